This is an optimization exercise on Yosys and OpenROAD, whose aim is small area, a short achievable clock period and few clock cycles per item, not a production implementation. Only simulation tests tie the RTL to the original design; equivalence was not proved. Order is by start time. A run may have started before the one above it ended, and the first run may already hold edits. Not every run is shown, and edits may drop behaviour that the tests do not exercise. Power is estimated from default activity; no workload was simulated.

### design/flow/run.sh
#!/bin/bash
# synth_recipe.tcl (not shown) runs the flow's synth.tcl, then flattens the netlist and writes it again
# the make line also repeats each setting of config.mk as NAME=value (left out here)
make -C /OpenROAD-flow-scripts/flow DESIGN_CONFIG=/design/flow/config.mk WORK_HOME=/design/flow/orfs CLKGATE_MAP_FILE= SYNTH_SCRIPT=/design/flow/synth_recipe.tcl finish
### design/flow/config.mk
export PLATFORM = sky130hd
export DESIGN_NAME = rpr8_top
export DESIGN_NICKNAME = rpr8_top
export VERILOG_FILES = /design/flow/design.v
export SDC_FILE = /design/flow/constraint.sdc
export NUM_CORES = 4
export LEC_CHECK = 0
export CAP_MARGIN = 20
export CORE_MARGIN = 2
export CORE_UTILIZATION = 40
export SLEW_MARGIN = 20
### design/flow/constraint.sdc
create_clock -name core_clock -period 9.0 [get_ports {clk}]
set_input_delay 1.8000 -clock core_clock [delete_from_list [all_inputs] [get_ports {clk}]]
set_output_delay 1.8000 -clock core_clock [all_outputs]
set_load 0.01 [all_outputs]
### design/flow/design.v
`timescale 1ns / 1ps
package rpr8_pkg;
  localparam int CFG_INDEX_W = 2;
  localparam int CFG_DATA_W  = 13;
  localparam int FMT_W       = 4;
  localparam int DIM_REG_W   = 13;
  localparam logic [CFG_INDEX_W-1:0] REG_PIXEL_FORMAT = 2'd0;
  localparam logic [CFG_INDEX_W-1:0] REG_FRAME_WIDTH  = 2'd1;
  localparam logic [CFG_INDEX_W-1:0] REG_FRAME_HEIGHT = 2'd2;
  localparam int DEFAULT_MAX_DIM = 4096;
  localparam int POS_W = 12;
  typedef enum logic [FMT_W-1:0] {
    FMT_U8_GRAY  = 4'd0,
    FMT_U8_RGBA  = 4'd1,
    FMT_U8_RGB   = 4'd2,
    FMT_F32_RGBA = 4'd3,
    FMT_F32_GRAY = 4'd4,
    FMT_F32_RGB  = 4'd5,
    FMT_F16_GRAY = 4'd6,
    FMT_F16_RGBA = 4'd7,
    FMT_F16_RGB  = 4'd8,
    FMT_ID       = 4'd9,
    FMT_DEPTH    = 4'd10
  } pixel_format_t;
  localparam logic [31:0] HASH_RED   = 32'd1315423911;
  localparam logic [31:0] HASH_GREEN = 32'd2654435761;
  localparam logic [31:0] HASH_BLUE  = 32'd374761393;
  localparam logic [7:0] BYTE_MAX = 8'hFF;
  typedef struct packed {
    logic [31:0] chan0;
    logic [31:0] chan1;
    logic [31:0] chan2;
    logic [31:0] chan3;
  } pixel_in_t;
  typedef struct packed {
    logic [POS_W-1:0] dest_x;
    logic [POS_W-1:0] dest_y;
    logic [7:0]       red;
    logic [7:0]       green;
    logic [7:0]       blue;
    logic [7:0]       alpha;
    logic             frame_end;
  } pixel_out_t;
  typedef struct packed {
    logic [7:0] red;
    logic [7:0] green;
    logic [7:0] blue;
    logic [7:0] alpha;
  } rgba_t;
  typedef struct packed {
    logic [POS_W-1:0] dest_x;
    logic [POS_W-1:0] dest_y;
    logic             frame_end;
  } raster_pos_t;
endpackage
`timescale 1ns / 1ps
module rpr8_chan_conv (
  input  logic [31:0] raw,
  input  logic        half,
  input  logic        vec,
  output logic [7:0]  value
);
  localparam logic [7:0] SHIFT_LIMIT = 8'd32;
  logic        neg;
  logic        exp_max;
  logic        is_zero;
  logic        frac_nz;
  logic        ge_one;
  logic [23:0] mant;
  logic [7:0]  shift;
  logic [31:0] scaled;
  logic [32:0] rounded;
  logic [32:0] quot;
  always_comb begin
    if (half) begin
      neg     = raw[15];
      exp_max = (raw[14:10] == 5'h1F);
      is_zero = (raw[14:0] == 15'd0);
      frac_nz = (raw[9:0] != 10'd0);
      ge_one  = (raw[14:10] >= 5'd15);
      if (raw[14:10] == 5'd0) begin
        mant  = {14'd0, raw[9:0]};
        shift = 8'd24;
      end else begin
        mant  = {13'd0, 1'b1, raw[9:0]};
        shift = 8'd25 - {3'd0, raw[14:10]};
      end
    end else begin
      neg     = raw[31];
      exp_max = (raw[30:23] == 8'hFF);
      is_zero = (raw[30:0] == 31'd0);
      frac_nz = (raw[22:0] != 23'd0);
      ge_one  = (raw[30:23] >= 8'd127);
      if (raw[30:23] == 8'd0) begin
        mant  = {1'b0, raw[22:0]};
        shift = 8'd149;
      end else begin
        mant  = {1'b1, raw[22:0]};
        shift = 8'd150 - raw[30:23];
      end
    end
  end
  assign scaled  = {mant, 8'h00} - {8'h00, mant};
  assign rounded = {1'b0, scaled} + (33'd1 << (shift - 8'd1));
  assign quot    = rounded >> shift;
  always_comb begin
    if (exp_max) begin
      value = (vec && (frac_nz || !neg)) ? rpr8_pkg::BYTE_MAX : 8'd0;
    end else if (is_zero || neg) begin
      value = 8'd0;
    end else if (ge_one) begin
      value = rpr8_pkg::BYTE_MAX;
    end else if (shift > SHIFT_LIMIT) begin
      value = 8'd0;
    end else begin
      value = quot[7:0];
    end
  end
endmodule
`timescale 1ns / 1ps
module rpr8_pixel_conv (
  input  logic [rpr8_pkg::FMT_W-1:0] pixel_format,
  input  rpr8_pkg::pixel_in_t        pixel,
  output rpr8_pkg::rgba_t            colour
);
  logic       vec;
  logic       half;
  logic [7:0] cv0;
  logic [7:0] cv1;
  logic [7:0] cv2;
  logic [7:0] cv3;
  always_comb begin
    vec  = 1'b0;
    half = 1'b0;
    case (pixel_format)
      rpr8_pkg::FMT_F32_RGBA, rpr8_pkg::FMT_F32_RGB: begin
        vec = 1'b1;
      end
      rpr8_pkg::FMT_F16_RGBA, rpr8_pkg::FMT_F16_RGB: begin
        vec  = 1'b1;
        half = 1'b1;
      end
      rpr8_pkg::FMT_F16_GRAY: begin
        half = 1'b1;
      end
      default: begin
        vec  = 1'b0;
        half = 1'b0;
      end
    endcase
  end
  rpr8_chan_conv u_conv0 (.raw(pixel.chan0), .half(half), .vec(vec), .value(cv0));
  rpr8_chan_conv u_conv1 (.raw(pixel.chan1), .half(half), .vec(vec), .value(cv1));
  rpr8_chan_conv u_conv2 (.raw(pixel.chan2), .half(half), .vec(vec), .value(cv2));
  rpr8_chan_conv u_conv3 (.raw(pixel.chan3), .half(half), .vec(vec), .value(cv3));
  always_comb begin
    logic [15:0] hash_r;
    logic [15:0] hash_g;
    logic [15:0] hash_b;
    hash_r = pixel.chan0[7:0] * rpr8_pkg::HASH_RED[7:0];
    hash_g = pixel.chan0[7:0] * rpr8_pkg::HASH_GREEN[7:0];
    hash_b = pixel.chan0[7:0] * rpr8_pkg::HASH_BLUE[7:0];
    colour.red   = rpr8_pkg::BYTE_MAX;
    colour.green = rpr8_pkg::BYTE_MAX;
    colour.blue  = rpr8_pkg::BYTE_MAX;
    colour.alpha = rpr8_pkg::BYTE_MAX;
    case (pixel_format)
      rpr8_pkg::FMT_U8_GRAY: begin
        colour.red   = pixel.chan0[7:0];
        colour.green = pixel.chan0[7:0];
        colour.blue  = pixel.chan0[7:0];
      end
      rpr8_pkg::FMT_U8_RGBA: begin
        colour.red   = pixel.chan0[7:0];
        colour.green = pixel.chan1[7:0];
        colour.blue  = pixel.chan2[7:0];
        colour.alpha = pixel.chan3[7:0];
      end
      rpr8_pkg::FMT_U8_RGB: begin
        colour.red   = pixel.chan0[7:0];
        colour.green = pixel.chan1[7:0];
        colour.blue  = pixel.chan2[7:0];
      end
      rpr8_pkg::FMT_F32_RGBA, rpr8_pkg::FMT_F16_RGBA: begin
        colour.red   = cv0;
        colour.green = cv1;
        colour.blue  = cv2;
        colour.alpha = cv3;
      end
      rpr8_pkg::FMT_F32_RGB, rpr8_pkg::FMT_F16_RGB: begin
        colour.red   = cv0;
        colour.green = cv1;
        colour.blue  = cv2;
      end
      rpr8_pkg::FMT_F32_GRAY, rpr8_pkg::FMT_F16_GRAY, rpr8_pkg::FMT_DEPTH: begin
        colour.red   = cv0;
        colour.green = cv0;
        colour.blue  = cv0;
      end
      rpr8_pkg::FMT_ID: begin
        if (pixel.chan0 == 32'd0) begin
          colour.red   = 8'd0;
          colour.green = 8'd0;
          colour.blue  = 8'd0;
        end else begin
          colour.red   = hash_r[7:0];
          colour.green = hash_g[7:0];
          colour.blue  = hash_b[7:0];
        end
      end
      default: begin
        colour.alpha = rpr8_pkg::BYTE_MAX;
      end
    endcase
  end
endmodule
`timescale 1ns / 1ps
module rpr8_raster_cnt #(
  parameter int MAX_DIM = rpr8_pkg::DEFAULT_MAX_DIM
) (
  input  logic                           clk,
  input  logic                           rst,
  input  logic [rpr8_pkg::DIM_REG_W-1:0] frame_width,
  input  logic [rpr8_pkg::DIM_REG_W-1:0] frame_height,
  input  logic                           advance,
  output rpr8_pkg::raster_pos_t          pos
);
  localparam int CW = $clog2(MAX_DIM);
  localparam int DW = $clog2(MAX_DIM + 1);
  localparam int EW = (DW > rpr8_pkg::DIM_REG_W) ? DW : rpr8_pkg::DIM_REG_W;
  localparam int XW = (DW > rpr8_pkg::POS_W) ? DW : rpr8_pkg::POS_W;
  logic [CW-1:0] column_count;
  logic [CW-1:0] row_count;
  logic [CW-1:0] column_count_next;
  logic [CW-1:0] row_count_next;
  logic [DW-1:0] w_eff;
  logic [DW-1:0] h_eff;
  logic [DW-1:0] col_eff;
  logic [DW-1:0] row_eff;
  logic [DW-1:0] col_inc;
  logic [DW-1:0] row_inc;
  logic [DW-1:0] y_val;
  logic [XW-1:0] x_ext;
  logic [XW-1:0] y_ext;
  function automatic logic [DW-1:0] eff_dim(input logic [rpr8_pkg::DIM_REG_W-1:0] dim);
    logic [EW-1:0] dim_ext;
    dim_ext = EW'(dim);
    if (dim_ext == EW'(0)) begin
      eff_dim = DW'(1);
    end else if (dim_ext > EW'(MAX_DIM)) begin
      eff_dim = DW'(MAX_DIM);
    end else begin
      eff_dim = DW'(dim_ext);
    end
  endfunction
  assign w_eff = eff_dim(frame_width);
  assign h_eff = eff_dim(frame_height);
  assign col_eff = (DW'(column_count) >= w_eff) ? DW'(0) : DW'(column_count);
  assign row_eff = (DW'(row_count) >= h_eff) ? DW'(0) : DW'(row_count);
  assign col_inc = col_eff + DW'(1);
  assign row_inc = row_eff + DW'(1);
  assign y_val         = h_eff - DW'(1) - row_eff;
  assign x_ext         = XW'(col_eff);
  assign y_ext         = XW'(y_val);
  assign pos.dest_x    = x_ext[rpr8_pkg::POS_W-1:0];
  assign pos.dest_y    = y_ext[rpr8_pkg::POS_W-1:0];
  assign pos.frame_end = (col_eff == w_eff - DW'(1)) && (row_eff == h_eff - DW'(1));
  always_comb begin
    if (col_inc >= w_eff) begin
      column_count_next = '0;
      row_count_next    = (row_inc >= h_eff) ? '0 : CW'(row_inc);
    end else begin
      column_count_next = CW'(col_inc);
      row_count_next    = CW'(row_eff);
    end
  end
  always_ff @(posedge clk) begin
    if (rst) begin
      column_count <= '0;
      row_count    <= '0;
    end else if (advance) begin
      column_count <= column_count_next;
      row_count    <= row_count_next;
    end
  end
endmodule
`timescale 1ns / 1ps
module render_pixel_to_rgba8_core #(
  parameter int MAX_DIM = rpr8_pkg::DEFAULT_MAX_DIM
) (
  input  logic                             clk,
  input  logic                             rst,
  input  logic                             src_valid,
  output logic                             src_ready,
  input  rpr8_pkg::pixel_in_t              src_pixel,
  output logic                             dst_valid,
  input  logic                             dst_ready,
  output rpr8_pkg::pixel_out_t             dst_pixel,
  input  logic                             cfg_valid,
  output logic                             cfg_ready,
  input  logic [rpr8_pkg::CFG_INDEX_W-1:0] cfg_index,
  input  logic [rpr8_pkg::CFG_DATA_W-1:0]  cfg_data
);
  logic [rpr8_pkg::FMT_W-1:0]     pixel_format;
  logic [rpr8_pkg::DIM_REG_W-1:0] frame_width;
  logic [rpr8_pkg::DIM_REG_W-1:0] frame_height;
  logic                  s1_valid;
  rpr8_pkg::pixel_in_t   s1_pixel;
  logic                  out_en;
  logic                  s1_adv;
  rpr8_pkg::rgba_t       colour;
  rpr8_pkg::raster_pos_t pos;
  assign cfg_ready = 1'b1;
  always_ff @(posedge clk) begin
    if (rst) begin
      pixel_format <= rpr8_pkg::FMT_U8_GRAY;
      frame_width  <= rpr8_pkg::DIM_REG_W'(1);
      frame_height <= rpr8_pkg::DIM_REG_W'(1);
    end else if (cfg_valid && cfg_ready) begin
      case (cfg_index)
        rpr8_pkg::REG_PIXEL_FORMAT: pixel_format <= cfg_data[rpr8_pkg::FMT_W-1:0];
        rpr8_pkg::REG_FRAME_WIDTH:  frame_width  <= cfg_data[rpr8_pkg::DIM_REG_W-1:0];
        rpr8_pkg::REG_FRAME_HEIGHT: frame_height <= cfg_data[rpr8_pkg::DIM_REG_W-1:0];
        default: begin
        end
      endcase
    end
  end
  assign out_en    = !dst_valid || dst_ready;
  assign s1_adv    = s1_valid && out_en;
  assign src_ready = !s1_valid || out_en;
  always_ff @(posedge clk) begin
    if (rst) begin
      s1_valid <= 1'b0;
    end else if (src_ready) begin
      s1_valid <= src_valid;
    end
  end
  always_ff @(posedge clk) begin
    if (src_valid && src_ready) begin
      s1_pixel <= src_pixel;
    end
  end
  rpr8_pixel_conv u_pixel_conv (
    .pixel_format(pixel_format),
    .pixel       (s1_pixel),
    .colour      (colour)
  );
  rpr8_raster_cnt #(
    .MAX_DIM(MAX_DIM)
  ) u_raster_cnt (
    .clk         (clk),
    .rst         (rst),
    .frame_width (frame_width),
    .frame_height(frame_height),
    .advance     (s1_adv),
    .pos         (pos)
  );
  always_ff @(posedge clk) begin
    if (rst) begin
      dst_valid <= 1'b0;
    end else if (out_en) begin
      dst_valid <= s1_valid;
    end
  end
  always_ff @(posedge clk) begin
    if (s1_adv) begin
      dst_pixel.dest_x    <= pos.dest_x;
      dst_pixel.dest_y    <= pos.dest_y;
      dst_pixel.red       <= colour.red;
      dst_pixel.green     <= colour.green;
      dst_pixel.blue      <= colour.blue;
      dst_pixel.alpha     <= colour.alpha;
      dst_pixel.frame_end <= pos.frame_end;
    end
  end
endmodule
`timescale 1ns / 1ps
module rpr8_top (
  input  logic        clk,
  input  logic        rst,
  input  logic        src_valid,
  output logic        src_ready,
  input  logic [31:0] src_chan0,
  input  logic [31:0] src_chan1,
  input  logic [31:0] src_chan2,
  input  logic [31:0] src_chan3,
  output logic        dst_valid,
  input  logic        dst_ready,
  output logic [11:0] dst_x,
  output logic [11:0] dst_y,
  output logic [7:0]  dst_red,
  output logic [7:0]  dst_green,
  output logic [7:0]  dst_blue,
  output logic [7:0]  dst_alpha,
  output logic        dst_frame_end,
  input  logic        cfg_valid,
  output logic        cfg_ready,
  input  logic [1:0]  cfg_index,
  input  logic [12:0] cfg_data
);
  rpr8_pkg::pixel_in_t  src_pixel;
  rpr8_pkg::pixel_out_t dst_pixel;
  assign src_pixel.chan0 = src_chan0;
  assign src_pixel.chan1 = src_chan1;
  assign src_pixel.chan2 = src_chan2;
  assign src_pixel.chan3 = src_chan3;
  assign dst_x         = dst_pixel.dest_x;
  assign dst_y         = dst_pixel.dest_y;
  assign dst_red       = dst_pixel.red;
  assign dst_green     = dst_pixel.green;
  assign dst_blue      = dst_pixel.blue;
  assign dst_alpha     = dst_pixel.alpha;
  assign dst_frame_end = dst_pixel.frame_end;
  render_pixel_to_rgba8_core u_core (
    .clk      (clk),
    .rst      (rst),
    .src_valid(src_valid),
    .src_ready(src_ready),
    .src_pixel(src_pixel),
    .dst_valid(dst_valid),
    .dst_ready(dst_ready),
    .dst_pixel(dst_pixel),
    .cfg_valid(cfg_valid),
    .cfg_ready(cfg_ready),
    .cfg_index(cfg_index),
    .cfg_data (cfg_data)
  );
endmodule
==> results.cfg, run 1 <==
[synthesis]
synth.mux.area_fraction_pct = 2.70
synth_ff_type = edfxtp_1
synth_seq_cells = 241
synth_comb_area_leader = compound AO/OA/AOI/OAI gates
synth_seq_area_share_pct = 19.9
ys_warn_count = 4
synth-adder-area-share_pct = 12.4
async_flop_share_pct = 0
synth_edf_count = 185
syn-num-nets = 4896
synthSimpleGateAreaFrac_pct = 23.7
syn_area_per_cell_um2 = 7.57
synth_xor_area_share_pct = 8.03
synth_compound_area_share_pct = 28.6
synth_area_mm2 = 0.0335
synth.distinct_cells = 97
synth_cells = 4424

[layout]
drive_above_1_share_pct = 4.69
fin_cells = 5643
antenna_cells = 0
final-seq-area_mm2 = 0.00668
multi_input_area_mm2 = 0.0253
nets = 5013
area_growth_pct = 12.6
nFillCells = 8434

[sta]
finalHoldViolations = 0
post-route-min-period_ns = 8.56
finalClockSkew_ns = 0.0197
worstMarginPinSlew_ns = 1.05
setup_violations = 0
rsz0062_at_grt = true
max-slew-margin-rel_pct = 29.4
post-route-period-util_pct = 95.2
hold_slack_ns = 0.478
drv_slew = 0
clock.fmax_ghz = 0.117

[cts]
cts_resized = 0
clk_pin_slew_ns = 0.08
root_buffer = clkbuf_16
h-tree-depth = 1
clock_latency_ns = 0.61
cts_sinks = 241
cts_setup_buffers = 0
clockBufferDepth = 3
cts_buffers = 29
cts_hold_buffers = 0
cts_tree = done

[routing]
via_count = 34900
drtAntennaViolNets = 0
drtIter0Drc = 3058
wl_mm = 122
dr.pass1.iters = 6
drc = 0
post_drt_via_cell_ratio = 6.19
avgRoutedWirePerCell_um = 21.6

[min_path]
min_to = u_core.frame_width[1]
holdPathStages = 2
min_path_type = register to register
hold_path_startpoint = u_core.frame_width[1]

[power]
vdd_drop_max_v = 0.000161
p_leak_nw = 15.3
p_total_mw = 5.08
powerDensity_mw_per_mm2 = 135

[worst_setup_path]
r2r_slack_ns = 0.44
cp_max_fo = 26
critical_path_required_ns = 9.32
rr_worst_depth = 24
cpMaxStageDelayCell = dfxtp_1
r2r-start = u_core.pixel_format[3]
cp_slowest_stage_delay_ns = 0.67
reg2reg_to = u_core.dst_pixel[13]
arrival_ns = 8.88
worst_setup_path_end_kind = register
worstSetupPathType = register to register
cp_cell_sequence = nor4b_2 > nor2_4 > buf_4 > buf_4 > o22ai_1 > nand2_1 > nor4b_2 > xnor2_1 > nor2_1 > nand3_1 > nor2_1 > ha_1 > a2111oi_0 > o21ai_0 > a31oi_1 > o21ai_0 > a21oi_1 > o211ai_1 > a221oi_1 > xnor2_1 > a22o_1 > o211a_1 > o211a_1 > or4_1
critPathLaunchType = register

[die]
num_io_pins = 208
fp.dieW_um = 293
die_area_mm2 = 0.0860
start_util_pct = 40.2
num_rows = 106
core_mm2 = 0.0833
die_h_um = 293

[global_routing]
grt_max_degree = 70
grt_pass1_wl_mm = 188
track_usage_pct = 27.3
antenna_found_initial = 10
grt_pass1_vias = 32500
overflow = 0

[place]
port_buffers = 206
dp_cells = 5590
place_congestion = 0.990
hpwl_mm = 95.8

[flow_run]
maxCapViolCount = 0

[run_status]
outcome = complete, no violations
[sequential cells by signal (all words and copies together), names as in the netlist]
name	count
u_core.frame_width	13
u_core.u_raster_cnt.row_count	12
u_core.frame_height	13
u_core.dst_pixel	57
u_core.s1_pixel	128
u_core.pixel_format	4
u_core.u_raster_cnt.column_count	12
u_core.dst_valid	1
u_core.s1_valid	1
[critical path: cells and delay by family (launching register included)]
family | cells | cell delay [ns]
compound gates | 11 | 3.57
simple gates | 8 | 2.84
flops | 1 | 0.67
buf+inv | 2 | 0.54
xor+xnor | 2 | 0.36
fa+ha+maj | 1 | 0.29
[worst max-delay path by stage]
stage                           start  slack (ns)                    to
2_1_floorplan  u_core.pixel_format[3]        1.02  u_core.dst_pixel[13]
3_3_place_gp   u_core.pixel_format[3]        0.26  u_core.dst_pixel[10]
3_5_place_dp   u_core.pixel_format[3]        0.24  u_core.dst_pixel[10]
4_1_cts        u_core.pixel_format[3]        0.19  u_core.dst_pixel[10]
5_1_grt        u_core.pixel_format[3]       -0.05  u_core.dst_pixel[13]
6_report       u_core.pixel_format[3]        0.44  u_core.dst_pixel[13]
[cell usage after synthesis (36+ instances only)]
cell type | count | area (um^2)
nor4_1 | 38 | 238
a21o_1 | 116 | 871
o21ai_0 | 224 | 1120
clkbuf_1 | 158 | 593
nor2b_1 | 55 | 344
nand2b_1 | 36 | 225
a211oi_1 | 55 | 413
o211ai_1 | 60 | 450
nand4_1 | 58 | 363
or3_1 | 38 | 238
ha_1 | 312 | 3900
xnor2_1 | 205 | 1800
nor2_1 | 426 | 1600
a21oi_1 | 347 | 1740
edfxtp_1 | 185 | 5560
dfxtp_1 | 56 | 1120
inv_1 | 202 | 758
nand3_1 | 146 | 731
mux2i_1 | 61 | 611
o21a_1 | 53 | 398
xor2_1 | 102 | 893
and2_1 | 48 | 300
and3_1 | 46 | 288
o21bai_1 | 40 | 300
nand2_1 | 517 | 1940
a31oi_1 | 65 | 407
nor3_1 | 131 | 656
[per-layer routing]
layer	vias up	track usage, %	share of wire [%]
li1	16900	-	-
met1	16500	37.5	45
met2	1347	44.6	45
met3	207	3.73	6.9
met4	18	8.15	3.4
met5	-	0	0.086
[logic make-up (layout without fill, tap and decap cells)]
family          after synthesis  count (layout)
compound gates             1407            1407
xor+xnor                    307             307
fa+ha+maj                   324             324
buf+inv                     395             534
flops                       241             241
mux                          83              83
other cells                   1               1
simple gates               1666            1666
[through the flow]
| stage | TNS, ns | area (um^2) | utilization, % | worst slack (ns) |
|---|---|---|---|---|
| floorplan | 0 | 33500 | - | 1.02 |
| global placement | 0 | 36700 | 44.0 | 0.264 |
| detailed placement | 0 | 36700 | 44.1 | 0.239 |
| CTS | 0 | 37700 | 45.2 | 0.191 |
| global route | -0.0528 | 37700 | 45.3 | -0.0528 |
| finish | 0 | 37700 | 45.3 | 0.436 |
[where the power goes]
part / total, mW / internal (mW) / switching (mW)
clock network: 1.24 / 0.718 / 0.523
logic: 2.47 / 0.939 / 1.53
registers: 1.36 / 1.27 / 0.0893
[cells in the final DEF (no fill, tap or decap), drive strengths merged, types with 46 or more instances in the layout]
| cell | instances |
|---|---|
| xnor2 | 205 |
| nand2 | 518 |
| xor2 | 102 |
| and2 | 50 |
| clkdlybuf4s50 | 205 |
| mux2i | 61 |
| a21o | 116 |
| a211oi | 55 |
| inv | 207 |
| nor2 | 427 |
| nand4 | 58 |
| ha | 312 |
| a21oi | 347 |
| dfxtp | 56 |
| nand3 | 148 |
| nor2b | 55 |
| and3 | 46 |
| edfxtp | 185 |
| a31oi | 65 |
| buf | 71 |
| o21ai | 228 |
| o211ai | 60 |
| o21a | 53 |
| nor3 | 131 |
[final cells by class]
class	count	share of cell area, %
Tap cell	1080	3.58
Inverter	205	2.04
Multi-Input combinational cell	3788	67.2
Clock inverter	17	0.518
Sequential cell	241	17.7
Timing Repair Buffer	276	6.85
Clock buffer	36	2.10
Testbench counts, summed over its fixed seeds: cycles 25,056, items 24,576.
==> run 2, diff against run 1 <==
==> design/flow/design.v (replaced) <==
`timescale 1ns / 1ps
package rpr8_pkg;
  localparam int CFG_INDEX_W = 2;
  localparam int CFG_DATA_W  = 13;
  localparam int FMT_W       = 4;
  localparam int DIM_REG_W   = 13;
  localparam logic [CFG_INDEX_W-1:0] REG_PIXEL_FORMAT = 2'd0;
  localparam logic [CFG_INDEX_W-1:0] REG_FRAME_WIDTH  = 2'd1;
  localparam logic [CFG_INDEX_W-1:0] REG_FRAME_HEIGHT = 2'd2;
  localparam int DEFAULT_MAX_DIM = 4096;
  localparam int POS_W = 12;
  typedef enum logic [FMT_W-1:0] {
    FMT_U8_GRAY  = 4'd0,
    FMT_U8_RGBA  = 4'd1,
    FMT_U8_RGB   = 4'd2,
    FMT_F32_RGBA = 4'd3,
    FMT_F32_GRAY = 4'd4,
    FMT_F32_RGB  = 4'd5,
    FMT_F16_GRAY = 4'd6,
    FMT_F16_RGBA = 4'd7,
    FMT_F16_RGB  = 4'd8,
    FMT_ID       = 4'd9,
    FMT_DEPTH    = 4'd10
  } pixel_format_t;
  localparam logic [31:0] HASH_RED   = 32'd1315423911;
  localparam logic [31:0] HASH_GREEN = 32'd2654435761;
  localparam logic [31:0] HASH_BLUE  = 32'd374761393;
  localparam logic [7:0] BYTE_MAX = 8'hFF;
  typedef struct packed {
    logic [31:0] chan0;
    logic [31:0] chan1;
    logic [31:0] chan2;
    logic [31:0] chan3;
  } pixel_in_t;
  typedef struct packed {
    logic [POS_W-1:0] dest_x;
    logic [POS_W-1:0] dest_y;
    logic [7:0]       red;
    logic [7:0]       green;
    logic [7:0]       blue;
    logic [7:0]       alpha;
    logic             frame_end;
  } pixel_out_t;
  typedef struct packed {
    logic [7:0] red;
    logic [7:0] green;
    logic [7:0] blue;
    logic [7:0] alpha;
  } rgba_t;
  typedef struct packed {
    logic [POS_W-1:0] dest_x;
    logic [POS_W-1:0] dest_y;
    logic             frame_end;
  } raster_pos_t;
endpackage
`timescale 1ns / 1ps
module rpr8_chan_conv (
  input  logic [31:0] raw,
  input  logic        half,
  input  logic        vec,
  input  logic        byte_mode,
  input  logic        white,
  output logic [7:0]  h_out,
  output logic        inc_out,
  output logic        dec_out
);
  logic        neg;
  logic        exp_max;
  logic        frac_nz;
  logic        ge_one;
  logic        in_range;
  logic [3:0]  e4;
  logic [7:0]  frac_top;
  logic        borrow;
  logic [8:0]  a9;
  logic [7:0]  h;
  logic        rbit;
  logic        low_nz;
  logic        low_nz1;
  always_comb begin
    if (half) begin
      neg      = raw[15];
      exp_max  = (raw[14:10] == 5'h1F);
      frac_nz  = (raw[9:0] != 10'd0);
      ge_one   = (raw[14:10] >= 5'd15);
      in_range = !raw[14];
      e4       = raw[13:10];
      frac_top = raw[9:2];
    end else begin
      neg      = raw[31];
      exp_max  = (raw[30:23] == 8'hFF);
      frac_nz  = (raw[22:0] != 23'd0);
      ge_one   = (raw[30:23] >= 8'd127);
      in_range = (raw[30:27] == 4'b0111);
      e4       = raw[26:23];
      frac_top = raw[22:15];
    end
  end
  assign borrow = half ? (raw[9:0] > {raw[1:0], 8'd0}) : (raw[22:0] > {raw[14:0], 8'd0});
  assign a9     = {1'b1, frac_top};
  always_comb begin
    h       = '0;
    rbit    = 1'b0;
    low_nz  = 1'b0;
    low_nz1 = 1'b0;
    case (e4)
      4'd14: begin h = a9[8:1];         rbit = a9[0]; end
      4'd13: begin h = {1'b0, a9[8:2]}; rbit = a9[1]; low_nz = a9[0];    end
      4'd12: begin h = {2'b0, a9[8:3]}; rbit = a9[2]; low_nz = |a9[1:0]; low_nz1 = a9[1];    end
      4'd11: begin h = {3'b0, a9[8:4]}; rbit = a9[3]; low_nz = |a9[2:0]; low_nz1 = |a9[2:1]; end
      4'd10: begin h = {4'b0, a9[8:5]}; rbit = a9[4]; low_nz = |a9[3:0]; low_nz1 = |a9[3:1]; end
      4'd9:  begin h = {5'b0, a9[8:6]}; rbit = a9[5]; low_nz = |a9[4:0]; low_nz1 = |a9[4:1]; end
      4'd8:  begin h = {6'b0, a9[8:7]}; rbit = a9[6]; low_nz = |a9[5:0]; low_nz1 = |a9[5:1]; end
      4'd7:  begin h = {7'b0, a9[8]};   rbit = a9[7]; low_nz = |a9[6:0]; low_nz1 = |a9[6:1]; end
      4'd6:  begin h = 8'd0;            rbit = a9[8]; low_nz = |a9[7:0]; low_nz1 = |a9[7:1]; end
      default: begin end
    endcase
  end
  always_comb begin
    inc_out = 1'b0;
    dec_out = 1'b0;
    if (white) begin
      h_out = rpr8_pkg::BYTE_MAX;
    end else if (byte_mode) begin
      h_out = raw[7:0];
    end else if (exp_max) begin
      h_out = (vec && (frac_nz || !neg)) ? rpr8_pkg::BYTE_MAX : 8'd0;
    end else if (neg || !(ge_one || (in_range && (e4 >= 4'd6)))) begin
      h_out = 8'd0;
    end else if (ge_one) begin
      h_out = rpr8_pkg::BYTE_MAX;
    end else begin
      h_out   = h;
      inc_out = rbit && (borrow ? low_nz1 : low_nz);
      dec_out = (e4 == 4'd14) && !a9[0] && borrow;
    end
  end
endmodule
module rpr8_chan_round (
  input  logic [7:0] h,
  input  logic       inc,
  input  logic       dec,
  output logic [7:0] value
);
  assign value = h + {{7{dec}}, inc | dec};
endmodule
`timescale 1ns / 1ps
module rpr8_pixel_conv (
  input  logic [rpr8_pkg::FMT_W-1:0] pixel_format,
  input  rpr8_pkg::pixel_in_t        pixel,
  output logic [4*10-1:0]            part      
);
  localparam logic [9:0] PASS_ZERO = {8'h00, 2'b00};
  logic        vec;
  logic        half;
  logic        byte_mode;
  logic        white_rgb;
  logic        white_alpha;
  logic        gray;
  logic        id_mode;
  logic [9:0]  cv0;
  logic [9:0]  cv1;
  logic [9:0]  cv2;
  logic [9:0]  cv3;
  logic [7:0]  lo_r;
  logic [3:0]  lo_gb;
  logic [3:0]  hi_r;
  logic [7:0]  hash_r;
  logic [7:0]  hash_gb;
  logic [9:0]  red;
  logic [9:0]  green;
  logic [9:0]  blue;
  logic [9:0]  alpha;
  always_comb begin
    vec         = 1'b0;
    half        = 1'b0;
    byte_mode   = 1'b0;
    white_rgb   = 1'b0;
    white_alpha = 1'b1;
    gray        = 1'b0;
    id_mode     = 1'b0;
    case (pixel_format)
      rpr8_pkg::FMT_U8_GRAY: begin
        byte_mode = 1'b1;
        gray      = 1'b1;
      end
      rpr8_pkg::FMT_U8_RGBA: begin
        byte_mode   = 1'b1;
        white_alpha = 1'b0;
      end
      rpr8_pkg::FMT_U8_RGB: begin
        byte_mode = 1'b1;
      end
      rpr8_pkg::FMT_F32_RGBA: begin
        vec         = 1'b1;
        white_alpha = 1'b0;
      end
      rpr8_pkg::FMT_F32_RGB: begin
        vec = 1'b1;
      end
      rpr8_pkg::FMT_F16_RGBA: begin
        vec         = 1'b1;
        half        = 1'b1;
        white_alpha = 1'b0;
      end
      rpr8_pkg::FMT_F16_RGB: begin
        vec  = 1'b1;
        half = 1'b1;
      end
      rpr8_pkg::FMT_F16_GRAY: begin
        half = 1'b1;
        gray = 1'b1;
      end
      rpr8_pkg::FMT_F32_GRAY, rpr8_pkg::FMT_DEPTH: begin
        gray = 1'b1;
      end
      rpr8_pkg::FMT_ID: begin
        id_mode = 1'b1;
      end
      default: begin
        white_rgb = 1'b1;
      end
    endcase
  end
  rpr8_chan_conv u_conv0 (.raw(pixel.chan0), .half(half), .vec(vec),
                          .byte_mode(byte_mode), .white(white_rgb),
                          .h_out(cv0[9:2]), .inc_out(cv0[1]), .dec_out(cv0[0]));
  rpr8_chan_conv u_conv1 (.raw(pixel.chan1), .half(half), .vec(vec),
                          .byte_mode(byte_mode), .white(white_rgb),
                          .h_out(cv1[9:2]), .inc_out(cv1[1]), .dec_out(cv1[0]));
  rpr8_chan_conv u_conv2 (.raw(pixel.chan2), .half(half), .vec(vec),
                          .byte_mode(byte_mode), .white(white_rgb),
                          .h_out(cv2[9:2]), .inc_out(cv2[1]), .dec_out(cv2[0]));
  rpr8_chan_conv u_conv3 (.raw(pixel.chan3), .half(half), .vec(vec),
                          .byte_mode(byte_mode), .white(white_alpha),
                          .h_out(cv3[9:2]), .inc_out(cv3[1]), .dec_out(cv3[0]));
  always_comb begin
    case (pixel.chan0[3:0])
      4'd0: begin lo_r = 8'd0; lo_gb = 4'd0; end
      4'd1: begin lo_r = 8'd167; lo_gb = 4'd11; end
      4'd2: begin lo_r = 8'd78; lo_gb = 4'd6; end
      4'd3: begin lo_r = 8'd245; lo_gb = 4'd1; end
      4'd4: begin lo_r = 8'd156; lo_gb = 4'd12; end
      4'd5: begin lo_r = 8'd67; lo_gb = 4'd7; end
      4'd6: begin lo_r = 8'd234; lo_gb = 4'd2; end
      4'd7: begin lo_r = 8'd145; lo_gb = 4'd13; end
      4'd8: begin lo_r = 8'd56; lo_gb = 4'd8; end
      4'd9: begin lo_r = 8'd223; lo_gb = 4'd3; end
      4'd10: begin lo_r = 8'd134; lo_gb = 4'd14; end
      4'd11: begin lo_r = 8'd45; lo_gb = 4'd9; end
      4'd12: begin lo_r = 8'd212; lo_gb = 4'd4; end
      4'd13: begin lo_r = 8'd123; lo_gb = 4'd15; end
      4'd14: begin lo_r = 8'd34; lo_gb = 4'd10; end
      4'd15: begin lo_r = 8'd201; lo_gb = 4'd5; end
      default: begin lo_r = 8'd0; lo_gb = 4'd0; end
    endcase
    case (pixel.chan0[7:4])
      4'd0: hi_r = 4'd0;
      4'd1: hi_r = 4'd7;
      4'd2: hi_r = 4'd14;
      4'd3: hi_r = 4'd5;
      4'd4: hi_r = 4'd12;
      4'd5: hi_r = 4'd3;
      4'd6: hi_r = 4'd10;
      4'd7: hi_r = 4'd1;
      4'd8: hi_r = 4'd8;
      4'd9: hi_r = 4'd15;
      4'd10: hi_r = 4'd6;
      4'd11: hi_r = 4'd13;
      4'd12: hi_r = 4'd4;
      4'd13: hi_r = 4'd11;
      4'd14: hi_r = 4'd2;
      4'd15: hi_r = 4'd9;
      default: hi_r = 4'd0;
    endcase
  end
  assign hash_gb = {4'(pixel.chan0[7:4] + lo_gb), pixel.chan0[3:0]};
  assign hash_r  = {4'(lo_r[7:4] + hi_r), lo_r[3:0]};
  always_comb begin
    if (id_mode) begin
      if (pixel.chan0 == 32'd0) begin
        red   = PASS_ZERO;
        green = PASS_ZERO;
        blue  = PASS_ZERO;
      end else begin
        red   = {hash_r, 2'b00};
        green = {hash_gb, 2'b00};
        blue  = {hash_gb, 2'b00};
      end
    end else begin
      red   = cv0;
      green = gray ? cv0 : cv1;
      blue  = gray ? cv0 : cv2;
    end
    alpha = cv3;
  end
  assign part = {alpha, blue, green, red};
endmodule
module rpr8_pixel_round (
  input  logic [4*10-1:0] part,
  output rpr8_pkg::rgba_t colour
);
  rpr8_chan_round u_round0 (.h(part[9:2]),   .inc(part[1]),  .dec(part[0]),  .value(colour.red));
  rpr8_chan_round u_round1 (.h(part[19:12]), .inc(part[11]), .dec(part[10]), .value(colour.green));
  rpr8_chan_round u_round2 (.h(part[29:22]), .inc(part[21]), .dec(part[20]), .value(colour.blue));
  rpr8_chan_round u_round3 (.h(part[39:32]), .inc(part[31]), .dec(part[30]), .value(colour.alpha));
endmodule
`timescale 1ns / 1ps
module rpr8_raster_cnt (
  input  logic                       clk,
  input  logic                       rst,
  input  logic [rpr8_pkg::POS_W-1:0] w_last,    
  input  logic [rpr8_pkg::POS_W-1:0] h_last,    
  input  logic                       set_w,     
  input  logic                       set_h,     
  input  logic [rpr8_pkg::POS_W-1:0] new_last,
  input  logic                       advance,
  output logic [rpr8_pkg::POS_W-1:0] col,
  output logic [rpr8_pkg::POS_W-1:0] y,
  output logic                       frame_end
);
  localparam int PW = rpr8_pkg::POS_W;
  logic          wrap_col;
  logic          wrap_row;
  logic          clamp_col;
  logic          clamp_row;
  logic [PW-1:0] row;
  logic [PW-1:0] col_cand;
  logic [PW-1:0] row_cand;
  logic [PW-1:0] col_next;
  logic [PW-1:0] row_next;
  logic          beyond;
  assign col_cand = wrap_col ? '0 : col + PW'(1);
  assign row_cand = !wrap_col ? row : (wrap_row ? '0 : row + PW'(1));
  assign col_next = clamp_col ? '0 : col_cand;
  assign row_next = clamp_row ? '0 : row_cand;
  assign beyond = ((set_h ? row_cand : col_cand) > new_last);
  assign frame_end = wrap_col && wrap_row;
  always_ff @(posedge clk) begin
    if (rst) begin
      wrap_col  <= 1'b1;
      wrap_row  <= 1'b1;
      clamp_col <= 1'b0;
      clamp_row <= 1'b0;
    end else if (advance) begin
      wrap_col  <= (col_next == w_last);
      wrap_row  <= (row_next == h_last);
      clamp_col <= 1'b0;
      clamp_row <= 1'b0;
    end else begin
      if (set_w) begin
        clamp_col <= beyond;
      end
      if (set_h) begin
        clamp_row <= beyond;
      end
    end
  end
  always_ff @(posedge clk) begin
    if (advance) begin
      col <= col_next;
      row <= row_next;
      y   <= h_last - row_next;
    end
  end
endmodule
`timescale 1ns / 1ps
module render_pixel_to_rgba8_core (
  input  logic                             clk,
  input  logic                             rst,
  input  logic                             src_valid,
  output logic                             src_ready,
  input  rpr8_pkg::pixel_in_t              src_pixel,
  output logic                             dst_valid,
  input  logic                             dst_ready,
  output rpr8_pkg::pixel_out_t             dst_pixel,
  input  logic                             cfg_valid,
  output logic                             cfg_ready,
  input  logic [rpr8_pkg::CFG_INDEX_W-1:0] cfg_index,
  input  logic [rpr8_pkg::CFG_DATA_W-1:0]  cfg_data
);
  localparam int PW = rpr8_pkg::POS_W;
  logic [rpr8_pkg::FMT_W-1:0] pixel_format;
  logic [PW-1:0]              w_last;
  logic [PW-1:0]              h_last;
  logic [PW-1:0]              dim_last;
  logic                       accept;
  logic [4*10-1:0]            part;
  logic [4*10-1:0]            part_q;
  rpr8_pkg::rgba_t            colour;
  logic [PW-1:0]              col;
  logic [PW-1:0]              y;
  logic                       frame_end;
  always_comb begin
    if (cfg_data == '0) begin
      dim_last = '0;
    end else if (cfg_data[rpr8_pkg::DIM_REG_W-1] && (cfg_data[PW-1:0] != '0)) begin
      dim_last = '1;
    end else begin
      dim_last = PW'(cfg_data - rpr8_pkg::DIM_REG_W'(1));
    end
  end
  assign cfg_ready = 1'b1;
  always_ff @(posedge clk) begin
    if (rst) begin
      pixel_format <= rpr8_pkg::FMT_U8_GRAY;
      w_last       <= '0;
      h_last       <= '0;
    end else if (cfg_valid) begin
      case (cfg_index)
        rpr8_pkg::REG_PIXEL_FORMAT: pixel_format <= cfg_data[rpr8_pkg::FMT_W-1:0];
        rpr8_pkg::REG_FRAME_WIDTH:  w_last       <= dim_last;
        rpr8_pkg::REG_FRAME_HEIGHT: h_last       <= dim_last;
        default: begin
        end
      endcase
    end
  end
  assign src_ready = !dst_valid || dst_ready;
  assign accept    = src_valid && src_ready;
  always_ff @(posedge clk) begin
    if (rst) begin
      dst_valid <= 1'b0;
    end else if (src_ready) begin
      dst_valid <= src_valid;
    end
  end
  rpr8_pixel_conv u_pixel_conv (
    .pixel_format(pixel_format),
    .pixel       (src_pixel),
    .part        (part)
  );
  always_ff @(posedge clk) begin
    if (accept) begin
      part_q <= part;
    end
  end
  rpr8_pixel_round u_pixel_round (
    .part  (part_q),
    .colour(colour)
  );
  rpr8_raster_cnt u_raster_cnt (
    .clk      (clk),
    .rst      (rst),
    .w_last   (w_last),
    .h_last   (h_last),
    .set_w    (cfg_valid && (cfg_index == rpr8_pkg::REG_FRAME_WIDTH)),
    .set_h    (cfg_valid && (cfg_index == rpr8_pkg::REG_FRAME_HEIGHT)),
    .new_last (dim_last),
    .advance  (accept),
    .col      (col),
    .y        (y),
    .frame_end(frame_end)
  );
  assign dst_pixel.dest_x    = col;
  assign dst_pixel.dest_y    = y;
  assign dst_pixel.red       = colour.red;
  assign dst_pixel.green     = colour.green;
  assign dst_pixel.blue      = colour.blue;
  assign dst_pixel.alpha     = colour.alpha;
  assign dst_pixel.frame_end = frame_end;
endmodule
`timescale 1ns / 1ps
module rpr8_top (
  input  logic        clk,
  input  logic        rst,
  input  logic        src_valid,
  output logic        src_ready,
  input  logic [31:0] src_chan0,
  input  logic [31:0] src_chan1,
  input  logic [31:0] src_chan2,
  input  logic [31:0] src_chan3,
  output logic        dst_valid,
  input  logic        dst_ready,
  output logic [11:0] dst_x,
  output logic [11:0] dst_y,
  output logic [7:0]  dst_red,
  output logic [7:0]  dst_green,
  output logic [7:0]  dst_blue,
  output logic [7:0]  dst_alpha,
  output logic        dst_frame_end,
  input  logic        cfg_valid,
  output logic        cfg_ready,
  input  logic [1:0]  cfg_index,
  input  logic [12:0] cfg_data
);
  rpr8_pkg::pixel_in_t  src_pixel;
  rpr8_pkg::pixel_out_t dst_pixel;
  assign src_pixel.chan0 = src_chan0;
  assign src_pixel.chan1 = src_chan1;
  assign src_pixel.chan2 = src_chan2;
  assign src_pixel.chan3 = src_chan3;
  assign dst_x         = dst_pixel.dest_x;
  assign dst_y         = dst_pixel.dest_y;
  assign dst_red       = dst_pixel.red;
  assign dst_green     = dst_pixel.green;
  assign dst_blue      = dst_pixel.blue;
  assign dst_alpha     = dst_pixel.alpha;
  assign dst_frame_end = dst_pixel.frame_end;
  render_pixel_to_rgba8_core u_core (
    .clk      (clk),
    .rst      (rst),
    .src_valid(src_valid),
    .src_ready(src_ready),
    .src_pixel(src_pixel),
    .dst_valid(dst_valid),
    .dst_ready(dst_ready),
    .dst_pixel(dst_pixel),
    .cfg_valid(cfg_valid),
    .cfg_ready(cfg_ready),
    .cfg_index(cfg_index),
    .cfg_data (cfg_data)
  );
endmodule
--- a/design/flow/config.mk
+++ b/design/flow/config.mk
@@ -8,4 +8,5 @@
 export CAP_MARGIN = 20
 export CORE_MARGIN = 2
 export CORE_UTILIZATION = 40
+export SETUP_SLACK_MARGIN = 5
 export SLEW_MARGIN = 20
==> run 2 against run 1 <==
Effect of this change: sequential share of layout area is 0.25 points higher; flip-flop and latch count is 125 lower; largest power group unchanged; power is 57% lower; first-iteration DRC count is 61% lower; count of clock-buffer cells in the layout is 11 lower; die area is 60% lower.
==> results.cfg, run 2 <==
[global_routing]
grt_pass1_wl_mm = 72.5
grt-busiest-layer = met2
overflow = 0
met1_usage_pct = 34.6
antenna_found_initial = 1
grt_util_met3_pct = 4.50
grt_pass1_vias = 13300
track_usage_pct = 26.7
grt_max_degree = 57
use_met2_pct = 45.4

[run_status]
outcome = complete, no violations

[cts]
h-tree-depth = 4
clk_pin_slew_ns = 0.06
cts_buffers = 17
clockBufferDepth = 2
clock_latency_ns = 0.43
cts_tree = done
cts_hold_buffers = 0
cts_sinks = 116
root_buffer = clkbuf_16

[synthesis]
yosysTopAreaCell = edfxtp_1
synth_top_area_share_pct = 17.2
synth_ff_type = edfxtp_1
synth_seq_cells = 116
synth_cells = 1628
synth_area_mm2 = 0.0132
synth_area_leaders = edfxtp_1 17%, ha_1 12%, dfxtp_1 6.0%, a21oi_1 4.8%, xnor2_1 4.8%
ys_warn_count = 4
synth_edf_count = 76
synthTopCellsByCount = 147 x inv_1, 129 x ha_1, 128 x a21oi_1
yosysMostFrequentCell = inv_1
syn_area_per_cell_um2 = 8.14
synth_seq_area_share_pct = 23.3
synth.distinct_cells = 104
async_flop_share_pct = 0
syn-num-nets = 1912

[sta]
setup_tns_ns = 0
clock.fmax_ghz = 0.239
layout_setup_ws_ns = 4.81
worstMarginPinSlew_ns = 0.764
setup_violations = 0
max-slew-margin-rel_pct = 48.9
finalHoldViolations = 0
drv_slew = 0
rsz0062_at_grt = true
hold_slack_ns = 0.469
finalClockSkew_ns = 0.0132
post-route-period-util_pct = 46.6
post-route-min-period_ns = 4.19

[layout]
area_growth_pct = 29.8
final_common_cell = inv_1
drive_above_1_share_pct = 16.0
final_cell_mix = 136 x inv_1, 125 x nand2_1, 123 x nor2_1, 123 x clkdlybuf4s50_1, 120 x ha_1
fin_util_pct = 52.8
final_area_mm2 = 0.0172
fin_cells = 2312
antenna_cells = 0
nets = 2141
largest_register_ffs = 40
regMostFlops = u_core.part_q

[place]
dp_cells = 2223
hpwl_mm = 35.7
place_area_mm2 = 0.0156
place_congestion = 0.921
port_buffers = 206
pre_cts_slack_ns = 3.71

[die]
die_area_mm2 = 0.0346
num_rows = 66
die_h_um = 186
core_mm2 = 0.0325
num_io_pins = 208
start_util_pct = 40.7
fp.dieW_um = 186

[routing]
wl_mm = 46.1
post_drt_via_cell_ratio = 5.87
avgRoutedWirePerCell_um = 20.0
drc = 0
drtIter0Drc = 1206
dr.pass1.iters = 7
drtAntennaViolNets = 0
via_count = 13600

[power]
powerDensity_mw_per_mm2 = 128
p_leak_nw = 7.06
vdd_drop_max_v = 0.0000934
p_total_mw = 2.21

[worst_setup_path]
worst_setup_path_end_kind = output pin
arrival_ns = 2.39
worstSetupPathType = register to output pin
critPathLaunchType = register
cp_max_fo = 2
critical_path_required_ns = 7.20

[min_path]
min_path_type = register to register

[flow_run]
maxCapViolCount = 0
run 2: layout make-up:
type	count	area, um^2
clock buffers	25	538
clock inverters	7	90.1
fillers	3056	15300
inverters	149	572
multi-input cells	1307	9910
flip-flops and latches	116	3090
well taps	442	553
repair buffers	266	2430
run 2: final timing paths:
path	to	startpoint	cells past startpoint	slack [ns]
worst min-delay path	u_core.w_last[5]	u_core.w_last[5]	2	0.47
worst max register to register	u_core.part_q[10]	u_core.u_pixel_conv.u_conv0.half	8	5.55
worst max-delay path	dst_green[6]	u_core.part_q[10]	11	4.81
worst min register to register	u_core.w_last[5]	u_core.w_last[5]	2	0.47
run 2: kinds of logic (layout without fill, tap and decap cells):
| logic type | count (synthesis) | after routing | synth area share (%) |
|---|---|---|---|
| xor gates and xnor gates | 86 | 86 | 5.69 |
| and+or+nand+nor | 514 | 516 | 19.7 |
| DFF | 116 | 116 | 23.3 |
| muxes | 77 | 77 | 6.41 |
| buffers and inverters | 207 | 447 | 6.67 |
| adders and majority gates | 137 | 137 | 13.3 |
| other | 1 | 1 | 0.0283 |
| AOI/OAI and AO/OA | 490 | 490 | 24.9 |
run 2: timing repair:
action	CTS	global route
setup endpoints to repair	62	56
pin swaps	74	22
setup buffers	46	9
gates cloned	2	0
resized for setup	224	76
run 2: per-layer routing:
| metal | up-vias | routed length (um) |
|---|---|---|
| met5 | - | 13 |
| met2 | 514 | 22000 |
| li1 | 6545 | - |
| met4 | 2 | 1310 |
| met3 | 86 | 2970 |
| met1 | 6428 | 19900 |
run 2: worst max-delay path, stage by stage (launching register included):
cell and delay, ns:
edfxtp_1 0.38, or2_4 0.25, ha_4 0.16, inv_2 0.05
fa_2 0.20, inv_2 0.04, a21o_1 0.16, a21oi_2 0.14
o21bai_1 0.11, a21oi_2 0.19, xnor2_2 0.14, buf_2 0.16
run 2: power breakdown:
group,switching [mW],internal [mW]
logic,0.463,0.372
clock network,0.245,0.469
registers,0.0329,0.624
total,0.741,1.46
Testbench counts for the RTL of run 2, summed over its fixed seeds: cycles 24,960, items 24,576.
==> run 3, diff against run 2 <==
==> design/flow/flow/run.sh (new file) <==
#!/bin/bash
# Layout flow: the standard flow (standard.sh, which runs its own synthesis
# script unchanged), with two settings changed:
#  - ports are buffered with sky130_fd_sc_hd__buf_1 cells (buffer_ports picks a
#    10 um2 delay buffer, clkdlybuf4s50_1, by default; the resizer still sizes
#    any port buffer up where timing needs it);
#  - ADDER_MAP_FILE is empty, so Yosys leaves adders, counters and comparators
#    to ABC as plain logic instead of extracting half and full adder cells.
# Registers, their names and their cell types are those of the standard
# synthesis. make's output goes to flow.log; each ORFS step writes its own log
# under orfs/logs/.
set -euo pipefail
export BUFFER_PORTS_ARGS="-buffer_cell sky130_fd_sc_hd__buf_1"
bash standard.sh ADDER_MAP_FILE= finish > flow.log 2>&1
==> design/flow/standard.sh (new file) <==
#!/bin/bash
# synth_recipe.tcl (not shown) runs the flow's synth.tcl, then flattens the netlist and writes it again
# the make line also repeats each setting of config.mk as NAME=value (left out here)
make -C /OpenROAD-flow-scripts/flow DESIGN_CONFIG=/design/flow/config.mk WORK_HOME=/design/flow/orfs CLKGATE_MAP_FILE= SYNTH_SCRIPT=/design/flow/synth_recipe.tcl "${@:-finish}"
removed: design/flow/run.sh
==> run 3 against run 2 <==
Effect of this change: cell count shrank 2.1%; largest cell class unchanged; sequential share of layout area grew 2.4 points; register-to-register slack lost 0.44 ns; die area shrank 6.0%; still clean; synthesized area shrank 6.1%; cell area shrank 12%.
==> results.cfg, run 3 <==
[run_status]
outcome = complete, no violations

[routing]
dr.pass1.iters = 6
drtIter0Drc = 1216
drc = 0
via_count = 13700
drtAntennaViolNets = 0
avgRoutedWirePerCell_um = 18.9
post_drt_via_cell_ratio = 6.03
wl_mm = 42.8

[min_path]
min_path_type = register to register
holdPathStages = 2
hold_path_startpoint = u_core.w_last[6]
min_to = u_core.w_last[6]

[layout]
regMostFlops = u_core.part_q
nets = 2003
final_area_mm2 = 0.0152
antenna_cells = 0
area_growth_pct = 22.0
largest_register_ffs = 40
fin_util_pct = 49.6
drive_above_1_share_pct = 15.1
final_cell_mix = 181 x nor2_1, 170 x buf_1, 137 x nand2_1, 110 x a21oi_1, 80 x o21ai_0
final_common_cell = nor2_1

[worst_setup_path]
r2r_slack_ns = 5.11
cp_max_fo = 3
rr_worst_depth = 10
r2r-start = u_core.u_pixel_conv.u_conv0.half
worstSetupPathType = register to output pin
critPathLaunchType = register
worst_setup_path_end_kind = output pin
cp_cell_sequence = o21ai_2 > nand2_2 > buf_12 > a31oi_2 > o21ai_2 > nor4b_2 > a31o_2 > xor2_2 > buf_2
crit_top_cell = o21ai_2
reg2reg_to = u_core.part_q[20]
cp_slowest_stage_delay_ns = 0.43
critical_path_required_ns = 7.20
arrival_ns = 2.32
cpMaxStageDelayCell = edfxtp_1
worst-path-buf-inv = 2
crit_family = compound AO/OA/AOI/OAI gates

[synthesis]
ys_warn_count = 4
synth_ff_type = edfxtp_1
synth_area_leaders = edfxtp_1 18%, dfxtp_1 6.4%, nor2_1 5.6%, xnor2_1 5.6%, a21oi_1 5.0%
syn-num-nets = 1802
synthTopCellsByCount = 186 x nor2_1, 142 x nand2_1, 124 x a21oi_1
async_flop_share_pct = 0
synth_top_area_share_pct = 18.4
synth_seq_area_share_pct = 24.8
synth_area_mm2 = 0.0124
synth_cells = 1654
yosysMostFrequentCell = nor2_1
syn_area_per_cell_um2 = 7.52
yosysTopAreaCell = edfxtp_1
synth.distinct_cells = 88
synth_edf_count = 76
synth_seq_cells = 116

[cts]
cts_tree = done
cts_buffers = 17
h-tree-depth = 4
cts_hold_buffers = 0
clock_latency_ns = 0.42
clockBufferDepth = 2
root_buffer = clkbuf_16
cts_sinks = 116
clk_pin_slew_ns = 0.06

[die]
die_h_um = 180
start_util_pct = 40.6
num_io_pins = 208
core_mm2 = 0.0306
fp.dieW_um = 180
die_area_mm2 = 0.0325
num_rows = 64

[sta]
max-slew-margin-rel_pct = 22.8
rsz0062_at_grt = true
finalHoldViolations = 0
worstMarginPinSlew_ns = 1.16
setup_tns_ns = 0
post-route-min-period_ns = 4.12
post-route-period-util_pct = 45.8
setup_violations = 0
clock.fmax_ghz = 0.243
drv_slew = 0
finalClockSkew_ns = 0.0165

[global_routing]
grt_pass1_vias = 12600
track_usage_pct = 25.1
grt_pass1_wl_mm = 66.9
overflow = 0
antenna_found_initial = 0
grt_max_degree = 66

[place]
place_area_mm2 = 0.0135
place_congestion = 0.928
port_buffers = 206
hpwl_mm = 31.7

[power]
vdd_drop_max_v = 0.000130
p_leak_nw = 5.24
powerDensity_mw_per_mm2 = 136
p_total_mw = 2.07

[flow_run]
maxCapViolCount = 0
-- run 3: cell types whose count changed after synthesis, moves of 33 or more --
cell / before / now
ha_1: 129 / 0
inv_1: 147 / 72
nor2_1: 127 / 186
xor2_1: 14 / 61
a211oi_1: 20 / 60
o21ai_0: 74 / 107
-- run 3: layout make-up --
type                       instances  area (um^2)
inverter                          73          280
timing repair buffer             264         1310
clock inverter                     8         93.8
fill                            3008        15400
multi-input combinational       1383         9380
tap                              396          495
sequential                       116         3090
clock buffer                      24          514
-- run 3: tightest hold or removal path, delay by kind of cell (launching register included) --
family	cells	cell delay [ns]
AND/OR/NAND/NOR	1	0.10
AO/OA/AOI/OAI	1	0.05
flip-flops	1	0.32
-- run 3: timing repair --
| item | CTS | global route |
|---|---|---|
| gates cloned | 0 | 1 |
| setup endpoints to repair | 42 | 41 |
| resized for setup | 65 | 130 |
| setup buffers | 27 | 21 |
| pin swaps | 14 | 42 |
-- run 3: layer usage --
metal | global-route usage [%] | up-vias | share of wire [%]
met5 | 0 | - | 0
met4 | 9.13 | 0 | 2.8
met3 | 2.99 | 91 | 6.1
met2 | 41.4 | 605 | 47
met1 | 33.8 | 6379 | 44
li1 | - | 6586 | -
-- run 3: kinds of logic after synthesis --
kind of cell | after synthesis | synth area share, %
AND/OR/NAND/NOR | 625 | 24.9
AO/OA/AOI/OAI | 527 | 28.1
buffers and inverters | 155 | 4.85
XOR/XNOR | 140 | 9.86
flip-flops | 116 | 24.8
multiplexers | 63 | 5.29
adder cells (fa/ha/maj) | 27 | 2.17
other | 1 | 0.0302
-- run 3: worst max-delay path by stage --
stage,from,end,slack (ns),cells after the start
finish,u_core.part_q[13],dst_green[7],4.88,9
global route,cfg_index[1],u_core.u_raster_cnt.clamp_col,4.75,11
CTS,cfg_data[0],u_core.u_raster_cnt.clamp_col,4.93,11
detailed placement,src_chan0[2],u_core.part_q[21],4.06,11
global placement,src_chan1[26],u_core.part_q[12],4.13,11
floorplan,cfg_data[0],u_core.u_raster_cnt.clamp_col,4.66,10
-- run 3: through the flow --
step           worst slack [ns]  cells  hold slack, ns
2_1_floorplan              4.66   1654           0.483
3_3_place_gp               4.13   2183           0.502
3_5_place_dp               4.06   2183           0.505
4_1_cts                    4.93   2242           0.513
5_1_grt                    4.75   2264           0.539
6_report                   4.88   2264           0.520
-- run 3: where the power goes --
part           total, mW  internal (mW)  switching (mW)
Combinational      0.696          0.273           0.423
Clock              0.695          0.454           0.241
Sequential         0.675          0.623          0.0515
Total               2.07           1.35           0.715
==> run 4, diff against run 3 <==
--- a/design/flow/design.v
+++ b/design/flow/design.v
@@ -61,9 +61,22 @@
   input  logic        byte_mode,
   input  logic        white,
   output logic [7:0]  h_out,
-  output logic        inc_out,
-  output logic        dec_out
+  output logic        inc_out
 );
+  function automatic logic gt16(input logic [15:0] a, input logic [15:0] b);
+    logic [15:0] g;
+    logic [15:0] e;
+    logic [3:0]  gg;
+    logic [3:0]  ge;
+    g = a & ~b;
+    e = ~(a ^ b);
+    for (int k = 0; k < 4; k++) begin
+      gg[k] = g[4*k+3] | (e[4*k+3] & g[4*k+2]) | (e[4*k+3] & e[4*k+2] & g[4*k+1])
+            | (e[4*k+3] & e[4*k+2] & e[4*k+1] & g[4*k]);
+      ge[k] = &e[4*k +: 4];
+    end
+    gt16 = gg[3] | (ge[3] & gg[2]) | (ge[3] & ge[2] & gg[1]) | (ge[3] & ge[2] & ge[1] & gg[0]);
+  endfunction
   logic        neg;
   logic        exp_max;
   logic        frac_nz;
@@ -96,7 +109,8 @@
       frac_top = raw[22:15];
     end
   end
-  assign borrow = half ? (raw[9:0] > {raw[1:0], 8'd0}) : (raw[22:0] > {raw[14:0], 8'd0});
+  assign borrow = half ? gt16({11'd0, raw[9:8], raw[7:0] != 8'd0, 2'd0}, {11'd0, raw[1:0], 1'b0, 2'd0})
+                       : gt16({raw[22:8], raw[7:0] != 8'd0}, {raw[14:0], 1'b0});
   assign a9     = {1'b1, frac_top};
   always_comb begin
     h       = '0;
@@ -104,7 +118,7 @@
     low_nz  = 1'b0;
     low_nz1 = 1'b0;
     case (e4)
-      4'd14: begin h = a9[8:1];         rbit = a9[0]; end
+      4'd14: begin h = a9[8:1] - 8'd1;  rbit = a9[0]; end
       4'd13: begin h = {1'b0, a9[8:2]}; rbit = a9[1]; low_nz = a9[0];    end
       4'd12: begin h = {2'b0, a9[8:3]}; rbit = a9[2]; low_nz = |a9[1:0]; low_nz1 = a9[1];    end
       4'd11: begin h = {3'b0, a9[8:4]}; rbit = a9[3]; low_nz = |a9[2:0]; low_nz1 = |a9[2:1]; end
@@ -118,7 +132,6 @@
   end
   always_comb begin
     inc_out = 1'b0;
-    dec_out = 1'b0;
     if (white) begin
       h_out = rpr8_pkg::BYTE_MAX;
     end else if (byte_mode) begin
@@ -131,26 +144,28 @@
       h_out = rpr8_pkg::BYTE_MAX;
     end else begin
       h_out   = h;
-      inc_out = rbit && (borrow ? low_nz1 : low_nz);
-      dec_out = (e4 == 4'd14) && !a9[0] && borrow;
+      if (e4 == 4'd14) begin
+        inc_out = a9[0] || !borrow;
+      end else begin
+        inc_out = rbit && (borrow ? low_nz1 : low_nz);
+      end
     end
   end
 endmodule
 module rpr8_chan_round (
   input  logic [7:0] h,
   input  logic       inc,
-  input  logic       dec,
   output logic [7:0] value
 );
-  assign value = h + {{7{dec}}, inc | dec};
+  assign value = h + {7'd0, inc};
 endmodule
 `timescale 1ns / 1ps
 module rpr8_pixel_conv (
   input  logic [rpr8_pkg::FMT_W-1:0] pixel_format,
   input  rpr8_pkg::pixel_in_t        pixel,
-  output logic [4*10-1:0]            part      
+  output logic [4*9-1:0]            part      
 );
-  localparam logic [9:0] PASS_ZERO = {8'h00, 2'b00};
+  localparam logic [8:0] PASS_ZERO = {8'h00, 1'b0};
   logic        vec;
   logic        half;
   logic        byte_mode;
@@ -158,19 +173,19 @@
   logic        white_alpha;
   logic        gray;
   logic        id_mode;
-  logic [9:0]  cv0;
-  logic [9:0]  cv1;
-  logic [9:0]  cv2;
-  logic [9:0]  cv3;
+  logic [8:0]  cv0;
+  logic [8:0]  cv1;
+  logic [8:0]  cv2;
+  logic [8:0]  cv3;
   logic [7:0]  lo_r;
   logic [3:0]  lo_gb;
   logic [3:0]  hi_r;
   logic [7:0]  hash_r;
   logic [7:0]  hash_gb;
-  logic [9:0]  red;
-  logic [9:0]  green;
-  logic [9:0]  blue;
-  logic [9:0]  alpha;
+  logic [8:0]  red;
+  logic [8:0]  green;
+  logic [8:0]  blue;
+  logic [8:0]  alpha;
   always_comb begin
     vec         = 1'b0;
     half        = 1'b0;
@@ -224,16 +239,16 @@
   end
   rpr8_chan_conv u_conv0 (.raw(pixel.chan0), .half(half), .vec(vec),
                           .byte_mode(byte_mode), .white(white_rgb),
-                          .h_out(cv0[9:2]), .inc_out(cv0[1]), .dec_out(cv0[0]));
+                          .h_out(cv0[8:1]), .inc_out(cv0[0]));
   rpr8_chan_conv u_conv1 (.raw(pixel.chan1), .half(half), .vec(vec),
                           .byte_mode(byte_mode), .white(white_rgb),
-                          .h_out(cv1[9:2]), .inc_out(cv1[1]), .dec_out(cv1[0]));
+                          .h_out(cv1[8:1]), .inc_out(cv1[0]));
   rpr8_chan_conv u_conv2 (.raw(pixel.chan2), .half(half), .vec(vec),
                           .byte_mode(byte_mode), .white(white_rgb),
-                          .h_out(cv2[9:2]), .inc_out(cv2[1]), .dec_out(cv2[0]));
+                          .h_out(cv2[8:1]), .inc_out(cv2[0]));
   rpr8_chan_conv u_conv3 (.raw(pixel.chan3), .half(half), .vec(vec),
                           .byte_mode(byte_mode), .white(white_alpha),
-                          .h_out(cv3[9:2]), .inc_out(cv3[1]), .dec_out(cv3[0]));
+                          .h_out(cv3[8:1]), .inc_out(cv3[0]));
   always_comb begin
     case (pixel.chan0[3:0])
       4'd0: begin lo_r = 8'd0; lo_gb = 4'd0; end
@@ -283,9 +298,9 @@
         green = PASS_ZERO;
         blue  = PASS_ZERO;
       end else begin
-        red   = {hash_r, 2'b00};
-        green = {hash_gb, 2'b00};
-        blue  = {hash_gb, 2'b00};
+        red   = {hash_r, 1'b0};
+        green = {hash_gb, 1'b0};
+        blue  = {hash_gb, 1'b0};
       end
     end else begin
       red   = cv0;
@@ -297,13 +312,13 @@
   assign part = {alpha, blue, green, red};
 endmodule
 module rpr8_pixel_round (
-  input  logic [4*10-1:0] part,
+  input  logic [4*9-1:0] part,
   output rpr8_pkg::rgba_t colour
 );
-  rpr8_chan_round u_round0 (.h(part[9:2]),   .inc(part[1]),  .dec(part[0]),  .value(colour.red));
-  rpr8_chan_round u_round1 (.h(part[19:12]), .inc(part[11]), .dec(part[10]), .value(colour.green));
-  rpr8_chan_round u_round2 (.h(part[29:22]), .inc(part[21]), .dec(part[20]), .value(colour.blue));
-  rpr8_chan_round u_round3 (.h(part[39:32]), .inc(part[31]), .dec(part[30]), .value(colour.alpha));
+  rpr8_chan_round u_round0 (.h(part[8:1]),   .inc(part[0]),  .value(colour.red));
+  rpr8_chan_round u_round1 (.h(part[17:10]), .inc(part[9]),  .value(colour.green));
+  rpr8_chan_round u_round2 (.h(part[26:19]), .inc(part[18]), .value(colour.blue));
+  rpr8_chan_round u_round3 (.h(part[35:28]), .inc(part[27]), .value(colour.alpha));
 endmodule
 `timescale 1ns / 1ps
 module rpr8_raster_cnt (
@@ -313,7 +328,7 @@
   input  logic [rpr8_pkg::POS_W-1:0] h_last,    
   input  logic                       set_w,     
   input  logic                       set_h,     
-  input  logic [rpr8_pkg::POS_W-1:0] new_last,
+  input  logic [rpr8_pkg::DIM_REG_W-1:0] new_dim,  
   input  logic                       advance,
   output logic [rpr8_pkg::POS_W-1:0] col,
   output logic [rpr8_pkg::POS_W-1:0] y,
@@ -329,12 +344,14 @@
   logic [PW-1:0] row_cand;
   logic [PW-1:0] col_next;
   logic [PW-1:0] row_next;
+  logic [PW-1:0] cand;
   logic          beyond;
   assign col_cand = wrap_col ? '0 : col + PW'(1);
   assign row_cand = !wrap_col ? row : (wrap_row ? '0 : row + PW'(1));
   assign col_next = clamp_col ? '0 : col_cand;
   assign row_next = clamp_row ? '0 : row_cand;
-  assign beyond = ((set_h ? row_cand : col_cand) > new_last);
+  assign cand   = set_h ? row_cand : col_cand;
+  assign beyond = !new_dim[rpr8_pkg::DIM_REG_W-1] && (cand >= new_dim[PW-1:0]) && (cand != '0);
   assign frame_end = wrap_col && wrap_row;
   always_ff @(posedge clk) begin
     if (rst) begin
@@ -385,8 +402,8 @@
   logic [PW-1:0]              h_last;
   logic [PW-1:0]              dim_last;
   logic                       accept;
-  logic [4*10-1:0]            part;
-  logic [4*10-1:0]            part_q;
+  logic [4*9-1:0]            part;
+  logic [4*9-1:0]            part_q;
   rpr8_pkg::rgba_t            colour;
   logic [PW-1:0]              col;
   logic [PW-1:0]              y;
@@ -446,7 +463,7 @@
     .h_last   (h_last),
     .set_w    (cfg_valid && (cfg_index == rpr8_pkg::REG_FRAME_WIDTH)),
     .set_h    (cfg_valid && (cfg_index == rpr8_pkg::REG_FRAME_HEIGHT)),
-    .new_last (dim_last),
+    .new_dim  (cfg_data),
     .advance  (accept),
     .col      (col),
     .y        (y),
--- a/design/flow/config.mk
+++ b/design/flow/config.mk
@@ -7,6 +7,6 @@
 export LEC_CHECK = 0
 export CAP_MARGIN = 20
 export CORE_MARGIN = 2
-export CORE_UTILIZATION = 40
+export CORE_UTILIZATION = 60
 export SETUP_SLACK_MARGIN = 5
 export SLEW_MARGIN = 20
==> run 4 against run 3 <==
Effect of this change: synthesized area fell by 0.15%; worst setup slack improved by 0.17 ns; global-route usage rose by 11 points; clock power fell by 42%; die area fell by 33%; via count rose by 1.5%; sequential share of layout area rose by 0.53 points; hold slack got worse by 0.049 ns; critical path type is now input port to register.
==> results.cfg, run 4 <==
[synthesis]
synth_ff_type = edfxtp_1
syn-num-nets = 1810
synth.distinct_cells = 88
synth_edf_count = 72
yosysTopAreaCell = edfxtp_1
synthTopCellsByCount = 153 x nor2_1, 149 x nand2_1, 126 x a21oi_1
synth_area_leaders = edfxtp_1 17%, xnor2_1 7.3%, dfxtp_1 6.5%, a21oi_1 5.1%, o21ai_0 4.7%
synth.mux.area_fraction_pct = 5.37
syn_area_per_cell_um2 = 7.47
async_flop_share_pct = 0
synth_area_mm2 = 0.0124
synthSimpleGateAreaFrac_pct = 24.7
synth_compound_area_share_pct = 26.9
synth_top_area_share_pct = 17.4
synth_seq_cells = 112
synth_cells = 1662
ys_warn_count = 4
synth_seq_area_share_pct = 23.9
yosysMostFrequentCell = nor2_1
synth_comb_area_leader = compound AO/OA/AOI/OAI gates
synth_xor_area_share_pct = 11.1
synth-adder-area-share_pct = 2.77

[min_path]
min_path_type = register to register

[layout]
nFillCells = 1776
multi_input_area_mm2 = 0.00923
drive_above_1_share_pct = 11.3
area_growth_pct = 14.4
final_cell_mix = 178 x buf_1, 149 x nand2_1, 147 x nor2_1, 121 x a21oi_1, 114 x o21ai_0
final-seq-area_mm2 = 0.00297
largest_register_ffs = 36
regMostFlops = u_core.part_q
final_common_cell = buf_1
nets = 1963
antenna_cells = 0

[flow_run]
maxCapViolCount = 0

[die]
start_util_pct = 61.1
fp.dieW_um = 148
die_area_mm2 = 0.0219
die_h_um = 148
core_mm2 = 0.0203
num_io_pins = 208
num_rows = 52

[power]
vdd_drop_max_v = 0.000104
p_leak_nw = 4.75
powerDensity_mw_per_mm2 = 119
p_total_mw = 1.69

[worst_setup_path]
critPathLaunchType = input port
arrival_ns = 4.07
rr_worst_depth = 11
reg2reg_to = u_core.part_q[25]
critical_path_required_ns = 9.12
r2r_slack_ns = 5.23
startpoint = src_chan0[0]
r2r-start = u_core.u_pixel_conv.u_conv0.half
cp_max_fo = 18
worstSetupPathType = input port to register
worst_setup_path_end_kind = register
crit_end = u_core.part_q[9]

[global_routing]
antenna_found_initial = 1
overflow = 0
grt_pass1_vias = 12500
track_usage_pct = 35.9
grt_pass1_wl_mm = 64.1
grt_max_degree = 87

[sta]
finalHoldViolations = 0
clock.fmax_ghz = 0.253
post-route-period-util_pct = 43.9
setup_violations = 0
setup_tns_ns = 0
worstMarginPinSlew_ns = 1.07
max-slew-margin-rel_pct = 28.6
post-route-min-period_ns = 3.95
finalClockSkew_ns = 0.0126
rsz0062_at_grt = true
drv_slew = 0

[cts]
clockBufferDepth = 2
cts_sinks = 112
root_buffer = clkbuf_16
clk_pin_slew_ns = 0.08
clock_latency_ns = 0.37
h-tree-depth = 3
cts_tree = done
cts_buffers = 9

[routing]
dr.pass1.iters = 6
post_drt_via_cell_ratio = 6.63
avgRoutedWirePerCell_um = 19.6
drc = 0
drtIter0Drc = 1550
wl_mm = 41.0
drtAntennaViolNets = 0
via_count = 13900

[place]
hpwl_mm = 30.4
port_buffers = 206
place_congestion = 1.02

[run_status]
outcome = complete, no violations
[run 4: changes by cell type after synthesis, moves of 15 or more]
cell / change
nor2_1: -33
xnor2_1: +24
a211oi_1: -19
clkbuf_1: +18
nand4_1: +15
[run 4: where the power goes]
part | internal [mW] | switching, mW | leakage [nW]
Clock | 0.194 | 0.208 | 0.143
Sequential | 0.601 | 0.0462 | 1.01
Combinational | 0.250 | 0.391 | 3.59
[run 4: cells by family after synthesis]
logic type,Yosys count
adder cells (fa/ha/maj),34
multiplexers,63
XOR/XNOR,157
buffers and inverters,171
flip-flops,112
AO/OA/AOI/OAI,510
AND/OR/NAND/NOR,614
other,1
[run 4: worst max-delay path, stage by stage]
cell	delay, ns
buf_2	0.24
clkinvlp_4	0.19
o21ai_0	0.11
a22oi_2	0.25
o211ai_1	0.12
a311o_1	0.35
a221oi_1	0.29
o31a_1	0.18
mux2_2	0.34
nand2_1	0.11
o31ai_1	0.08
[run 4: worst min path at each step]
| stage | from | end | slack (ns) | cells past startpoint |
|---|---|---|---|---|
| floorplan | u_core.u_raster_cnt.clamp_col | u_core.u_raster_cnt.clamp_col | 0.43 | 2 |
| global placement | u_core.w_last[7] | u_core.w_last[7] | 0.46 | 2 |
| global route | u_core.w_last[4] | u_core.w_last[4] | 0.49 | 2 |
| finish | u_core.w_last[7] | u_core.w_last[7] | 0.47 | 2 |
| CTS | u_core.w_last[4] | u_core.w_last[4] | 0.47 | 2 |
| detailed placement | u_core.w_last[4] | u_core.w_last[4] | 0.46 | 2 |
[run 4: timing repair]
action,4_1_cts,5_1_grt
gates resized for setup,39,86
hold buffers,0,0
pin swaps,1,19
endpoints found under the setup margin,42,46
cloned,1,1
setup buffers,2,20
[run 4: through the flow]
| stage | std cells | hold slack, ns | util, % | instance area [um^2] | worst slack (ns) |
|---|---|---|---|---|---|
| global route | 2090 | 0.494 | 70.0 | 14200 | 4.97 |
| global placement | 2050 | 0.459 | 65.2 | 13200 | 4.23 |
| finish | 2090 | 0.471 | 70.0 | 14200 | 5.05 |
| floorplan | 1662 | 0.429 | - | 12500 | 4.85 |
| detailed placement | 2050 | 0.460 | 65.2 | 13200 | 4.05 |
| CTS | 2069 | 0.471 | 67.4 | 13700 | 5.00 |
[run 4: metal layers]
metal  track usage, %  share of wire (%)
met2             58.0                 46
met4             10.8                2.9
met3             5.77                9.9
met5                0              0.017
met1             49.7                 41
[run 4: layout make-up]
type / instances / area share [%]
multi-input cells: 1380 / 65.0
flip-flops and latches: 112 / 20.9
repair buffers: 240 / 7.75
well taps: 270 / 2.38
inverters: 71 / 1.96
clock buffers: 9 / 1.59
clock inverters: 7 / 0.423
repair inverters: 1 / 0.0352
Testbench counts for the RTL of run 4, summed over its fixed seeds: cycles 24,960, items 24,576.

[re-timing with driven ports]
No port has a modelled driver above. Below, the same layouts with a new extraction and two added sets of constraints. Step 1, drivers: a clkbuf_16 drives clk and a buf_2 each remaining input, both assumed. Step 2 adds t to the input delays and takes it off the output delays; t is the mean of the earliest and latest rising clock arrival at the registers after step 1. Input paths then give back, and output paths get back, about the clock's delay inside the block. Slacks: ideal / step 1 / step 2; pairs: ideal / step 1.
run | t, ns | setup slack, ns | pins driven straight from the clock port
run 1 | 0.667 | 0.436 / 0.436 / 0.436 | 1
run 2 | 0.461 | 4.809 / 4.767 / 4.473 | 1
run 3 | 0.455 | 4.877 / 4.832 / 4.429 | 1
run 4 | 0.404 | 5.050 / 5.043 / 4.664 | 1
After both steps setup and hold are still met in every run listed. For run 3, which loses most, drivers alone change the setup slack by -0.045 ns; drivers and shift together by -0.448 ns.
